This design comes from an exercise in tuning for small area and a short achievable clock period on the open sky130 flow, not from production work.
At most, simulation tests tie the RTL to the original design; equivalence was not proved.
The runs stand in the order in which they began. Some may have run side by side, so a run need not build on the results above it, and the first need not be the original design.
Some runs may be left out. An edit can pass the tests and still lose a function that they never use.
Function not checked in runs 2 to 6: the RTL went through the layout flow alone.
Power and IR drop assume default switching activity.

`run.sh`:
```
#!/bin/bash
# synth_recipe.tcl (not shown) runs the flow's synth.tcl, then flattens the netlist and writes it again
# the make line also repeats each setting of config.mk as NAME=value (left out here)
make -C /OpenROAD-flow-scripts/flow DESIGN_CONFIG=/design/flow/config.mk WORK_HOME=/design/flow/orfs CLKGATE_MAP_FILE= SYNTH_SCRIPT=/design/flow/synth_recipe.tcl finish
```
`config.mk`:
```
export PLATFORM = sky130hd
export DESIGN_NAME = ooo_issue_exec_top
export DESIGN_NICKNAME = ooo_issue_exec_top
export VERILOG_FILES = /design/flow/design.v
export SDC_FILE = /design/flow/constraint.sdc
export NUM_CORES = 8
export LEC_CHECK = 0
export CAP_MARGIN = 20
export CORE_MARGIN = 2
export CORE_UTILIZATION = 25
export SLEW_MARGIN = 20
```
`constraint.sdc`:
```
create_clock -name core_clock -period 8.5 [get_ports {clk}]
set_input_delay 1.7000 -clock core_clock [delete_from_list [all_inputs] [get_ports {clk}]]
set_output_delay 1.7000 -clock core_clock [all_outputs]
set_load 0.01 [all_outputs]
```
`design.v`:
```
package ooo_pkg;
	localparam int tag_w = 4;
	localparam int rob_size = 16;
	typedef enum logic [6:0] {
		op_lui = 7'b0110111,
		op_auipc = 7'b0010111,
		op_jal = 7'b1101111,
		op_jalr = 7'b1100111,
		op_br = 7'b1100011,
		op_imm = 7'b0010011,
		op_reg = 7'b0110011
	} opcode_e;
	typedef enum logic [3:0] {
		alu_add = 4'b0000,
		alu_sll = 4'b0001,
		alu_xor = 4'b0100,
		alu_srl = 4'b0101,
		alu_or = 4'b0110,
		alu_and = 4'b0111,
		alu_sub = 4'b1000,
		alu_sra = 4'b1101
	} alu_op_e;
	typedef enum logic [2:0] {
		cmp_beq = 3'b000,
		cmp_bne = 3'b001,
		cmp_blt = 3'b100,
		cmp_bge = 3'b101,
		cmp_bltu = 3'b110,
		cmp_bgeu = 3'b111
	} cmp_op_e;
	localparam logic [2:0] f3_add = 3'b000;
	localparam logic [2:0] f3_sll = 3'b001;
	localparam logic [2:0] f3_slt = 3'b010;
	localparam logic [2:0] f3_sltu = 3'b011;
	localparam logic [2:0] f3_sr = 3'b101;
	typedef struct packed {
		logic [6:0] funct7;
		logic [4:0] rs2;
		logic [4:0] rs1;
		logic [2:0] funct3;
		logic [4:0] rd;
		opcode_e opcode;
	} r_view_t;
	typedef struct packed {
		logic [11:0] imm12;
		logic [4:0] rs1;
		logic [2:0] funct3;
		logic [4:0] rd;
		opcode_e opcode;
	} i_view_t;
	typedef union packed {
		r_view_t r_view;
		i_view_t i_view;
	} inst_u;
	typedef struct packed {
		logic busy;
		logic [31:0] value;
	} operand_t;
	typedef struct packed {
		logic [tag_w-1:0] tag;
		inst_u inst;
		logic [31:0] pc;
		operand_t src1;
		operand_t src2;
	} issue_t;
	typedef struct packed {
		logic valid;
		logic [tag_w-1:0] tag;
		operand_t op1;
		operand_t op2;
		alu_op_e alu_op;
		cmp_op_e cmp_op;
		logic use_cmp;
	} rs_entry_t;
	typedef struct packed {
		logic rdy;
		logic [31:0] data;
	} rob_bcast_t;
	typedef struct packed {
		logic valid;
		logic [tag_w-1:0] front_tag;
		logic [tag_w-1:0] rear_tag;
		logic [tag_w-1:0] flush_tag;
	} flush_t;
	typedef struct packed {
		logic valid;
		logic [tag_w-1:0] tag;
		logic [31:0] data;
	} result_t;
	localparam int issue_w = 134;  
	localparam int entry_w = 79;  
endpackage
`timescale 1ns/1ps
module issue_decode (
	input ooo_pkg::issue_t slot,
	input logic [ooo_pkg::rob_size-1:0] bc_rdy,
	input logic [32*ooo_pkg::rob_size-1:0] bc_data,
	output ooo_pkg::rs_entry_t entry
);
	logic [31:0] word;
	logic [2:0] funct3;
	logic f7b5;
	logic [31:0] i_imm;
	logic [31:0] u_imm;
	logic [31:0] j_imm;
	ooo_pkg::operand_t src1_r;
	ooo_pkg::operand_t src2_r;
	function automatic ooo_pkg::operand_t resolve(input ooo_pkg::operand_t src);
		ooo_pkg::operand_t res;
		res = src;
		if (src.busy && bc_rdy[src.value[ooo_pkg::tag_w-1:0]]) begin
			res.busy = 1'b0;
			res.value = bc_data[32*src.value[ooo_pkg::tag_w-1:0] +: 32];
		end
		resolve = res;
	endfunction
	function automatic ooo_pkg::operand_t imm_operand(input logic [31:0] v);
		imm_operand = {1'b0, v};
	endfunction
	assign word = slot.inst;
	assign funct3 = slot.inst.r_view.funct3;
	assign f7b5 = slot.inst.r_view.funct7[5];
	assign i_imm = {{20{slot.inst.i_view.imm12[11]}}, slot.inst.i_view.imm12};
	assign u_imm = {word[31:12], 12'b0};
	assign j_imm = {{12{word[31]}}, word[19:12], word[20], word[30:21], 1'b0};
	always_comb begin
		src1_r = resolve(slot.src1);
		src2_r = resolve(slot.src2);
	end
	always_comb begin
		entry = '0;
		entry.valid = 1'b1;
		entry.tag = slot.tag;
		entry.alu_op = ooo_pkg::alu_add;
		entry.cmp_op = ooo_pkg::cmp_beq;
		entry.use_cmp = 1'b0;
		entry.op1 = src1_r;
		entry.op2 = src2_r;
		case (slot.inst.r_view.opcode)
			ooo_pkg::op_jal: begin
				entry.op1 = imm_operand(slot.pc);
				entry.op2 = imm_operand(j_imm);
			end
			ooo_pkg::op_jalr: begin
				entry.op2 = imm_operand(i_imm);
			end
			ooo_pkg::op_lui: begin
				entry.op1 = imm_operand(u_imm);
				entry.op2 = imm_operand(32'b0);
			end
			ooo_pkg::op_auipc: begin
				entry.op1 = imm_operand(slot.pc);
				entry.op2 = imm_operand(u_imm);
			end
			ooo_pkg::op_reg: begin
				if (funct3 == ooo_pkg::f3_slt) begin
					entry.use_cmp = 1'b1;
					entry.cmp_op = ooo_pkg::cmp_blt;
				end else if (funct3 == ooo_pkg::f3_sltu) begin
					entry.use_cmp = 1'b1;
					entry.cmp_op = ooo_pkg::cmp_bltu;
				end else begin
					entry.alu_op = ooo_pkg::alu_op_e'({f7b5 &
						(funct3 == ooo_pkg::f3_add || funct3 == ooo_pkg::f3_sr), funct3});
				end
			end
			ooo_pkg::op_imm: begin
				entry.op2 = imm_operand(i_imm);
				if (funct3 == ooo_pkg::f3_slt) begin
					entry.use_cmp = 1'b1;
					entry.cmp_op = ooo_pkg::cmp_blt;
				end else if (funct3 == ooo_pkg::f3_sltu) begin
					entry.use_cmp = 1'b1;
					entry.cmp_op = ooo_pkg::cmp_bltu;
				end else if (funct3 == ooo_pkg::f3_sll || funct3 == ooo_pkg::f3_sr) begin
					entry.op2 = imm_operand({27'b0, slot.inst.i_view.imm12[4:0]});
					entry.alu_op = ooo_pkg::alu_op_e'({f7b5 & (funct3 == ooo_pkg::f3_sr), funct3});
				end else begin
					entry.alu_op = ooo_pkg::alu_op_e'({1'b0, funct3});
				end
			end
			ooo_pkg::op_br: begin
				entry.use_cmp = 1'b1;
				entry.cmp_op = ooo_pkg::cmp_op_e'(funct3);
			end
			default: ;
		endcase
	end
endmodule
`timescale 1ns/1ps
module reservation_station #(
	parameter int rs_size = 8
) (
	input logic clk,
	input logic rst,
	input ooo_pkg::flush_t flush,
	input logic [ooo_pkg::rob_size-1:0] bc_rdy,
	input logic [32*ooo_pkg::rob_size-1:0] bc_data,
	input logic load0,
	input logic load1,
	input logic [$clog2(rs_size)-1:0] alloc0,
	input logic [$clog2(rs_size)-1:0] alloc1,
	input ooo_pkg::rs_entry_t entry0,
	input ooo_pkg::rs_entry_t entry1,
	input logic disp_valid,
	input logic [$clog2(rs_size)-1:0] disp_idx,
	output logic [rs_size*ooo_pkg::entry_w-1:0] entries,
	output ooo_pkg::rs_entry_t disp_entry
);
	function automatic logic survives(input logic [ooo_pkg::tag_w-1:0] t);
		logic [ooo_pkg::tag_w-1:0] after_rear;
		after_rear = flush.rear_tag + 1'b1;
		if (after_rear == flush.flush_tag) begin
			survives = 1'b1;
		end else if (flush.front_tag <= flush.flush_tag) begin
			survives = (t >= flush.front_tag) && (t < flush.flush_tag);
		end else begin
			survives = (t >= flush.front_tag) || (t < flush.flush_tag);
		end
	endfunction
	assign disp_entry = entries[disp_idx*ooo_pkg::entry_w +: ooo_pkg::entry_w];
	logic [rs_size*ooo_pkg::entry_w-1:0] entries_n;
	ooo_pkg::rs_entry_t e;
	always_comb begin
		for (int i = 0; i < rs_size; i++) begin
			e = entries[i*ooo_pkg::entry_w +: ooo_pkg::entry_w];
			if (rst) begin
				e.valid = 1'b0;
			end else begin
				if (e.valid && e.op1.busy && bc_rdy[e.op1.value[ooo_pkg::tag_w-1:0]]) begin
					e.op1.busy = 1'b0;
					e.op1.value = bc_data[32*e.op1.value[ooo_pkg::tag_w-1:0] +: 32];
				end
				if (e.valid && e.op2.busy && bc_rdy[e.op2.value[ooo_pkg::tag_w-1:0]]) begin
					e.op2.busy = 1'b0;
					e.op2.value = bc_data[32*e.op2.value[ooo_pkg::tag_w-1:0] +: 32];
				end
				if (flush.valid) begin
					if (!survives(e.tag)) begin
						e.valid = 1'b0;
					end
				end else begin
					if (load0 && alloc0 == i) begin
						e = entry0;
					end
					if (load1 && alloc1 == i) begin
						e = entry1;
					end
				end
				if (disp_valid && disp_idx == i) begin
					e.valid = 1'b0;
				end
			end
			entries_n[i*ooo_pkg::entry_w +: ooo_pkg::entry_w] = e;
		end
	end
	always_ff @(posedge clk) begin
		entries <= entries_n;
	end
endmodule
`timescale 1ns/1ps
module rs_control #(
	parameter int rs_size = 8
) (
	input logic clk,
	input logic rst,
	input logic [1:0] issue_valid,
	input logic [rs_size*ooo_pkg::entry_w-1:0] entries,
	output logic [1:0] accept,
	output logic load0,
	output logic load1,
	output logic [$clog2(rs_size)-1:0] alloc0,
	output logic [$clog2(rs_size)-1:0] alloc1,
	output logic disp_valid,
	output logic [$clog2(rs_size)-1:0] disp_idx,
	output logic [$clog2(rs_size+1)-1:0] num_free
);
	localparam int idx_w = $clog2(rs_size);
	localparam int cnt_w = $clog2(rs_size + 1);
	logic found0;
	logic found1;
	ooo_pkg::rs_entry_t e;
	always_comb begin
		num_free = '0;
		found0 = 1'b0;
		found1 = 1'b0;
		alloc0 = '0;
		alloc1 = '0;
		disp_valid = 1'b0;
		disp_idx = '0;
		for (int i = 0; i < rs_size; i++) begin
			e = entries[i*ooo_pkg::entry_w +: ooo_pkg::entry_w];
			if (!e.valid) begin
				num_free = num_free + 1'b1;
				if (!found0) begin
					found0 = 1'b1;
					alloc0 = idx_w'(i);
				end else if (!found1) begin
					found1 = 1'b1;
					alloc1 = idx_w'(i);
				end
			end else if (!e.op1.busy && !e.op2.busy && !disp_valid) begin
				disp_valid = 1'b1;
				disp_idx = idx_w'(i);
			end
		end
	end
	assign accept[0] = (num_free >= cnt_w'(1));
	assign accept[1] = (num_free >= cnt_w'(2));
	assign load0 = issue_valid[0] && accept[0];
	assign load1 = issue_valid[1] && accept[1];
endmodule
`timescale 1ns/1ps
module exec_unit (
	input logic clk,
	input logic rst,
	input logic disp_valid,
	input ooo_pkg::rs_entry_t disp_entry,
	output ooo_pkg::result_t result
);
	logic [31:0] a;
	logic [31:0] b;
	logic [31:0] alu_out;
	logic cmp_out;
	logic res_valid;
	logic [ooo_pkg::tag_w-1:0] res_tag;
	logic [31:0] res_data;
	assign a = disp_entry.op1.value;
	assign b = disp_entry.op2.value;
	always_comb begin
		case (disp_entry.alu_op)
			ooo_pkg::alu_sub: alu_out = a - b;
			ooo_pkg::alu_sll: alu_out = a << b[4:0];
			ooo_pkg::alu_xor: alu_out = a ^ b;
			ooo_pkg::alu_srl: alu_out = a >> b[4:0];
			ooo_pkg::alu_sra: alu_out = $unsigned($signed(a) >>> b[4:0]);
			ooo_pkg::alu_or: alu_out = a | b;
			ooo_pkg::alu_and: alu_out = a & b;
			default: alu_out = a + b;
		endcase
	end
	always_comb begin
		case (disp_entry.cmp_op)
			ooo_pkg::cmp_bne: cmp_out = (a != b);
			ooo_pkg::cmp_blt: cmp_out = ($signed(a) < $signed(b));
			ooo_pkg::cmp_bge: cmp_out = ($signed(a) >= $signed(b));
			ooo_pkg::cmp_bltu: cmp_out = (a < b);
			ooo_pkg::cmp_bgeu: cmp_out = (a >= b);
			default: cmp_out = (a == b);
		endcase
	end
	always_ff @(posedge clk) begin
		if (rst) begin
			res_valid <= 1'b0;
		end else begin
			res_valid <= disp_valid;
		end
	end
	always_ff @(posedge clk) begin
		res_tag <= disp_entry.tag;
		res_data <= disp_entry.use_cmp ? {31'b0, cmp_out} : alu_out;
	end
	assign result = {res_valid, res_tag, res_data};
endmodule
`timescale 1ns/1ps
module issue_exec_slice #(
	parameter int rs_size = 8
) (
	input logic clk,
	input logic rst,
	input logic [1:0] issue_valid,
	input logic [2*ooo_pkg::issue_w-1:0] issue,
	input logic [ooo_pkg::rob_size-1:0] bc_rdy,
	input logic [32*ooo_pkg::rob_size-1:0] bc_data,
	input ooo_pkg::flush_t flush,
	output logic [1:0] accept,
	output logic [$clog2(rs_size+1)-1:0] num_free,
	output ooo_pkg::result_t result
);
	ooo_pkg::rs_entry_t dec_entry0;
	ooo_pkg::rs_entry_t dec_entry1;
	logic [rs_size*ooo_pkg::entry_w-1:0] entries;
	ooo_pkg::rs_entry_t disp_entry;
	logic load0;
	logic load1;
	logic [$clog2(rs_size)-1:0] alloc0;
	logic [$clog2(rs_size)-1:0] alloc1;
	logic disp_valid;
	logic [$clog2(rs_size)-1:0] disp_idx;
	issue_decode dec0 (
		.slot(issue[0 +: ooo_pkg::issue_w]),
		.bc_rdy(bc_rdy),
		.bc_data(bc_data),
		.entry(dec_entry0)
	);
	issue_decode dec1 (
		.slot(issue[ooo_pkg::issue_w +: ooo_pkg::issue_w]),
		.bc_rdy(bc_rdy),
		.bc_data(bc_data),
		.entry(dec_entry1)
	);
	reservation_station #(.rs_size(rs_size)) rs0 (
		.clk(clk),
		.rst(rst),
		.flush(flush),
		.bc_rdy(bc_rdy),
		.bc_data(bc_data),
		.load0(load0),
		.load1(load1),
		.alloc0(alloc0),
		.alloc1(alloc1),
		.entry0(dec_entry0),
		.entry1(dec_entry1),
		.disp_valid(disp_valid),
		.disp_idx(disp_idx),
		.entries(entries),
		.disp_entry(disp_entry)
	);
	rs_control #(.rs_size(rs_size)) ctrl0 (
		.clk(clk),
		.rst(rst),
		.issue_valid(issue_valid),
		.entries(entries),
		.accept(accept),
		.load0(load0),
		.load1(load1),
		.alloc0(alloc0),
		.alloc1(alloc1),
		.disp_valid(disp_valid),
		.disp_idx(disp_idx),
		.num_free(num_free)
	);
	exec_unit exec0 (
		.clk(clk),
		.rst(rst),
		.disp_valid(disp_valid),
		.disp_entry(disp_entry),
		.result(result)
	);
endmodule
`timescale 1ns/1ps
module ooo_issue_exec_top (
	input logic clk,
	input logic rst,
	input logic [1:0] issue_valid,
	input logic [3:0] issue0_tag,
	input logic [31:0] issue0_inst,
	input logic [31:0] issue0_pc,
	input logic issue0_src1_busy,
	input logic [31:0] issue0_src1,
	input logic issue0_src2_busy,
	input logic [31:0] issue0_src2,
	input logic [3:0] issue1_tag,
	input logic [31:0] issue1_inst,
	input logic [31:0] issue1_pc,
	input logic issue1_src1_busy,
	input logic [31:0] issue1_src1,
	input logic issue1_src2_busy,
	input logic [31:0] issue1_src2,
	input logic [15:0] bcast_rdy,
	input logic [511:0] bcast_data,
	input logic flush_valid,
	input logic [3:0] flush_front_tag,
	input logic [3:0] flush_rear_tag,
	input logic [3:0] flush_tag,
	output logic [1:0] accept,
	output logic [3:0] num_free,
	output logic result_valid,
	output logic [3:0] result_tag,
	output logic [31:0] result_data
);
	logic [2*ooo_pkg::issue_w-1:0] issue;
	ooo_pkg::flush_t flush;
	ooo_pkg::result_t result;
	assign issue = {issue1_tag, issue1_inst, issue1_pc,
		issue1_src1_busy, issue1_src1, issue1_src2_busy, issue1_src2,
		issue0_tag, issue0_inst, issue0_pc,
		issue0_src1_busy, issue0_src1, issue0_src2_busy, issue0_src2};
	assign flush = {flush_valid, flush_front_tag, flush_rear_tag, flush_tag};
	issue_exec_slice #(.rs_size(8)) slice0 (
		.clk(clk),
		.rst(rst),
		.issue_valid(issue_valid),
		.issue(issue),
		.bc_rdy(bcast_rdy),
		.bc_data(bcast_data),
		.flush(flush),
		.accept(accept),
		.num_free(num_free),
		.result(result)
	);
	assign result_valid = result.valid;
	assign result_tag = result.tag;
	assign result_data = result.data;
endmodule
```
==> impl_results.md, run 1 <==
- Core box area: ~550000 um^2
- Worst Path Required: 6.80 ns
- Area growth, synth to finish: 13.4%
- First-pass GRT wire length: 1170000 um
- DR DRC count: 0
- Post-cts resize count: 0
- Bufs on Longest Clock Path: 4
- Max frequency: roughly 0.12 GHz
- RSZ-0062 raised after global routing: false
- Static Leak: 51.2 nW
- Max incr delay on CP: 0.61 ns
- # port buffers: 845
- Largest net degree at the start of global routing: 141
- Iteration-0 DRC Markers: 31300
- Drt wl/cell: 48.1 um
- Post-synthesis cell area: 138000 um^2
- Root buffer cell: clkbuf_16
- Die ar.: between 500000 and 600000 um^2
- Placed Area: 153000 um^2
- P per Cell Area: 292 nW/um^2
- Placed insts: approximately 18000
- Worst-margin pin slew: 1.42 ns
- Final setup vio count: 0
- Detailed Routing Iterations Pass 1: 14
- CP Launch Type: flop
- Effective utilization at floorplan: 25.0%
- FFs w/ async S/R, synth: 0%
- Detail Route Antenna Nets: 0
- Postcts setup bufs: 0
- Worst skew pair latency: between 0.9 and 1 ns
- Die Y: 747 um
- Fin crit period: ~8 ns
- DR vias: 140000
- # fillers: 55900
- Hold WS: 0.668 ns
- Cts hold-fix bufs: 0
- Max VDD drop: 0.539 mV
- Synth unique cells: ~110
- Total negative slack: 0 ns
- Share of layout cells above drive strength 1: ~40%
- Seq/Total Area, Yosys: 14.2%
- Total CTS buffers: 98
- Layout Cells excl Fill: 18400
- Gr usage total: 30.4%
- GRT overflow: 0
- CP Max Fanout: 10
- Crit-path slowest cell: dfxtp_1
- Post-synthesis register bit count: 669
- Vias in the first global route: 126000
- CTS H-tree depth: 3
- Max Slew Vio Count: 0
- Post-synthesis cell count: 11600
- Routability cong.: 1.05
- Mapped Avg Cell Area: 11.9 um^2
- Relative slew margins: ~5.4%
- Clk sink count: 669
- CTS tree: built
- Most frequent cells in the layout: 3237 x mux4_2, 827 x clkdlybuf4s50_1, 747 x nand2_1
- Fin nets: 11800
- Overall die width: 747 um
- DP Wirelength: approximately 600000 um
- Site row count: 273
- Data arrival, critical path: 6.32 ns
- Overall power: 45.8 mW
- Post-Layout Inst Area: 157000 um^2
- Final hold viol count: 0
- Ys Warns: 4
- Hold Path Class: reg2reg
- Status: timing/DRC/antenna clean
- # Max-Cap Violations: 0
- Post-synth EDFFs: approximately 620
- Routed vias/inst: between 7 and 8
- Reg clk slew, reported paths: ~0.060 ns
- IO Pins: 856
- CP Capture Type: primary output
- Commonest non-fill, non-tap cell in the layout: mux4_2
- Final cycle utilization of the critical path: between 90% and 100%
- Top_reg_cell synth: edfxtp_1
- Initial antenna violation count: 264
- Critical path type: reg2out
- Skew final: 0.119 ns
- Drt total wl: 887000 um
- Most common cell type on the critical path: ha_1
cell type report:
class	count	area (um^2)	area share [%]
Tap cell	7287	9120	5.82
Clock inverter	62	563	0.359
Multi-Input combinational cell	8380	109000	69.8
Sequential cell	669	19600	12.5
Timing Repair Buffer	1489	14200	9.07
Inverter	144	557	0.355
Antenna cell	278	696	0.444
Clock buffer	112	2510	1.60
flip-flops by register name, summed over array words and instances (netlist names):
name and cells:
slice0.rs0.entries 632, slice0.exec0.res_data 32, slice0.exec0.res_tag 4, slice0.exec0.res_valid 1
synthesized netlist by cell type, types with 43 or more instances:
cell type | number | share of area, %
mux4_2 | 3237 | 53
clkbuf_1 | 1924 | 5.2
nand2_1 | 751 | 2.0
mux2i_1 | 694 | 5.0
edfxtp_1 | 624 | 14
nor2_1 | 486 | 1.3
o21ai_0 | 459 | 1.7
buf_1 | 336 | 0.91
o221ai_1 | 255 | 1.6
a21oi_1 | 246 | 0.89
o22ai_1 | 232 | 1.1
a221oi_1 | 207 | 1.3
ha_1 | 167 | 1.5
nor3_1 | 137 | 0.50
a22oi_1 | 128 | 0.70
inv_1 | 128 | 0.35
a222oi_1 | 126 | 0.91
buf_2 | 112 | 0.41
a211oi_1 | 97 | 0.53
or3_1 | 85 | 0.38
and2_1 | 82 | 0.37
and3_1 | 78 | 0.35
mux2_2 | 76 | 0.62
a22o_1 | 75 | 0.48
nand3_1 | 73 | 0.26
nand2b_1 | 49 | 0.22
dfxtp_1 | 45 | 0.65
a31oi_1 | 43 | 0.19
per-layer routing:
metal,up-vias,track usage (%),share of wire [%]
met1,69400,33.3,31
met4,140,24.6,11
met3,5078,21.1,20
met2,18000,39.2,38
li1,47600,-,-
met5,-,4.79,0.30
power by group:
group | internal, mW | switching, mW
clock network | 2.33 | 1.99
logic | 13.7 | 22.3
registers | 4.82 | 0.641
total | 20.9 | 24.9
worst max-delay path, delay by kind of cell (launching register included):
kind | cells | cell delay [ns]
AOI/OAI and AO/OA | 3 | 0.39
and+or+nand+nor | 9 | 1.23
muxes | 3 | 0.74
DFF | 1 | 0.61
adders and majority gates | 6 | 1.75
buffers and inverters | 4 | 0.76
stage by stage:
| step | setup WS (ns) | util, % |
|---|---|---|
| after CTS | 0.295 | 28.2 |
| after detailed placement | 0.925 | 27.7 |
| after global routing | 0.0914 | 28.3 |
| after floorplan | -1.57 | - |
| after global placement | 0.962 | 27.7 |
| final | 0.479 | 28.4 |
final timing paths:
kind | from | end | slack (ns) | cells past startpoint
setup / recovery | slice0.rs0.entries[157]$_SDFFE_PP0P_ | accept[0] | 0.48 | 25
hold / removal | slice0.rs0.entries[505]$_DFFE_PN_ | slice0.rs0.entries[505]$_DFFE_PN_ | 0.67 | 2
setup reg to reg | slice0.rs0.entries[356]$_DFFE_PN_ | slice0.exec0.res_data[14]$_SDFF_PP0_ | 0.53 | 24
hold reg to reg | slice0.rs0.entries[505]$_DFFE_PN_ | slice0.rs0.entries[505]$_DFFE_PN_ | 0.67 | 2
cell families (layout without fill, tap and decap cells):
group	count (synthesis)	count (layout)	synth area share [%]
simple gates	1908	1908	6.41
other cells	0	278	0
flops	669	669	14.2
xor+xnor	54	54	0.378
fa+ha+maj	169	169	1.54
buf+inv	2547	1807	7.14
compound gates	2240	2240	11.9
mux	4009	4009	58.4
==> inputs of run 2 (changes only) <==
==> design.v (replaced) <==
package ooo_pkg;
	localparam int tag_w = 4;
	localparam int rob_size = 16;
	localparam int rs_size = 8;
	localparam logic [3:0] x_add = 4'b0000;
	localparam logic [3:0] x_sub = 4'b0001;
	localparam logic [3:0] x_sll = 4'b0010;
	localparam logic [3:0] x_srl = 4'b0011;
	localparam logic [3:0] x_xor = 4'b0100;
	localparam logic [3:0] x_sra = 4'b0101;
	localparam logic [3:0] x_or = 4'b0110;
	localparam logic [3:0] x_and = 4'b0111;
endpackage
`timescale 1ns/1ps
module issue_decode (
	input logic [31:0] inst,
	input logic [31:0] pc,
	input logic src1_busy,
	input logic [31:0] src1,
	input logic src2_busy,
	input logic [31:0] src2,
	output logic op1_busy,
	output logic [31:0] op1,
	output logic op2_busy,
	output logic [31:0] op2,
	output logic [3:0] op
);
	logic [6:0] opc;
	logic [2:0] f3;
	logic b5;
	logic [31:0] i_imm;
	logic [31:0] u_imm;
	logic [31:0] j_imm;
	assign opc = inst[6:0];
	assign f3 = inst[14:12];
	assign b5 = inst[30];
	assign i_imm = {{20{inst[31]}}, inst[31:20]};
	assign u_imm = {inst[31:12], 12'b0};
	assign j_imm = {{12{inst[31]}}, inst[19:12], inst[20], inst[30:21], 1'b0};
	always_comb begin
		op1_busy = src1_busy;
		op1 = src1;
		op2_busy = src2_busy;
		op2 = src2;
		op = ooo_pkg::x_add;
		case (opc)
			7'b1101111: begin  
				op1_busy = 1'b0;
				op1 = pc;
				op2_busy = 1'b0;
				op2 = j_imm;
			end
			7'b1100111: begin  
				op2_busy = 1'b0;
				op2 = i_imm;
			end
			7'b0110111: begin  
				op1_busy = 1'b0;
				op1 = u_imm;
				op2_busy = 1'b0;
				op2 = 32'b0;
			end
			7'b0010111: begin  
				op1_busy = 1'b0;
				op1 = pc;
				op2_busy = 1'b0;
				op2 = u_imm;
			end
			7'b0110011: begin  
				case (f3)
					3'b000: op = b5 ? ooo_pkg::x_sub : ooo_pkg::x_add;
					3'b001: op = ooo_pkg::x_sll;
					3'b010: op = 4'b1100;
					3'b011: op = 4'b1110;
					3'b100: op = ooo_pkg::x_xor;
					3'b101: op = b5 ? ooo_pkg::x_sra : ooo_pkg::x_srl;
					3'b110: op = ooo_pkg::x_or;
					default: op = ooo_pkg::x_and;
				endcase
			end
			7'b0010011: begin  
				op2_busy = 1'b0;
				op2 = i_imm;
				case (f3)
					3'b000: op = ooo_pkg::x_add;
					3'b001: begin
						op = ooo_pkg::x_sll;
						op2 = {27'b0, inst[24:20]};
					end
					3'b010: op = 4'b1100;
					3'b011: op = 4'b1110;
					3'b100: op = ooo_pkg::x_xor;
					3'b101: begin
						op = b5 ? ooo_pkg::x_sra : ooo_pkg::x_srl;
						op2 = {27'b0, inst[24:20]};
					end
					3'b110: op = ooo_pkg::x_or;
					default: op = ooo_pkg::x_and;
				endcase
			end
			7'b1100011: begin  
				op = {1'b1, f3[2], f3[2] & f3[1], f3[0] & (f3[2] | ~f3[1])};
			end
			default: ;
		endcase
	end
endmodule
`timescale 1ns/1ps
module ao222n (
	input logic a1,
	input logic b1,
	input logic a2,
	input logic b2,
	input logic a3,
	input logic b3,
	output logic y
);
	assign y = ~((a1 & b1) | (a2 & b2) | (a3 & b3));
endmodule
module capture_bit (
	input logic [15:0] s,
	input logic [15:0] d,
	input logic sa,
	input logic da,
	input logic sb,
	input logic db,
	input logic sh,
	input logic dh,
	output logic y
);
	logic [6:0] p;
	ao222n u0 (.a1(s[0]), .b1(d[0]), .a2(s[1]), .b2(d[1]), .a3(s[2]), .b3(d[2]), .y(p[0]));
	ao222n u1 (.a1(s[3]), .b1(d[3]), .a2(s[4]), .b2(d[4]), .a3(s[5]), .b3(d[5]), .y(p[1]));
	ao222n u2 (.a1(s[6]), .b1(d[6]), .a2(s[7]), .b2(d[7]), .a3(s[8]), .b3(d[8]), .y(p[2]));
	ao222n u3 (.a1(s[9]), .b1(d[9]), .a2(s[10]), .b2(d[10]), .a3(s[11]), .b3(d[11]), .y(p[3]));
	ao222n u4 (.a1(s[12]), .b1(d[12]), .a2(s[13]), .b2(d[13]), .a3(s[14]), .b3(d[14]), .y(p[4]));
	ao222n u5 (.a1(s[15]), .b1(d[15]), .a2(sa), .b2(da), .a3(sb), .b3(db), .y(p[5]));
	assign p[6] = ~(sh & dh);
	assign y = ~&p;
endmodule
module dispatch_bit (
	input logic [7:0] s,
	input logic [7:0] d,
	output logic y
);
	logic [2:0] p;
	ao222n u0 (.a1(s[0]), .b1(d[0]), .a2(s[1]), .b2(d[1]), .a3(s[2]), .b3(d[2]), .y(p[0]));
	ao222n u1 (.a1(s[3]), .b1(d[3]), .a2(s[4]), .b2(d[4]), .a3(s[5]), .b3(d[5]), .y(p[1]));
	assign p[2] = ~((s[6] & d[6]) | (s[7] & d[7]));
	assign y = ~&p;
endmodule
module operand_select (
	input logic ld0,
	input logic ld1,
	input logic b0_busy,
	input logic [3:0] b0_tag,
	input logic b1_busy,
	input logic [3:0] b1_tag,
	input logic h_busy,
	input logic [3:0] h_tag,
	input logic [15:0] bc_rdy,
	output logic [15:0] hit,
	output logic sa,
	output logic sb,
	output logic sh,
	output logic busy_n
);
	logic sel_busy;
	logic [3:0] sel_tag;
	logic cap;
	always_comb begin
		if (ld0) begin
			sel_busy = b0_busy;
			sel_tag = b0_tag;
		end else if (ld1) begin
			sel_busy = b1_busy;
			sel_tag = b1_tag;
		end else begin
			sel_busy = h_busy;
			sel_tag = h_tag;
		end
		for (int t = 0; t < 16; t++) begin
			hit[t] = sel_busy && (sel_tag == t) && bc_rdy[t];
		end
	end
	assign cap = |hit;
	assign sa = ld0 & ~cap;
	assign sb = ld1 & ~cap;
	assign sh = ~ld0 & ~ld1 & ~cap;
	assign busy_n = sel_busy & ~cap;
endmodule
`timescale 1ns/1ps
module rs_control (
	input logic [7:0] valid,
	input logic [7:0] ready,
	output logic [7:0] alloc0,
	output logic [7:0] alloc1,
	output logic [7:0] disp,
	output logic [3:0] num_free,
	output logic [1:0] accept
);
	logic [7:0] free;
	logic [7:0] free_rest;
	assign free = ~valid;
	assign alloc0 = free & (~free + 8'd1);
	assign free_rest = free & ~alloc0;
	assign alloc1 = free_rest & (~free_rest + 8'd1);
	assign disp = ready & (~ready + 8'd1);
	always_comb begin
		num_free = '0;
		for (int i = 0; i < 8; i++) begin
			num_free = num_free + {3'b0, free[i]};
		end
	end
	assign accept[0] = |free;
	assign accept[1] = |free_rest;
endmodule
`timescale 1ns/1ps
module exec_unit (
	input logic [3:0] op,
	input logic [31:0] a,
	input logic [31:0] b,
	output logic [31:0] y
);
	logic is_cmp;
	logic sub;
	logic [31:0] bx;
	logic [33:0] sum_w;
	logic [31:0] sum;
	logic carry;
	logic eq;
	logic lt;
	logic ltu;
	logic cmp_out;
	logic right;
	logic [31:0] sh_in;
	logic [31:0] sh_r;
	logic [31:0] sh_out;
	logic fill;
	logic [31:0] alu_out;
	assign is_cmp = op[3];
	assign sub = is_cmp | (op[2:0] == 3'b001);
	assign bx = sub ? ~b : b;
	assign sum_w = {1'b0, a, 1'b1} + {1'b0, bx, sub};
	assign sum = sum_w[32:1];
	assign carry = sum_w[33];
	assign eq = (a == b);
	assign ltu = ~carry;
	assign lt = (a[31] ^ b[31]) ? a[31] : sum[31];
	assign cmp_out = (op[2] ? (op[1] ? ltu : lt) : eq) ^ op[0];
	assign right = op[0] | op[2];
	assign fill = op[2] & a[31];
	always_comb begin
		for (int k = 0; k < 32; k++) begin
			sh_in[k] = right ? a[k] : a[31-k];
		end
	end
	assign sh_r = $unsigned($signed({fill, sh_in}) >>> b[4:0]);
	always_comb begin
		for (int k = 0; k < 32; k++) begin
			sh_out[k] = right ? sh_r[k] : sh_r[31-k];
		end
	end
	always_comb begin
		case (op[2:0])
			3'b000, 3'b001: alu_out = sum;
			3'b010, 3'b011, 3'b101: alu_out = sh_out;
			3'b100: alu_out = a ^ b;
			3'b110: alu_out = a | b;
			default: alu_out = a & b;
		endcase
	end
	assign y = is_cmp ? {31'b0, cmp_out} : alu_out;
endmodule
`timescale 1ns/1ps
module issue_exec_slice (
	input logic [3:0] front,
	input logic [3:0] rear,
	input logic [3:0] ftag,
	input logic [7:0][3:0] tags,
	output logic [7:0] keep
);
	logic wrap_all;
	logic no_wrap;
	assign wrap_all = (rear + 4'd1) == ftag;
	assign no_wrap = front <= ftag;
	always_comb begin
		for (int i = 0; i < 8; i++) begin
			if (wrap_all) begin
				keep[i] = 1'b1;
			end else if (no_wrap) begin
				keep[i] = (tags[i] >= front) && (tags[i] < ftag);
			end else begin
				keep[i] = (tags[i] >= front) || (tags[i] < ftag);
			end
		end
	end
endmodule
`timescale 1ns/1ps
module ooo_issue_exec_top (
	input logic clk,
	input logic rst,
	input logic [1:0] issue_valid,
	input logic [3:0] issue0_tag,
	input logic [31:0] issue0_inst,
	input logic [31:0] issue0_pc,
	input logic issue0_src1_busy,
	input logic [31:0] issue0_src1,
	input logic issue0_src2_busy,
	input logic [31:0] issue0_src2,
	input logic [3:0] issue1_tag,
	input logic [31:0] issue1_inst,
	input logic [31:0] issue1_pc,
	input logic issue1_src1_busy,
	input logic [31:0] issue1_src1,
	input logic issue1_src2_busy,
	input logic [31:0] issue1_src2,
	input logic [15:0] bcast_rdy,
	input logic [511:0] bcast_data,
	input logic flush_valid,
	input logic [3:0] flush_front_tag,
	input logic [3:0] flush_rear_tag,
	input logic [3:0] flush_tag,
	output logic [1:0] accept,
	output logic [3:0] num_free,
	output logic result_valid,
	output logic [3:0] result_tag,
	output logic [31:0] result_data
);
	logic [7:0] valid;
	logic [7:0][3:0] tag;
	logic [7:0][3:0] op;
	logic [7:0] b1;
	logic [7:0] b2;
	logic [7:0][31:0] v1;
	logic [7:0][31:0] v2;
	logic d0_b1, d0_b2, d1_b1, d1_b2;
	logic [31:0] d0_v1, d0_v2, d1_v1, d1_v2;
	logic [3:0] d0_op, d1_op;
	logic [7:0] ready;
	logic [7:0] alloc0;
	logic [7:0] alloc1;
	logic [7:0] disp;
	logic [7:0] ld0;
	logic [7:0] ld1;
	logic [7:0] keep;
	logic [7:0] b1_n;
	logic [7:0] b2_n;
	logic [7:0][31:0] v1_n;
	logic [7:0][31:0] v2_n;
	logic [3:0] disp_tag;
	logic [3:0] disp_op;
	logic [31:0] disp_a;
	logic [31:0] disp_b;
	logic [31:0] alu_y;
	issue_decode dec0 (
		.inst(issue0_inst), .pc(issue0_pc),
		.src1_busy(issue0_src1_busy), .src1(issue0_src1),
		.src2_busy(issue0_src2_busy), .src2(issue0_src2),
		.op1_busy(d0_b1), .op1(d0_v1), .op2_busy(d0_b2), .op2(d0_v2), .op(d0_op)
	);
	issue_decode dec1 (
		.inst(issue1_inst), .pc(issue1_pc),
		.src1_busy(issue1_src1_busy), .src1(issue1_src1),
		.src2_busy(issue1_src2_busy), .src2(issue1_src2),
		.op1_busy(d1_b1), .op1(d1_v1), .op2_busy(d1_b2), .op2(d1_v2), .op(d1_op)
	);
	assign ready = valid & ~b1 & ~b2;
	rs_control ctrl0 (
		.valid(valid), .ready(ready), .alloc0(alloc0), .alloc1(alloc1), .disp(disp),
		.num_free(num_free), .accept(accept)
	);
	assign ld0 = alloc0 & {8{issue_valid[0] & accept[0] & ~flush_valid}};
	assign ld1 = alloc1 & {8{issue_valid[1] & accept[1] & ~flush_valid}};
	issue_exec_slice fl0 (
		.front(flush_front_tag), .rear(flush_rear_tag), .ftag(flush_tag), .tags(tag), .keep(keep)
	);
	for (genvar i = 0; i < 8; i++) begin : g_slot
		logic [15:0] h1;
		logic [15:0] h2;
		logic sa1, sb1, sh1, sa2, sb2, sh2;
		operand_select os1 (
			.ld0(ld0[i]), .ld1(ld1[i]),
			.b0_busy(d0_b1), .b0_tag(d0_v1[3:0]), .b1_busy(d1_b1), .b1_tag(d1_v1[3:0]),
			.h_busy(b1[i]), .h_tag(v1[i][3:0]), .bc_rdy(bcast_rdy),
			.hit(h1), .sa(sa1), .sb(sb1), .sh(sh1), .busy_n(b1_n[i])
		);
		operand_select os2 (
			.ld0(ld0[i]), .ld1(ld1[i]),
			.b0_busy(d0_b2), .b0_tag(d0_v2[3:0]), .b1_busy(d1_b2), .b1_tag(d1_v2[3:0]),
			.h_busy(b2[i]), .h_tag(v2[i][3:0]), .bc_rdy(bcast_rdy),
			.hit(h2), .sa(sa2), .sb(sb2), .sh(sh2), .busy_n(b2_n[i])
		);
		for (genvar k = 0; k < 32; k++) begin : g_bit
			logic [15:0] d;
			for (genvar t = 0; t < 16; t++) begin : g_src
				assign d[t] = bcast_data[32*t + k];
			end
			capture_bit cb1 (
				.s(h1), .d(d), .sa(sa1), .da(d0_v1[k]), .sb(sb1), .db(d1_v1[k]),
				.sh(sh1), .dh(v1[i][k]), .y(v1_n[i][k])
			);
			capture_bit cb2 (
				.s(h2), .d(d), .sa(sa2), .da(d0_v2[k]), .sb(sb2), .db(d1_v2[k]),
				.sh(sh2), .dh(v2[i][k]), .y(v2_n[i][k])
			);
		end
		always_ff @(posedge clk) begin
			if (rst) begin
				valid[i] <= 1'b0;
			end else begin
				valid[i] <= ((valid[i] && !(flush_valid && !keep[i])) || ld0[i] || ld1[i]) && !disp[i];
			end
		end
		always_ff @(posedge clk) begin
			if (ld0[i]) begin
				tag[i] <= issue0_tag;
				op[i] <= d0_op;
			end else if (ld1[i]) begin
				tag[i] <= issue1_tag;
				op[i] <= d1_op;
			end
			b1[i] <= b1_n[i];
			b2[i] <= b2_n[i];
			v1[i] <= v1_n[i];
			v2[i] <= v2_n[i];
		end
	end
	for (genvar k = 0; k < 32; k++) begin : g_da
		logic [7:0] xa;
		logic [7:0] xb;
		for (genvar i = 0; i < 8; i++) begin : g_s
			assign xa[i] = v1[i][k];
			assign xb[i] = v2[i][k];
		end
		dispatch_bit dba (.s(disp), .d(xa), .y(disp_a[k]));
		dispatch_bit dbb (.s(disp), .d(xb), .y(disp_b[k]));
	end
	for (genvar k = 0; k < 4; k++) begin : g_dt
		logic [7:0] xt;
		logic [7:0] xo;
		for (genvar i = 0; i < 8; i++) begin : g_s
			assign xt[i] = tag[i][k];
			assign xo[i] = op[i][k];
		end
		dispatch_bit dbt (.s(disp), .d(xt), .y(disp_tag[k]));
		dispatch_bit dbo (.s(disp), .d(xo), .y(disp_op[k]));
	end
	exec_unit exec0 (.op(disp_op), .a(disp_a), .b(disp_b), .y(alu_y));
	always_ff @(posedge clk) begin
		if (rst) begin
			result_valid <= 1'b0;
		end else begin
			result_valid <= |disp;
		end
	end
	always_ff @(posedge clk) begin
		result_tag <= disp_tag;
		result_data <= alu_y;
	end
endmodule
--- a/config.mk
+++ b/config.mk
@@ -7,5 +7,7 @@
 export LEC_CHECK = 0
 export CAP_MARGIN = 20
 export CORE_MARGIN = 2
-export CORE_UTILIZATION = 25
+export CORE_UTILIZATION = 40
 export SLEW_MARGIN = 20
+export SYNTH_HIERARCHICAL = 1
+export SYNTH_MINIMUM_KEEP_SIZE = 0
==> run 2 against run 1 <==
  * Synthesized cell count fell by 28%
  * The flow now stops in 5_1_grt
  * Area after synthesis fell by 44%
==> impl_results.md, run 2 <==
- # port buffers: 845
- Root buffer cell: clkbuf_16
- IO Pins: ~860
- DP Wirelength: 554000 um
- Placed insts: 12100
- Synth unique cells: about 100
- Site row count: around 160
- Cts hold-fix bufs: 0
- Largest cells by area after synthesis: a222oi_1 42%, dfxtp_1 15%, and4_1 5.8%, nand4_1 4.4%, nand2_1 3.8%
- GRT overflow: 8353
- First-pass GRT wire length: between 1000000 and 1500000 um
- Post-synth EDFFs: 64
- Post-synthesis cell area: 77100 um^2
- Synth cell count leaders: 3225 x a222oi_1, 777 x nand2_1, 573 x dfxtp_1, 545 x nand4_1, 514 x and4_1
- Overall die width: 443 um
- Postcts setup bufs: 0
- Synth area leader: a222oi_1
- Tool Error: [ERROR GRT-0116] Global routing finished with congestion. Check the congestion regions in the DRC Viewer.
- Top_reg_cell synth: dfxtp_1
- Placed Area: 95000 um^2
- Post-cts resize count: 0
- Clk sink count: 637
- Largest net degree at the start of global routing: 74
- Status: did not finish
- FFs w/ async S/R, synth: 0%
- Post-synthesis register bit count: 637
- Failing step: 5_1_grt
- Routability cong.: ~1.2
- Die Y: approximately 440 um
- Total CTS buffers: around 90
- Dpl ws: between 0.7 and 0.8 ns
- Bufs on Longest Clock Path: 3
- Gr usage total: 101%
- Ys Warns: 12
- Seq/Total Area, Yosys: 17.4%
- Most common cell in the netlist: a222oi_1
- Vias in the first global route: 147000
- Mapped Avg Cell Area: 9.26 um^2
- CTS H-tree depth: 3
- Effective utilization at floorplan: 40.2%
- Post-synthesis cell count: 8324
- Top cell type's share of synthesized area: 41.9%
[run 2: changes by cell type after synthesis, moves of 274 or more]
cell      previous run  this run
a222oi_1           126      3225
and4_1               1       514
buf_1              336        12
clkbuf_1          1924        90
dfxtp_1             45       573
edfxtp_1           624        64
mux2i_1            694       116
mux4_2            3237        18
nand4_1             12       545
nor2_1             486       212
o21ai_0            459       108
[run 2: worst min path at each step]
stage               startpoint               to  slack (ns)
2_1_floorplan  v1[100]$_DFF_P_  v1[100]$_DFF_P_        0.45
3_3_place_gp    v1[56]$_DFF_P_   v1[56]$_DFF_P_        0.46
3_5_place_dp    v1[56]$_DFF_P_   v1[56]$_DFF_P_        0.47
4_1_cts         v1[56]$_DFF_P_   v1[56]$_DFF_P_        0.48
[run 2: cell families after synthesis]
| group | synth area share (%) |
|---|---|
| simple gates | 21.5 |
| fa+ha+maj | 3.06 |
| xor+xnor | 0.818 |
| other cells | 0.00486 |
| compound gates | 48.9 |
| buf+inv | 2.14 |
| flops | 17.4 |
| mux | 6.17 |
[run 2: layer usage]
layer,track usage [%],GRT overflow
met5,89.8,169
met2,106,3335
met3,98.2,1479
met4,102,1801
met1,99.0,1569
[run 2: power groups by stage]
stage	sequential (mW)	combinational (mW)	clock (mW)
floorplan	4.23	4.48	0
global placement	4.36	8.91	0
detailed placement	4.39	9.03	0
CTS	4.33	9.06	3.95
[run 2: per-module statistics from Yosys (local to each module, per instance)]
module / flops+latches / cells / times used
exec_unit: 0 / 996 / 1
issue_exec_slice: 0 / 180 / 1
ao222n: 0 / 1 / 3216
rs_control: 0 / 78 / 1
issue_decode: 0 / 192 / 2
capture_bit: 0 / 3 / 512
dispatch_bit: 0 / 2 / 72
operand_select: 0 / 63 / 16
ooo_issue_exec_top: 637 / 782 / 1
==> inputs of run 3 (changes only) <==
--- a/design.v
+++ b/design.v
@@ -23,7 +23,12 @@
 	output logic [31:0] op1,
 	output logic op2_busy,
 	output logic [31:0] op2,
-	output logic [3:0] op
+	output logic [3:0] op,
+	input logic [15:0] bc_rdy,
+	output logic [15:0] hit1,
+	output logic [15:0] hit2,
+	output logic cap1,
+	output logic cap2
 );
 	logic [6:0] opc;
 	logic [2:0] f3;
@@ -104,6 +109,14 @@
 			default: ;
 		endcase
 	end
+	always_comb begin
+		for (int t = 0; t < 16; t++) begin
+			hit1[t] = op1_busy && (op1[3:0] == t) && bc_rdy[t];
+			hit2[t] = op2_busy && (op2[3:0] == t) && bc_rdy[t];
+		end
+	end
+	assign cap1 = |hit1;
+	assign cap2 = |hit2;
 endmodule
 `timescale 1ns/1ps
 module ao222n (
@@ -152,47 +165,50 @@
 module operand_select (
 	input logic ld0,
 	input logic ld1,
-	input logic b0_busy,
-	input logic [3:0] b0_tag,
-	input logic b1_busy,
-	input logic [3:0] b1_tag,
+	input logic [15:0] l0_hit,
+	input logic l0_cap,
+	input logic l0_busy,
+	input logic [15:0] l1_hit,
+	input logic l1_cap,
+	input logic l1_busy,
+	input logic h_valid,
 	input logic h_busy,
 	input logic [3:0] h_tag,
 	input logic [15:0] bc_rdy,
-	output logic [15:0] hit,
-	output logic sa,
-	output logic sb,
-	output logic sh,
+	output logic [15:0] s,
+	output logic sa_lo,
+	output logic sa_hi,
+	output logic sb_lo,
+	output logic sb_hi,
+	output logic sh_lo,
+	output logic sh_hi,
 	output logic busy_n
 );
-	logic sel_busy;
-	logic [3:0] sel_tag;
-	logic cap;
+	logic [15:0] h_hit;
+	logic h_wait;
+	logic h_cap;
+	logic hold;
+	assign h_wait = h_valid & h_busy;
 	always_comb begin
-		if (ld0) begin
-			sel_busy = b0_busy;
-			sel_tag = b0_tag;
-		end else if (ld1) begin
-			sel_busy = b1_busy;
-			sel_tag = b1_tag;
-		end else begin
-			sel_busy = h_busy;
-			sel_tag = h_tag;
-		end
 		for (int t = 0; t < 16; t++) begin
-			hit[t] = sel_busy && (sel_tag == t) && bc_rdy[t];
+			h_hit[t] = h_wait && (h_tag == t) && bc_rdy[t];
 		end
 	end
-	assign cap = |hit;
-	assign sa = ld0 & ~cap;
-	assign sb = ld1 & ~cap;
-	assign sh = ~ld0 & ~ld1 & ~cap;
-	assign busy_n = sel_busy & ~cap;
+	assign hold = ~ld0 & ~ld1;
+	assign s = (l0_hit & {16{ld0}}) | (l1_hit & {16{ld1}}) | h_hit;
+	assign h_cap = h_wait & bc_rdy[h_tag];
+	assign sa_lo = ld0 & ~l0_cap;
+	assign sa_hi = ld0 & ~l0_busy;
+	assign sb_lo = ld1 & ~l1_cap;
+	assign sb_hi = ld1 & ~l1_busy;
+	assign sh_lo = hold & ~h_cap;
+	assign sh_hi = hold & ~h_busy;
+	assign busy_n = ld0 ? (l0_busy & ~l0_cap) : ld1 ? (l1_busy & ~l1_cap) : (h_busy & ~h_cap);
 endmodule
 `timescale 1ns/1ps
 module rs_control (
-	input logic [7:0] valid,
-	input logic [7:0] ready,
+	input logic [7:0] valid_n,
+	input logic [7:0] ready_n,
 	output logic [7:0] alloc0,
 	output logic [7:0] alloc1,
 	output logic [7:0] disp,
@@ -200,12 +216,23 @@
 	output logic [1:0] accept
 );
 	logic [7:0] free;
-	logic [7:0] free_rest;
-	assign free = ~valid;
-	assign alloc0 = free & (~free + 8'd1);
-	assign free_rest = free & ~alloc0;
-	assign alloc1 = free_rest & (~free_rest + 8'd1);
-	assign disp = ready & (~ready + 8'd1);
+	logic [7:0] free_before;
+	logic [7:0] two_before;
+	logic [7:0] ready_before;
+	assign free = ~valid_n;
+	always_comb begin
+		free_before[0] = 1'b0;
+		two_before[0] = 1'b0;
+		ready_before[0] = 1'b0;
+		for (int i = 1; i < 8; i++) begin
+			free_before[i] = free_before[i-1] | free[i-1];
+			two_before[i] = two_before[i-1] | (free_before[i-1] & free[i-1]);
+			ready_before[i] = ready_before[i-1] | ready_n[i-1];
+		end
+	end
+	assign alloc0 = free & ~free_before;
+	assign alloc1 = free & free_before & ~two_before;
+	assign disp = ready_n & ~ready_before;
 	always_comb begin
 		num_free = '0;
 		for (int i = 0; i < 8; i++) begin
@@ -213,7 +240,7 @@
 		end
 	end
 	assign accept[0] = |free;
-	assign accept[1] = |free_rest;
+	assign accept[1] = free_before[7] & free[7] | two_before[7];
 endmodule
 `timescale 1ns/1ps
 module exec_unit (
@@ -277,21 +304,20 @@
 	input logic [3:0] front,
 	input logic [3:0] rear,
 	input logic [3:0] ftag,
-	input logic [7:0][3:0] tags,
-	output logic [7:0] keep
+	output logic [15:0] keep
 );
 	logic wrap_all;
 	logic no_wrap;
 	assign wrap_all = (rear + 4'd1) == ftag;
 	assign no_wrap = front <= ftag;
 	always_comb begin
-		for (int i = 0; i < 8; i++) begin
+		for (int t = 0; t < 16; t++) begin
 			if (wrap_all) begin
-				keep[i] = 1'b1;
+				keep[t] = 1'b1;
 			end else if (no_wrap) begin
-				keep[i] = (tags[i] >= front) && (tags[i] < ftag);
+				keep[t] = (t >= front) && (t < ftag);
 			end else begin
-				keep[i] = (tags[i] >= front) || (tags[i] < ftag);
+				keep[t] = (t >= front) || (t < ftag);
 			end
 		end
 	end
@@ -334,20 +360,30 @@
 	logic [7:0] b2;
 	logic [7:0][31:0] v1;
 	logic [7:0][31:0] v2;
+	logic [7:0] disp;
+	logic [7:0] alloc0;
+	logic [7:0] alloc1;
+	logic [3:0] nf;
+	logic [1:0] acc;
 	logic d0_b1, d0_b2, d1_b1, d1_b2;
 	logic [31:0] d0_v1, d0_v2, d1_v1, d1_v2;
 	logic [3:0] d0_op, d1_op;
-	logic [7:0] ready;
-	logic [7:0] alloc0;
-	logic [7:0] alloc1;
-	logic [7:0] disp;
+	logic [15:0] d0_s1, d0_s2, d1_s1, d1_s2;
+	logic d0_c1, d0_c2, d1_c1, d1_c2;
 	logic [7:0] ld0;
 	logic [7:0] ld1;
-	logic [7:0] keep;
+	logic [15:0] keep_tag;
+	logic [7:0] valid_n;
+	logic [7:0] ready_n;
 	logic [7:0] b1_n;
 	logic [7:0] b2_n;
 	logic [7:0][31:0] v1_n;
 	logic [7:0][31:0] v2_n;
+	logic [7:0] disp_n;
+	logic [7:0] alloc0_n;
+	logic [7:0] alloc1_n;
+	logic [3:0] nf_n;
+	logic [1:0] acc_n;
 	logic [3:0] disp_tag;
 	logic [3:0] disp_op;
 	logic [31:0] disp_a;
@@ -357,62 +393,74 @@
 		.inst(issue0_inst), .pc(issue0_pc),
 		.src1_busy(issue0_src1_busy), .src1(issue0_src1),
 		.src2_busy(issue0_src2_busy), .src2(issue0_src2),
-		.op1_busy(d0_b1), .op1(d0_v1), .op2_busy(d0_b2), .op2(d0_v2), .op(d0_op)
+		.op1_busy(d0_b1), .op1(d0_v1), .op2_busy(d0_b2), .op2(d0_v2), .op(d0_op),
+		.bc_rdy(bcast_rdy), .hit1(d0_s1), .hit2(d0_s2), .cap1(d0_c1), .cap2(d0_c2)
 	);
 	issue_decode dec1 (
 		.inst(issue1_inst), .pc(issue1_pc),
 		.src1_busy(issue1_src1_busy), .src1(issue1_src1),
 		.src2_busy(issue1_src2_busy), .src2(issue1_src2),
-		.op1_busy(d1_b1), .op1(d1_v1), .op2_busy(d1_b2), .op2(d1_v2), .op(d1_op)
-	);
-	assign ready = valid & ~b1 & ~b2;
-	rs_control ctrl0 (
-		.valid(valid), .ready(ready), .alloc0(alloc0), .alloc1(alloc1), .disp(disp),
-		.num_free(num_free), .accept(accept)
+		.op1_busy(d1_b1), .op1(d1_v1), .op2_busy(d1_b2), .op2(d1_v2), .op(d1_op),
+		.bc_rdy(bcast_rdy), .hit1(d1_s1), .hit2(d1_s2), .cap1(d1_c1), .cap2(d1_c2)
 	);
-	assign ld0 = alloc0 & {8{issue_valid[0] & accept[0] & ~flush_valid}};
-	assign ld1 = alloc1 & {8{issue_valid[1] & accept[1] & ~flush_valid}};
+	assign accept = acc;
+	assign num_free = nf;
+	assign ld0 = alloc0 & {8{issue_valid[0] & acc[0] & ~flush_valid}};
+	assign ld1 = alloc1 & {8{issue_valid[1] & acc[1] & ~flush_valid}};
 	issue_exec_slice fl0 (
-		.front(flush_front_tag), .rear(flush_rear_tag), .ftag(flush_tag), .tags(tag), .keep(keep)
+		.front(flush_front_tag), .rear(flush_rear_tag), .ftag(flush_tag), .keep(keep_tag)
 	);
 	for (genvar i = 0; i < 8; i++) begin : g_slot
-		logic [15:0] h1;
-		logic [15:0] h2;
-		logic sa1, sb1, sh1, sa2, sb2, sh2;
+		logic [15:0] s1;
+		logic [15:0] s2;
+		logic sa1_lo, sa1_hi, sb1_lo, sb1_hi, sh1_lo, sh1_hi;
+		logic sa2_lo, sa2_hi, sb2_lo, sb2_hi, sh2_lo, sh2_hi;
 		operand_select os1 (
 			.ld0(ld0[i]), .ld1(ld1[i]),
-			.b0_busy(d0_b1), .b0_tag(d0_v1[3:0]), .b1_busy(d1_b1), .b1_tag(d1_v1[3:0]),
-			.h_busy(b1[i]), .h_tag(v1[i][3:0]), .bc_rdy(bcast_rdy),
-			.hit(h1), .sa(sa1), .sb(sb1), .sh(sh1), .busy_n(b1_n[i])
+			.l0_hit(d0_s1), .l0_cap(d0_c1), .l0_busy(d0_b1),
+			.l1_hit(d1_s1), .l1_cap(d1_c1), .l1_busy(d1_b1),
+			.h_valid(valid[i]), .h_busy(b1[i]), .h_tag(v1[i][3:0]), .bc_rdy(bcast_rdy),
+			.s(s1), .sa_lo(sa1_lo), .sa_hi(sa1_hi), .sb_lo(sb1_lo), .sb_hi(sb1_hi),
+			.sh_lo(sh1_lo), .sh_hi(sh1_hi), .busy_n(b1_n[i])
 		);
 		operand_select os2 (
 			.ld0(ld0[i]), .ld1(ld1[i]),
-			.b0_busy(d0_b2), .b0_tag(d0_v2[3:0]), .b1_busy(d1_b2), .b1_tag(d1_v2[3:0]),
-			.h_busy(b2[i]), .h_tag(v2[i][3:0]), .bc_rdy(bcast_rdy),
-			.hit(h2), .sa(sa2), .sb(sb2), .sh(sh2), .busy_n(b2_n[i])
+			.l0_hit(d0_s2), .l0_cap(d0_c2), .l0_busy(d0_b2),
+			.l1_hit(d1_s2), .l1_cap(d1_c2), .l1_busy(d1_b2),
+			.h_valid(valid[i]), .h_busy(b2[i]), .h_tag(v2[i][3:0]), .bc_rdy(bcast_rdy),
+			.s(s2), .sa_lo(sa2_lo), .sa_hi(sa2_hi), .sb_lo(sb2_lo), .sb_hi(sb2_hi),
+			.sh_lo(sh2_lo), .sh_hi(sh2_hi), .busy_n(b2_n[i])
 		);
 		for (genvar k = 0; k < 32; k++) begin : g_bit
 			logic [15:0] d;
 			for (genvar t = 0; t < 16; t++) begin : g_src
 				assign d[t] = bcast_data[32*t + k];
 			end
-			capture_bit cb1 (
-				.s(h1), .d(d), .sa(sa1), .da(d0_v1[k]), .sb(sb1), .db(d1_v1[k]),
-				.sh(sh1), .dh(v1[i][k]), .y(v1_n[i][k])
-			);
-			capture_bit cb2 (
-				.s(h2), .d(d), .sa(sa2), .da(d0_v2[k]), .sb(sb2), .db(d1_v2[k]),
-				.sh(sh2), .dh(v2[i][k]), .y(v2_n[i][k])
-			);
-		end
-		always_ff @(posedge clk) begin
-			if (rst) begin
-				valid[i] <= 1'b0;
-			end else begin
-				valid[i] <= ((valid[i] && !(flush_valid && !keep[i])) || ld0[i] || ld1[i]) && !disp[i];
+			if (k < 4) begin : g_lo
+				capture_bit cb1 (
+					.s(s1), .d(d), .sa(sa1_lo), .da(d0_v1[k]), .sb(sb1_lo), .db(d1_v1[k]),
+					.sh(sh1_lo), .dh(v1[i][k]), .y(v1_n[i][k])
+				);
+				capture_bit cb2 (
+					.s(s2), .d(d), .sa(sa2_lo), .da(d0_v2[k]), .sb(sb2_lo), .db(d1_v2[k]),
+					.sh(sh2_lo), .dh(v2[i][k]), .y(v2_n[i][k])
+				);
+			end else begin : g_hi
+				capture_bit cb1 (
+					.s(s1), .d(d), .sa(sa1_hi), .da(d0_v1[k]), .sb(sb1_hi), .db(d1_v1[k]),
+					.sh(sh1_hi), .dh(v1[i][k]), .y(v1_n[i][k])
+				);
+				capture_bit cb2 (
+					.s(s2), .d(d), .sa(sa2_hi), .da(d0_v2[k]), .sb(sb2_hi), .db(d1_v2[k]),
+					.sh(sh2_hi), .dh(v2[i][k]), .y(v2_n[i][k])
+				);
 			end
 		end
+		assign valid_n[i] = ~rst & ((valid[i] & ~(flush_valid & ~keep_tag[tag[i]])) | ld0[i] | ld1[i])
+			& ~disp[i];
+		assign ready_n[i] = valid_n[i] & ~b1_n[i] & ~b2_n[i];
 		always_ff @(posedge clk) begin
+			valid[i] <= valid_n[i];
 			if (ld0[i]) begin
 				tag[i] <= issue0_tag;
 				op[i] <= d0_op;
@@ -426,6 +474,17 @@
 			v2[i] <= v2_n[i];
 		end
 	end
+	rs_control ctrl0 (
+		.valid_n(valid_n), .ready_n(ready_n), .alloc0(alloc0_n), .alloc1(alloc1_n), .disp(disp_n),
+		.num_free(nf_n), .accept(acc_n)
+	);
+	always_ff @(posedge clk) begin
+		disp <= disp_n;
+		alloc0 <= alloc0_n;
+		alloc1 <= alloc1_n;
+		nf <= nf_n;
+		acc <= acc_n;
+	end
 	for (genvar k = 0; k < 32; k++) begin : g_da
 		logic [7:0] xa;
 		logic [7:0] xb;
--- a/config.mk
+++ b/config.mk
@@ -7,7 +7,7 @@
 export LEC_CHECK = 0
 export CAP_MARGIN = 20
 export CORE_MARGIN = 2
-export CORE_UTILIZATION = 40
+export CORE_UTILIZATION = 32
 export SLEW_MARGIN = 20
 export SYNTH_HIERARCHICAL = 1
 export SYNTH_MINIMUM_KEEP_SIZE = 0
==> run 3 against run 2 <==
  * Synthesized cell count rose by 9.1%
  * Area after synthesis rose by 4.6%
  * The flow again stops in 5_1_grt
==> impl_results.md, run 3 <==
- Root buffer cell: clkbuf_16
- GRT overflow: ~2100
- Overall die width: 506 um
- Top cell type's share of synthesized area: 40.6%
- Clk sink count: between 600 and 700
- Cts hold-fix bufs: 0
- Routability cong.: 1.24
- First-pass GRT wire length: 1660000 um
- FFs w/ async S/R, synth: 0%
- IO Pins: about 860
- Postcts setup bufs: 0
- # port buffers: 845
- Synth unique cells: between 100 and 150
- Bufs on Longest Clock Path: 3
- Most common cell in the netlist: a222oi_1
- Mapped Avg Cell Area: 8.88 um^2
- Synth area leader: a222oi_1
- Largest net degree at the start of global routing: 55
- Failing step: 5_1_grt
- Die Y: ~510 um
- Site row count: 184
- Post-synth EDFFs: 64
- Post-synthesis register bit count: 667
- Ys Warns: 12
- Gr usage total: about nine tenths
- Effective utilization at floorplan: 32.1%
- Synth cell count leaders: 3269 x a222oi_1, 1003 x nand2_1, 603 x dfxtp_1, 570 x nand4_1, 533 x and4_1
- Post-cts resize count: 0
- Tool Error: [ERROR GRT-0116] Global routing finished with congestion. Check the congestion regions in the DRC Viewer.
- Top_reg_cell synth: dfxtp_1
- Placed insts: 13600
- Largest cells by area after synthesis: a222oi_1 41%, dfxtp_1 15%, and4_1 5.8%, nand2_1 4.7%, nand4_1 4.4%
- Post-synthesis cell area: a little over 80000 um^2
- CTS H-tree depth: 3
- Vias in the first global route: 161000
- Total CTS buffers: just under 100
- DP Wirelength: 671000 um
- Status: did not finish
- Seq/Total Area, Yosys: 17.4%
- Post-synthesis cell count: 9081
## run 3: cell count changes after synthesis, moves of 56 or more
cell and change:
clkbuf_1 +67, nor2_1 +62, nand3_1 +183, and3_2 -64, ha_1 -56, mux2_2 -88
a22oi_1 +260, a221o_1 -81, nand2_1 +226
## run 3: logic make-up after synthesis
| kind of cell | synth area share (%) |
|---|---|
| compound gates | 49.9 |
| xor+xnor | 0.782 |
| fa+ha+maj | 1.97 |
| buf+inv | 2.75 |
| flops | 17.4 |
| mux | 5.42 |
| other cells | 0.00465 |
| simple gates | 21.8 |
## run 3: worst max path at each step
stage / from / endpoint / slack (ns) / cells past startpoint
after detailed placement: flush_tag[3] / nf[1]$_DFF_P_ / 0.57 / 20
after CTS: flush_tag[3] / nf[1]$_DFF_P_ / 1.38 / 20
after global placement: flush_tag[3] / nf[2]$_DFF_P_ / 0.51 / 21
after floorplan: flush_tag[2] / nf[2]$_DFF_P_ / 2.00 / 20
## run 3: layer usage
layer,track usage (%),GRT overflow
met2,97.1,681
met4,87.7,580
met5,75.1,73
met3,88.8,446
met1,92.4,315
## run 3: stage by stage
| stage | power [mW] | area [um^2] | worst slack (ns) | util (%) | hold WS, ns |
|---|---|---|---|---|---|
| after floorplan | 5.73 | 80600 | 2.00 | - | 0.447 |
| after global placement | 8.80 | 99100 | 0.512 | 39.5 | 0.460 |
| after detailed placement | 8.83 | 99200 | 0.573 | 39.5 | 0.465 |
| after CTS | 13.4 | 103000 | 1.38 | 40.9 | 0.478 |
## run 3: modules after synthesis, one instance, submodules excluded
module              area, um^2  flip-flops and latches
operand_select             572                       0
ao222n                    10.0                       0
issue_decode              1970                       0
dispatch_bit              12.5                       0
capture_bit               18.8                       0
issue_exec_slice           688                       0
ooo_issue_exec_top       16400                     667
rs_control                 617                       0
exec_unit                 7120                       0
## run 3: power groups by stage
stage | sequential (mW) | combinational [mW] | clock, mW
floorplan | 3.83 | 1.91 | 0
global placement | 4.00 | 4.80 | 0
detailed placement | 4.01 | 4.83 | 0
CTS | 3.94 | 4.84 | 4.58
==> inputs of run 4 (changes only) <==
--- a/design.v
+++ b/design.v
@@ -25,8 +25,8 @@
 	output logic [31:0] op2,
 	output logic [3:0] op,
 	input logic [15:0] bc_rdy,
-	output logic [15:0] hit1,
-	output logic [15:0] hit2,
+	output logic [15:0] sel1,
+	output logic [15:0] sel2,
 	output logic cap1,
 	output logic cap2
 );
@@ -111,12 +111,12 @@
 	end
 	always_comb begin
 		for (int t = 0; t < 16; t++) begin
-			hit1[t] = op1_busy && (op1[3:0] == t) && bc_rdy[t];
-			hit2[t] = op2_busy && (op2[3:0] == t) && bc_rdy[t];
+			sel1[t] = op1_busy && (op1[3:0] == t);
+			sel2[t] = op2_busy && (op2[3:0] == t);
 		end
 	end
-	assign cap1 = |hit1;
-	assign cap2 = |hit2;
+	assign cap1 = |(sel1 & bc_rdy);
+	assign cap2 = |(sel2 & bc_rdy);
 endmodule
 `timescale 1ns/1ps
 module ao222n (
@@ -162,19 +162,32 @@
 	assign p[2] = ~((s[6] & d[6]) | (s[7] & d[7]));
 	assign y = ~&p;
 endmodule
+module select_gate (
+	input logic a1,
+	input logic b1,
+	input logic a2,
+	input logic b2,
+	input logic a3,
+	input logic b3,
+	input logic rn,
+	output logic y
+);
+	assign y = ((a1 & b1) | (a2 & b2) | (a3 & b3)) & ~rn;
+endmodule
 module operand_select (
 	input logic ld0,
 	input logic ld1,
-	input logic [15:0] l0_hit,
+	input logic [15:0] l0_sel,
 	input logic l0_cap,
 	input logic l0_busy,
-	input logic [15:0] l1_hit,
+	input logic [15:0] l1_sel,
 	input logic l1_cap,
 	input logic l1_busy,
 	input logic h_valid,
 	input logic h_busy,
 	input logic [3:0] h_tag,
 	input logic [15:0] bc_rdy,
+	input logic [15:0] bc_rdy_n,
 	output logic [15:0] s,
 	output logic sa_lo,
 	output logic sa_hi,
@@ -184,18 +197,25 @@
 	output logic sh_hi,
 	output logic busy_n
 );
-	logic [15:0] h_hit;
 	logic h_wait;
 	logic h_cap;
 	logic hold;
+	logic [3:0] pl;
+	logic [3:0] ph;
 	assign h_wait = h_valid & h_busy;
 	always_comb begin
-		for (int t = 0; t < 16; t++) begin
-			h_hit[t] = h_wait && (h_tag == t) && bc_rdy[t];
+		for (int j = 0; j < 4; j++) begin
+			pl[j] = h_wait && (h_tag[1:0] == j);
+			ph[j] = (h_tag[3:2] == j);
 		end
 	end
+	for (genvar t = 0; t < 16; t++) begin : g_t
+		select_gate u (
+			.a1(ld0), .b1(l0_sel[t]), .a2(ld1), .b2(l1_sel[t]), .a3(pl[t % 4]), .b3(ph[t / 4]),
+			.rn(bc_rdy_n[t]), .y(s[t])
+		);
+	end
 	assign hold = ~ld0 & ~ld1;
-	assign s = (l0_hit & {16{ld0}}) | (l1_hit & {16{ld1}}) | h_hit;
 	assign h_cap = h_wait & bc_rdy[h_tag];
 	assign sa_lo = ld0 & ~l0_cap;
 	assign sa_hi = ld0 & ~l0_busy;
@@ -212,8 +232,7 @@
 	output logic [7:0] alloc0,
 	output logic [7:0] alloc1,
 	output logic [7:0] disp,
-	output logic [3:0] num_free,
-	output logic [1:0] accept
+	output logic [3:0][1:0] pair_free
 );
 	logic [7:0] free;
 	logic [7:0] free_before;
@@ -234,13 +253,10 @@
 	assign alloc1 = free & free_before & ~two_before;
 	assign disp = ready_n & ~ready_before;
 	always_comb begin
-		num_free = '0;
-		for (int i = 0; i < 8; i++) begin
-			num_free = num_free + {3'b0, free[i]};
+		for (int j = 0; j < 4; j++) begin
+			pair_free[j] = {free[2*j] & free[2*j+1], free[2*j] ^ free[2*j+1]};
 		end
 	end
-	assign accept[0] = |free;
-	assign accept[1] = free_before[7] & free[7] | two_before[7];
 endmodule
 `timescale 1ns/1ps
 module exec_unit (
@@ -260,11 +276,17 @@
 	logic ltu;
 	logic cmp_out;
 	logic right;
+	logic fill;
 	logic [31:0] sh_in;
-	logic [31:0] sh_r;
+	logic [31:0] sh1;
+	logic [31:0] sh2;
+	logic [31:0] sh3;
 	logic [31:0] sh_out;
-	logic fill;
-	logic [31:0] alu_out;
+	logic sel_sum;
+	logic sel_sh;
+	logic sel_xor;
+	logic sel_or;
+	logic sel_and;
 	assign is_cmp = op[3];
 	assign sub = is_cmp | (op[2:0] == 3'b001);
 	assign bx = sub ? ~b : b;
@@ -281,44 +303,56 @@
 		for (int k = 0; k < 32; k++) begin
 			sh_in[k] = right ? a[k] : a[31-k];
 		end
-	end
-	assign sh_r = $unsigned($signed({fill, sh_in}) >>> b[4:0]);
-	always_comb begin
 		for (int k = 0; k < 32; k++) begin
-			sh_out[k] = right ? sh_r[k] : sh_r[31-k];
+			case (b[1:0])
+				2'd0: sh1[k] = sh_in[k];
+				2'd1: sh1[k] = (k + 1 < 32) ? sh_in[(k+1)%32] : fill;
+				2'd2: sh1[k] = (k + 2 < 32) ? sh_in[(k+2)%32] : fill;
+				default: sh1[k] = (k + 3 < 32) ? sh_in[(k+3)%32] : fill;
+			endcase
+		end
+		for (int k = 0; k < 32; k++) begin
+			case (b[3:2])
+				2'd0: sh2[k] = sh1[k];
+				2'd1: sh2[k] = (k + 4 < 32) ? sh1[(k+4)%32] : fill;
+				2'd2: sh2[k] = (k + 8 < 32) ? sh1[(k+8)%32] : fill;
+				default: sh2[k] = (k + 12 < 32) ? sh1[(k+12)%32] : fill;
+			endcase
+		end
+		for (int k = 0; k < 32; k++) begin
+			sh3[k] = b[4] ? ((k + 16 < 32) ? sh2[(k+16)%32] : fill) : sh2[k];
+		end
+		for (int k = 0; k < 32; k++) begin
+			sh_out[k] = right ? sh3[k] : sh3[31-k];
 		end
 	end
-	always_comb begin
-		case (op[2:0])
-			3'b000, 3'b001: alu_out = sum;
-			3'b010, 3'b011, 3'b101: alu_out = sh_out;
-			3'b100: alu_out = a ^ b;
-			3'b110: alu_out = a | b;
-			default: alu_out = a & b;
-		endcase
-	end
-	assign y = is_cmp ? {31'b0, cmp_out} : alu_out;
+	assign sel_sum = ~op[3] & (op[2:1] == 2'b00);
+	assign sel_sh = ~op[3] & ((op[2:1] == 2'b01) | (op[2:0] == 3'b101));
+	assign sel_xor = ~op[3] & (op[2:0] == 3'b100);
+	assign sel_or = ~op[3] & (op[2:0] == 3'b110);
+	assign sel_and = ~op[3] & (op[2:0] == 3'b111);
+	assign y = ({32{sel_sum}} & sum) | ({32{sel_sh}} & sh_out) | ({32{sel_xor}} & (a ^ b))
+		| ({32{sel_or}} & (a | b)) | ({32{sel_and}} & (a & b)) | {31'b0, is_cmp & cmp_out};
 endmodule
 `timescale 1ns/1ps
 module issue_exec_slice (
 	input logic [3:0] front,
 	input logic [3:0] rear,
 	input logic [3:0] ftag,
-	output logic [15:0] keep
+	input logic [7:0][3:0] tags,
+	output logic [7:0] keep
 );
 	logic wrap_all;
 	logic no_wrap;
+	logic [7:0] ge;
+	logic [7:0] lt;
 	assign wrap_all = (rear + 4'd1) == ftag;
 	assign no_wrap = front <= ftag;
 	always_comb begin
-		for (int t = 0; t < 16; t++) begin
-			if (wrap_all) begin
-				keep[t] = 1'b1;
-			end else if (no_wrap) begin
-				keep[t] = (t >= front) && (t < ftag);
-			end else begin
-				keep[t] = (t >= front) || (t < ftag);
-			end
+		for (int i = 0; i < 8; i++) begin
+			ge[i] = tags[i] >= front;
+			lt[i] = tags[i] < ftag;
+			keep[i] = wrap_all | (no_wrap ? (ge[i] & lt[i]) : (ge[i] | lt[i]));
 		end
 	end
 endmodule
@@ -363,8 +397,7 @@
 	logic [7:0] disp;
 	logic [7:0] alloc0;
 	logic [7:0] alloc1;
-	logic [3:0] nf;
-	logic [1:0] acc;
+	logic [3:0][1:0] pair_free;
 	logic d0_b1, d0_b2, d1_b1, d1_b2;
 	logic [31:0] d0_v1, d0_v2, d1_v1, d1_v2;
 	logic [3:0] d0_op, d1_op;
@@ -372,7 +405,7 @@
 	logic d0_c1, d0_c2, d1_c1, d1_c2;
 	logic [7:0] ld0;
 	logic [7:0] ld1;
-	logic [15:0] keep_tag;
+	logic [7:0] keep;
 	logic [7:0] valid_n;
 	logic [7:0] ready_n;
 	logic [7:0] b1_n;
@@ -382,8 +415,7 @@
 	logic [7:0] disp_n;
 	logic [7:0] alloc0_n;
 	logic [7:0] alloc1_n;
-	logic [3:0] nf_n;
-	logic [1:0] acc_n;
+	logic [3:0][1:0] pair_free_n;
 	logic [3:0] disp_tag;
 	logic [3:0] disp_op;
 	logic [31:0] disp_a;
@@ -394,21 +426,22 @@
 		.src1_busy(issue0_src1_busy), .src1(issue0_src1),
 		.src2_busy(issue0_src2_busy), .src2(issue0_src2),
 		.op1_busy(d0_b1), .op1(d0_v1), .op2_busy(d0_b2), .op2(d0_v2), .op(d0_op),
-		.bc_rdy(bcast_rdy), .hit1(d0_s1), .hit2(d0_s2), .cap1(d0_c1), .cap2(d0_c2)
+		.bc_rdy(bcast_rdy), .sel1(d0_s1), .sel2(d0_s2), .cap1(d0_c1), .cap2(d0_c2)
 	);
 	issue_decode dec1 (
 		.inst(issue1_inst), .pc(issue1_pc),
 		.src1_busy(issue1_src1_busy), .src1(issue1_src1),
 		.src2_busy(issue1_src2_busy), .src2(issue1_src2),
 		.op1_busy(d1_b1), .op1(d1_v1), .op2_busy(d1_b2), .op2(d1_v2), .op(d1_op),
-		.bc_rdy(bcast_rdy), .hit1(d1_s1), .hit2(d1_s2), .cap1(d1_c1), .cap2(d1_c2)
+		.bc_rdy(bcast_rdy), .sel1(d1_s1), .sel2(d1_s2), .cap1(d1_c1), .cap2(d1_c2)
 	);
-	assign accept = acc;
-	assign num_free = nf;
-	assign ld0 = alloc0 & {8{issue_valid[0] & acc[0] & ~flush_valid}};
-	assign ld1 = alloc1 & {8{issue_valid[1] & acc[1] & ~flush_valid}};
+	assign accept = {|alloc1, |alloc0};
+	assign num_free = {2'b0, pair_free[0]} + {2'b0, pair_free[1]} + {2'b0, pair_free[2]}
+		+ {2'b0, pair_free[3]};
+	assign ld0 = alloc0 & {8{issue_valid[0] & ~flush_valid}};
+	assign ld1 = alloc1 & {8{issue_valid[1] & ~flush_valid}};
 	issue_exec_slice fl0 (
-		.front(flush_front_tag), .rear(flush_rear_tag), .ftag(flush_tag), .keep(keep_tag)
+		.front(flush_front_tag), .rear(flush_rear_tag), .ftag(flush_tag), .tags(tag), .keep(keep)
 	);
 	for (genvar i = 0; i < 8; i++) begin : g_slot
 		logic [15:0] s1;
@@ -417,17 +450,17 @@
 		logic sa2_lo, sa2_hi, sb2_lo, sb2_hi, sh2_lo, sh2_hi;
 		operand_select os1 (
 			.ld0(ld0[i]), .ld1(ld1[i]),
-			.l0_hit(d0_s1), .l0_cap(d0_c1), .l0_busy(d0_b1),
-			.l1_hit(d1_s1), .l1_cap(d1_c1), .l1_busy(d1_b1),
-			.h_valid(valid[i]), .h_busy(b1[i]), .h_tag(v1[i][3:0]), .bc_rdy(bcast_rdy),
+			.l0_sel(d0_s1), .l0_cap(d0_c1), .l0_busy(d0_b1),
+			.l1_sel(d1_s1), .l1_cap(d1_c1), .l1_busy(d1_b1),
+			.h_valid(valid[i]), .h_busy(b1[i]), .h_tag(v1[i][3:0]), .bc_rdy(bcast_rdy), .bc_rdy_n(~bcast_rdy),
 			.s(s1), .sa_lo(sa1_lo), .sa_hi(sa1_hi), .sb_lo(sb1_lo), .sb_hi(sb1_hi),
 			.sh_lo(sh1_lo), .sh_hi(sh1_hi), .busy_n(b1_n[i])
 		);
 		operand_select os2 (
 			.ld0(ld0[i]), .ld1(ld1[i]),
-			.l0_hit(d0_s2), .l0_cap(d0_c2), .l0_busy(d0_b2),
-			.l1_hit(d1_s2), .l1_cap(d1_c2), .l1_busy(d1_b2),
-			.h_valid(valid[i]), .h_busy(b2[i]), .h_tag(v2[i][3:0]), .bc_rdy(bcast_rdy),
+			.l0_sel(d0_s2), .l0_cap(d0_c2), .l0_busy(d0_b2),
+			.l1_sel(d1_s2), .l1_cap(d1_c2), .l1_busy(d1_b2),
+			.h_valid(valid[i]), .h_busy(b2[i]), .h_tag(v2[i][3:0]), .bc_rdy(bcast_rdy), .bc_rdy_n(~bcast_rdy),
 			.s(s2), .sa_lo(sa2_lo), .sa_hi(sa2_hi), .sb_lo(sb2_lo), .sb_hi(sb2_hi),
 			.sh_lo(sh2_lo), .sh_hi(sh2_hi), .busy_n(b2_n[i])
 		);
@@ -456,7 +489,7 @@
 				);
 			end
 		end
-		assign valid_n[i] = ~rst & ((valid[i] & ~(flush_valid & ~keep_tag[tag[i]])) | ld0[i] | ld1[i])
+		assign valid_n[i] = ~rst & ((valid[i] & ~(flush_valid & ~keep[i])) | ld0[i] | ld1[i])
 			& ~disp[i];
 		assign ready_n[i] = valid_n[i] & ~b1_n[i] & ~b2_n[i];
 		always_ff @(posedge clk) begin
@@ -476,14 +509,13 @@
 	end
 	rs_control ctrl0 (
 		.valid_n(valid_n), .ready_n(ready_n), .alloc0(alloc0_n), .alloc1(alloc1_n), .disp(disp_n),
-		.num_free(nf_n), .accept(acc_n)
+		.pair_free(pair_free_n)
 	);
 	always_ff @(posedge clk) begin
 		disp <= disp_n;
 		alloc0 <= alloc0_n;
 		alloc1 <= alloc1_n;
-		nf <= nf_n;
-		acc <= acc_n;
+		pair_free <= pair_free_n;
 	end
 	for (genvar k = 0; k < 32; k++) begin : g_da
 		logic [7:0] xa;
--- a/config.mk
+++ b/config.mk
@@ -7,7 +7,8 @@
 export LEC_CHECK = 0
 export CAP_MARGIN = 20
 export CORE_MARGIN = 2
-export CORE_UTILIZATION = 32
+export CORE_UTILIZATION = 25
+export SETUP_SLACK_MARGIN = 4
 export SLEW_MARGIN = 20
 export SYNTH_HIERARCHICAL = 1
 export SYNTH_MINIMUM_KEEP_SIZE = 0
==> run 4 against run 3 <==
  * The flow again stops in 5_1_grt
  * Area after synthesis fell by 2.2%
  * Synthesized cell count is 4.0% lower
==> impl_results.md, run 4 <==
- Status: did not finish
- Failing step: 5_1_grt
- Tool Error: [ERROR GRT-0232] Routing congestion too high. Check the congestion heatmap in the GUI.
- Effective utilization at floorplan: approximately a quarter
- Mapped Avg Cell Area: 9.04 um^2
- Gr usage total: 71.3%
- Top cell type's share of synthesized area: roughly 44%
- Post-synthesis register bit count: 669
- Post-synth EDFFs: between 60 and 70
- Largest cells by area after synthesis: a222oi_1 44%, dfxtp_1 15%, and4_1 5.7%, nand4_1 4.2%, nand2_1 3.8%
- Synth area leader: a222oi_1
- Post-synthesis cell count: approximately 8700
- Die Y: 565 um
- Root buffer cell: clkbuf_16
- FFs w/ async S/R, synth: 0%
- Synth cell count leaders: 3472 x a222oi_1, 808 x nand2_1, 605 x dfxtp_1, 577 x nor2_1, 524 x nand4_1
- # port buffers: 845
- Total CTS buffers: 101
- Synth unique cells: 110
- Dpl ws: 1.24 ns
- Cts hold-fix bufs: 0
- Overall die width: about 570 um
- CTS H-tree depth: 3
- Post-synthesis cell area: between 70000 and 80000 um^2
- Largest net degree at the start of global routing: slightly below 50
- Most common cell in the netlist: a222oi_1
- IO Pins: 856
- Site row count: between 200 and 250
- Seq/Total Area, Yosys: 17.8%
- Clk sink count: 669
- Ys Warns: 12
- Bufs on Longest Clock Path: 4
- Placed insts: 14400
- DP Wirelength: around 710000 um
- GRT overflow: 5
- Top_reg_cell synth: dfxtp_1
- Routability cong.: 1.20
==> run 4: timing repair <==
item	4_1_cts
endpoints found under the setup margin	577
pin swaps	281
cloned	16
gates resized for setup	558
setup buffers	348
==> run 4: cells by family after synthesis <==
family,after synthesis,share of synthesized area [%]
xor+xnor,70,0.778
flops,669,17.8
compound gates,4202,51.1
simple gates,2963,20.8
fa+ha+maj,181,2.89
other cells,1,0.00476
mux,262,4.53
buf+inv,366,2.13
==> run 4: worst min path at each step <==
| stage | startpoint | endpoint | depth (start not counted) |
|---|---|---|---|
| CTS | v1[53]$_DFF_P_ | v1[53]$_DFF_P_ | 2 |
| global placement | v1[45]$_DFF_P_ | v1[45]$_DFF_P_ | 2 |
| detailed placement | v2[43]$_DFF_P_ | v2[43]$_DFF_P_ | 2 |
| floorplan | v1[100]$_DFF_P_ | v1[100]$_DFF_P_ | 2 |
==> run 4: power by group through the flow <==
stage          Clock [mW]  Combinational (mW)  Sequential, mW
2_1_floorplan           0                1.98            3.92
3_3_place_gp            0                4.86            4.14
3_5_place_dp            0                4.85            4.14
4_1_cts              4.72                5.08            4.07
==> run 4: per-layer routing <==
layer | global-route usage, % | GRT overflow
met3 | 65.2 | 0
met2 | 79.9 | 2
met1 | 71.5 | 1
met4 | 67.6 | 2
met5 | 47.1 | 0
==> run 4: per-stage QoR <==
step,power (mW),area (um^2)
floorplan,5.90,80500
global placement,9.00,101000
detailed placement,8.99,101000
CTS,13.9,111000
==> run 4: per-module statistics from Yosys (local to each module, per instance) <==
module	flops+latches	copies in the design
issue_exec_slice	0	1
rs_control	0	1
capture_bit	0	512
dispatch_bit	0	72
ao222n	0	3216
exec_unit	0	1
select_gate	0	256
operand_select	0	16
ooo_issue_exec_top	669	1
issue_decode	0	2
==> inputs of run 5 (changes only) <==
--- a/config.mk
+++ b/config.mk
@@ -8,6 +8,7 @@
 export CAP_MARGIN = 20
 export CORE_MARGIN = 2
 export CORE_UTILIZATION = 25
+export PLACE_DENSITY = 0.3
 export SETUP_SLACK_MARGIN = 4
 export SLEW_MARGIN = 20
 export SYNTH_HIERARCHICAL = 1
==> run 5 against run 4 <==
  * The flow again stops in 5_1_grt
  * Area after synthesis is the same
  * Synthesized cell count is the same
==> impl_results.md, run 5 <==
- Top cell type's share of synthesized area: about 44%
- Site row count: a little over 200
- FFs w/ async S/R, synth: 0%
- Synth area leader: a222oi_1
- Synth cell count leaders: 3472 x a222oi_1, 808 x nand2_1, 605 x dfxtp_1, 577 x nor2_1, 524 x nand4_1
- Failing step: 5_1_grt
- Clk sink count: 669
- Dpl ws: approximately 0.8 ns
- Overall die width: 565 um
- GRT overflow: 1
- Cts hold-fix bufs: 0
- Largest cells by area after synthesis: a222oi_1 44%, dfxtp_1 15%, and4_1 5.7%, nand4_1 4.2%, nand2_1 3.8%
- Mapped Avg Cell Area: approximately 9 um^2
- CTS H-tree depth: 3
- DP Wirelength: just over 700000 um
- Status: did not finish
- # port buffers: 845
- Effective utilization at floorplan: 25.1%
- Post-synth EDFFs: 64
- Post-synthesis register bit count: 669
- Tool Error: [ERROR GRT-0232] Routing congestion too high. Check the congestion heatmap in the GUI.
- Post-synthesis cell area: ~80000 um^2
- Top_reg_cell synth: dfxtp_1
- Die Y: 565 um
- Largest net degree at the start of global routing: 43
- Gr usage total: 74.4%
- Seq/Total Area, Yosys: 17.8%
- Routability cong.: 1.15
- Post-synthesis cell count: just under 9000
- Most common cell in the netlist: a222oi_1
- Ys Warns: 12
- Total CTS buffers: 105
- Synth unique cells: between 100 and 150
- Root buffer cell: clkbuf_16
- IO Pins: 856
- Bufs on Longest Clock Path: 4
run 5: repair_timing:
item,CTS
gates cloned,25
pin swaps,503
setup endpoints to repair,589
resized for setup,773
setup buffers,389
run 5: logic make-up after synthesis:
family          share of synthesized area [%]
simple gates                             20.8
other cells                           0.00476
fa+ha+maj                                2.89
compound gates                           51.1
buf+inv                                  2.13
xor+xnor                                0.778
mux                                      4.53
flops                                    17.8
run 5: per-module statistics from Yosys (local to each module, per instance), a selection:
module	cell area, um^2	cells inside	times used	flip-flops and latches
dispatch_bit	12.5	2	72	0
capture_bit	18.8	3	512	0
rs_control	439	62	1	0
exec_unit	6440	850	1	0
select_gate	13.8	2	256	0
issue_exec_slice	1530	178	1	0
run 5: how the worst min path moves through the flow:
| stage | to | depth (start not counted) | slack (ns) |
|---|---|---|---|
| after CTS | v1[10]$_DFF_P_ | 2 | 0.48 |
| after detailed placement | v1[101]$_DFF_P_ | 2 | 0.46 |
| after global placement | v1[108]$_DFF_P_ | 2 | 0.46 |
| after floorplan | v1[100]$_DFF_P_ | 2 | 0.45 |
run 5: through the flow:
stage	cell area, um^2	std cells	hold slack (ns)
after floorplan	80500	8714	0.447
after global placement	101000	14300	0.462
after detailed placement	102000	14300	0.465
after CTS	113000	14900	0.479
run 5: layer usage:
layer  GRT overflow  track usage, %
met5              0            51.8
met4              0            69.0
met3              0            64.8
met2              1            84.5
met1              0            75.9
run 5: power groups by stage:
stage          Sequential, mW  Combinational (mW)  Clock, mW
2_1_floorplan            3.92                1.98          0
3_3_place_gp             4.19                4.91          0
3_5_place_dp             4.19                4.92          0
4_1_cts                  4.11                5.26       4.88
==> inputs of run 6 (changes only) <==
--- a/config.mk
+++ b/config.mk
@@ -7,8 +7,8 @@
 export LEC_CHECK = 0
 export CAP_MARGIN = 20
 export CORE_MARGIN = 2
-export CORE_UTILIZATION = 25
-export PLACE_DENSITY = 0.3
+export CORE_UTILIZATION = 18
+export PLACE_DENSITY = 0.24
 export SETUP_SLACK_MARGIN = 4
 export SLEW_MARGIN = 20
 export SYNTH_HIERARCHICAL = 1
==> run 6 against run 5 <==
  * The run again fails in 5_1_grt
  * Synthesized cell count is the same
  * Area after synthesis is the same
==> impl_results.md, run 6 <==
- Status: did not finish
- Failing step: 5_1_grt
- Tool Error: [ERROR GRT-0232] Routing congestion too high. Check the congestion heatmap in the GUI.
- Clk sink count: 669
- Post-synthesis cell area: 78800 um^2
- CTS H-tree depth: 3
- Post-synthesis adder-cell area fraction: about 2.9%
- Post-synth EDFFs: 64
- GRT overflow: 1
- Post-synthesis cell count: around 8700
- Placed insts: 16100
- Largest net degree at the start of global routing: 50
- # port buffers: 845
- Simple-Gate Fraction of Synth Area: 20.8%
- DP Wirelength: 880000 um
- Die Y: roughly 670 um
- FFs w/ async S/R, synth: 0%
- Bufs on Longest Clock Path: 4
- Synth area leader: a222oi_1
- Top_reg_cell synth: dfxtp_1
- Routability cong.: 1.09
- Site row count: 242
- Mux contribution to synthesized area: 4.53%
- Post-synthesis compound-gate area fraction: 51.1%
- Most common cell in the netlist: a222oi_1
- Total CTS buffers: 115
- IO Pins: 856
- Post-synthesis register bit count: 669
- Mapped Avg Cell Area: 9.04 um^2
- Synth unique cells: 110
- Gr usage total: 65.1%
- Synth cell count leaders: 3472 x a222oi_1, 808 x nand2_1, 605 x dfxtp_1, 577 x nor2_1, 524 x nand4_1
- XOR/XNOR Fraction of Synth Area: less than 1%
- Largest family of logic cells by synthesized area: compound AO/OA/AOI/OAI gates
- Ys Warns: 12
- Effective utilization at floorplan: 18.1%
- Root buffer cell: clkbuf_16
- Top cell type's share of synthesized area: 44.1%
- Overall die width: 666 um
- Seq/Total Area, Yosys: between 10% and 20%
- Largest cells by area after synthesis: a222oi_1 44%, dfxtp_1 15%, and4_1 5.7%, nand4_1 4.2%, nand2_1 3.8%
run 6: cell counts after synthesis:
Identical to the previous run, type by type.
run 6: per-layer routing:
| metal | GRT overflow | GRT usage (%) |
|---|---|---|
| met5 | 0 | 35.0 |
| met4 | 0 | 65.0 |
| met3 | 0 | 50.9 |
| met2 | 1 | 79.8 |
| met1 | 0 | 64.4 |
run 6: cells by family after synthesis:
| group | Yosys count |
|---|---|
| buf+inv | 366 |
| flops | 669 |
| compound gates | 4202 |
| simple gates | 2963 |
| fa+ha+maj | 181 |
| other cells | 1 |
| xor+xnor | 70 |
| mux | 262 |
run 6: how the worst max path moves through the flow:
stage / cells past startpoint / endpoint / from
after floorplan: 16 / disp[7]$_DFF_P_ / issue1_inst[3]
after global placement: 16 / disp[7]$_DFF_P_ / issue0_inst[3]
after detailed placement: 16 / disp[7]$_DFF_P_ / issue0_inst[3]
after CTS: 16 / result_data[0]$_DFF_P_ / disp[3]$_DFF_P_
run 6: metrics by stage:
stage                     hold slack (ns)  instance area, um^2  worst slack [ns]  util, %  power [mW]
after floorplan                     0.447                80500              3.47        -        5.90
after CTS                           0.478               120000              3.46     27.7        15.4
after detailed placement            0.465               107000             0.650     24.6        9.60
after global placement              0.460               106000             0.642     24.4        9.60
run 6: power by group through the flow:
stage                     clock [mW]  sequential (mW)  combinational, mW
after floorplan                    0             3.92               1.98
after global placement             0             4.19               5.42
after detailed placement           0             4.19               5.41
after CTS                       5.43             4.12               5.86
run 6: timing repair:
item / 4_1_cts
pin swaps: 654
hold buffers: 0
gates resized for setup: 892
endpoints found under the setup margin: 589
gates cloned: 30
setup buffers: 513
run 6: modules after synthesis (local to each module, per instance):
module,cells inside,area (um^2)
rs_control,62,439
operand_select,40,289
select_gate,2,13.8
issue_decode,359,1960
ooo_issue_exec_top,858,15600
capture_bit,3,18.8
dispatch_bit,2,12.5
issue_exec_slice,178,1530
exec_unit,850,6440
ao222n,1,10.0
==> inputs of run 7 (changes only) <==
--- a/design.v
+++ b/design.v
@@ -2,14 +2,6 @@
 	localparam int tag_w = 4;
 	localparam int rob_size = 16;
 	localparam int rs_size = 8;
-	localparam logic [3:0] x_add = 4'b0000;
-	localparam logic [3:0] x_sub = 4'b0001;
-	localparam logic [3:0] x_sll = 4'b0010;
-	localparam logic [3:0] x_srl = 4'b0011;
-	localparam logic [3:0] x_xor = 4'b0100;
-	localparam logic [3:0] x_sra = 4'b0101;
-	localparam logic [3:0] x_or = 4'b0110;
-	localparam logic [3:0] x_and = 4'b0111;
 endpackage
 `timescale 1ns/1ps
 module issue_decode (
@@ -36,6 +28,16 @@
 	logic [31:0] i_imm;
 	logic [31:0] u_imm;
 	logic [31:0] j_imm;
+	localparam logic [3:0] x_sll = 4'b0000;
+	localparam logic [3:0] x_srl = 4'b0001;
+	localparam logic [3:0] x_sra = 4'b0011;
+	localparam logic [3:0] x_add = 4'b0100;
+	localparam logic [3:0] x_xor = 4'b0101;
+	localparam logic [3:0] x_or = 4'b0110;
+	localparam logic [3:0] x_and = 4'b0111;
+	localparam logic [3:0] x_sub = 4'b1010;
+	localparam logic [3:0] x_lt = 4'b1100;
+	localparam logic [3:0] x_ltu = 4'b1110;
 	assign opc = inst[6:0];
 	assign f3 = inst[14:12];
 	assign b5 = inst[30];
@@ -47,7 +49,7 @@
 		op1 = src1;
 		op2_busy = src2_busy;
 		op2 = src2;
-		op = ooo_pkg::x_add;
+		op = x_add;
 		case (opc)
 			7'b1101111: begin  
 				op1_busy = 1'b0;
@@ -73,34 +75,34 @@
 			end
 			7'b0110011: begin  
 				case (f3)
-					3'b000: op = b5 ? ooo_pkg::x_sub : ooo_pkg::x_add;
-					3'b001: op = ooo_pkg::x_sll;
-					3'b010: op = 4'b1100;
-					3'b011: op = 4'b1110;
-					3'b100: op = ooo_pkg::x_xor;
-					3'b101: op = b5 ? ooo_pkg::x_sra : ooo_pkg::x_srl;
-					3'b110: op = ooo_pkg::x_or;
-					default: op = ooo_pkg::x_and;
+					3'b000: op = b5 ? x_sub : x_add;
+					3'b001: op = x_sll;
+					3'b010: op = x_lt;
+					3'b011: op = x_ltu;
+					3'b100: op = x_xor;
+					3'b101: op = b5 ? x_sra : x_srl;
+					3'b110: op = x_or;
+					default: op = x_and;
 				endcase
 			end
 			7'b0010011: begin  
 				op2_busy = 1'b0;
 				op2 = i_imm;
 				case (f3)
-					3'b000: op = ooo_pkg::x_add;
+					3'b000: op = x_add;
 					3'b001: begin
-						op = ooo_pkg::x_sll;
+						op = x_sll;
 						op2 = {27'b0, inst[24:20]};
 					end
-					3'b010: op = 4'b1100;
-					3'b011: op = 4'b1110;
-					3'b100: op = ooo_pkg::x_xor;
+					3'b010: op = x_lt;
+					3'b011: op = x_ltu;
+					3'b100: op = x_xor;
 					3'b101: begin
-						op = b5 ? ooo_pkg::x_sra : ooo_pkg::x_srl;
+						op = b5 ? x_sra : x_srl;
 						op2 = {27'b0, inst[24:20]};
 					end
-					3'b110: op = ooo_pkg::x_or;
-					default: op = ooo_pkg::x_and;
+					3'b110: op = x_or;
+					default: op = x_and;
 				endcase
 			end
 			7'b1100011: begin  
@@ -195,7 +197,8 @@
 	output logic sb_hi,
 	output logic sh_lo,
 	output logic sh_hi,
-	output logic busy_n
+	output logic busy_n,
+	output logic held_busy_n
 );
 	logic h_wait;
 	logic h_cap;
@@ -223,52 +226,112 @@
 	assign sb_hi = ld1 & ~l1_busy;
 	assign sh_lo = hold & ~h_cap;
 	assign sh_hi = hold & ~h_busy;
-	assign busy_n = ld0 ? (l0_busy & ~l0_cap) : ld1 ? (l1_busy & ~l1_cap) : (h_busy & ~h_cap);
+	assign held_busy_n = h_busy & ~h_cap;
+	assign busy_n = ld0 ? (l0_busy & ~l0_cap) : ld1 ? (l1_busy & ~l1_cap) : held_busy_n;
 endmodule
 `timescale 1ns/1ps
 module rs_control (
-	input logic [7:0] valid_n,
-	input logic [7:0] ready_n,
-	output logic [7:0] alloc0,
-	output logic [7:0] alloc1,
-	output logic [7:0] disp,
-	output logic [3:0][1:0] pair_free
+	input logic rst,
+	input logic [7:0] held_valid,
+	input logic [7:0] held_ready,
+	input logic [7:0] alloc0,
+	input logic [7:0] alloc1,
+	input logic go0,
+	input logic go1,
+	input logic rdy0,
+	input logic rdy1,
+	output logic [7:0] valid_n,
+	output logic [7:0] alloc0_n,
+	output logic [7:0] alloc1_n,
+	output logic [7:0] disp_n
 );
+	function automatic logic [7:0] lowest(input logic [7:0] x);
+		logic [7:0] seen;
+		seen[0] = 1'b0;
+		for (int i = 1; i < 8; i++) begin
+			seen[i] = seen[i-1] | x[i-1];
+		end
+		lowest = x & ~seen;
+	endfunction
 	logic [7:0] free;
-	logic [7:0] free_before;
-	logic [7:0] two_before;
-	logic [7:0] ready_before;
+	logic [7:0] a0;
+	logic [7:0] p00;
+	logic [7:0] p10;
+	logic [7:0] p01;
+	logic [7:0] p11;
+	assign valid_n = {8{~rst}} & (held_valid | (alloc0 & {8{go0}}) | (alloc1 & {8{go1}}));
 	assign free = ~valid_n;
+	assign a0 = lowest(free);
+	assign alloc0_n = a0;
+	assign alloc1_n = lowest(free & ~a0);
+	assign p00 = lowest(held_ready);
+	assign p10 = lowest(held_ready | alloc0);
+	assign p01 = lowest(held_ready | alloc1);
+	assign p11 = lowest(held_ready | alloc0 | alloc1);
 	always_comb begin
-		free_before[0] = 1'b0;
-		two_before[0] = 1'b0;
-		ready_before[0] = 1'b0;
-		for (int i = 1; i < 8; i++) begin
-			free_before[i] = free_before[i-1] | free[i-1];
-			two_before[i] = two_before[i-1] | (free_before[i-1] & free[i-1]);
-			ready_before[i] = ready_before[i-1] | ready_n[i-1];
+		case ({go1 & rdy1, go0 & rdy0})
+			2'b00: disp_n = p00;
+			2'b01: disp_n = p10;
+			2'b10: disp_n = p01;
+			default: disp_n = p11;
+		endcase
+		if (rst) begin
+			disp_n = '0;
 		end
 	end
-	assign alloc0 = free & ~free_before;
-	assign alloc1 = free & free_before & ~two_before;
-	assign disp = ready_n & ~ready_before;
+endmodule
+module free_count (
+	input logic [7:0] valid,
+	output logic [3:0] num_free
+);
+	function automatic logic [4:0] count4(input logic [3:0] f);
+		count4 = '0;
+		case (f)
+			4'b0000: count4[0] = 1'b1;
+			4'b0001, 4'b0010, 4'b0100, 4'b1000: count4[1] = 1'b1;
+			4'b0011, 4'b0101, 4'b0110, 4'b1001, 4'b1010, 4'b1100: count4[2] = 1'b1;
+			4'b1111: count4[4] = 1'b1;
+			default: count4[3] = 1'b1;
+		endcase
+	endfunction
+	logic [4:0] lo;
+	logic [4:0] hi;
+	logic [8:0] n;
+	assign lo = count4(~valid[3:0]);
+	assign hi = count4(~valid[7:4]);
 	always_comb begin
-		for (int j = 0; j < 4; j++) begin
-			pair_free[j] = {free[2*j] & free[2*j+1], free[2*j] ^ free[2*j+1]};
+		n = '0;
+		for (int i = 0; i < 5; i++) begin
+			for (int j = 0; j < 5; j++) begin
+				n[i+j] = n[i+j] | (lo[i] & hi[j]);
+			end
 		end
 	end
+	assign num_free[3] = n[8];
+	assign num_free[2] = n[4] | n[5] | n[6] | n[7];
+	assign num_free[1] = n[2] | n[3] | n[6] | n[7];
+	assign num_free[0] = n[1] | n[3] | n[5] | n[7];
 endmodule
 `timescale 1ns/1ps
+module pg_cell (
+	input logic gh,
+	input logic ph,
+	input logic gl,
+	input logic pl,
+	output logic g,
+	output logic p
+);
+	assign g = gh | (ph & gl);
+	assign p = ph & pl;
+endmodule
 module exec_unit (
 	input logic [3:0] op,
 	input logic [31:0] a,
 	input logic [31:0] b,
 	output logic [31:0] y
 );
-	logic is_cmp;
 	logic sub;
 	logic [31:0] bx;
-	logic [33:0] sum_w;
 	logic [31:0] sum;
 	logic carry;
 	logic eq;
@@ -287,18 +350,37 @@
 	logic sel_xor;
 	logic sel_or;
 	logic sel_and;
-	assign is_cmp = op[3];
-	assign sub = is_cmp | (op[2:0] == 3'b001);
-	assign bx = sub ? ~b : b;
-	assign sum_w = {1'b0, a, 1'b1} + {1'b0, bx, sub};
-	assign sum = sum_w[32:1];
-	assign carry = sum_w[33];
+	logic sel_cmp;
+	assign sub = op[3];
+	assign bx = b ^ {32{sub}};
+	logic [31:0] g0, p0;
+	logic [5:0][31:0] gk;
+	logic [5:0][31:0] pk;
+	always_comb begin
+		g0 = a & bx;
+		p0 = a ^ bx;
+	end
+	assign gk[0] = {g0[31:1], g0[0] | (p0[0] & sub)};
+	assign pk[0] = p0;
+	for (genvar l = 0; l < 5; l++) begin : g_lvl
+		for (genvar k = 0; k < 32; k++) begin : g_k
+			if (k >= (1 << l)) begin : g_op
+				pg_cell u (.gh(gk[l][k]), .ph(pk[l][k]), .gl(gk[l][k - (1 << l)]), .pl(pk[l][k - (1 << l)]),
+					.g(gk[l+1][k]), .p(pk[l+1][k]));
+			end else begin : g_pass
+				assign gk[l+1][k] = gk[l][k];
+				assign pk[l+1][k] = pk[l][k];
+			end
+		end
+	end
+	assign sum = p0 ^ {gk[5][30:0], sub};
+	assign carry = gk[5][31];
 	assign eq = (a == b);
 	assign ltu = ~carry;
 	assign lt = (a[31] ^ b[31]) ? a[31] : sum[31];
 	assign cmp_out = (op[2] ? (op[1] ? ltu : lt) : eq) ^ op[0];
-	assign right = op[0] | op[2];
-	assign fill = op[2] & a[31];
+	assign right = op[0];
+	assign fill = op[1] & a[31];
 	always_comb begin
 		for (int k = 0; k < 32; k++) begin
 			sh_in[k] = right ? a[k] : a[31-k];
@@ -326,13 +408,14 @@
 			sh_out[k] = right ? sh3[k] : sh3[31-k];
 		end
 	end
-	assign sel_sum = ~op[3] & (op[2:1] == 2'b00);
-	assign sel_sh = ~op[3] & ((op[2:1] == 2'b01) | (op[2:0] == 3'b101));
-	assign sel_xor = ~op[3] & (op[2:0] == 3'b100);
-	assign sel_or = ~op[3] & (op[2:0] == 3'b110);
-	assign sel_and = ~op[3] & (op[2:0] == 3'b111);
+	assign sel_sh = (op[3:2] == 2'b00);
+	assign sel_sum = (op == 4'b0100) | (op[3:1] == 3'b101);
+	assign sel_xor = (op == 4'b0101);
+	assign sel_or = (op == 4'b0110);
+	assign sel_and = (op == 4'b0111);
+	assign sel_cmp = op[3] & (op[2] | ~op[1]);
 	assign y = ({32{sel_sum}} & sum) | ({32{sel_sh}} & sh_out) | ({32{sel_xor}} & (a ^ b))
-		| ({32{sel_or}} & (a | b)) | ({32{sel_and}} & (a & b)) | {31'b0, is_cmp & cmp_out};
+		| ({32{sel_or}} & (a | b)) | ({32{sel_and}} & (a & b)) | {31'b0, sel_cmp & cmp_out};
 endmodule
 `timescale 1ns/1ps
 module issue_exec_slice (
@@ -397,7 +480,6 @@
 	logic [7:0] disp;
 	logic [7:0] alloc0;
 	logic [7:0] alloc1;
-	logic [3:0][1:0] pair_free;
 	logic d0_b1, d0_b2, d1_b1, d1_b2;
 	logic [31:0] d0_v1, d0_v2, d1_v1, d1_v2;
 	logic [3:0] d0_op, d1_op;
@@ -407,7 +489,6 @@
 	logic [7:0] ld1;
 	logic [7:0] keep;
 	logic [7:0] valid_n;
-	logic [7:0] ready_n;
 	logic [7:0] b1_n;
 	logic [7:0] b2_n;
 	logic [7:0][31:0] v1_n;
@@ -415,7 +496,14 @@
 	logic [7:0] disp_n;
 	logic [7:0] alloc0_n;
 	logic [7:0] alloc1_n;
-	logic [3:0][1:0] pair_free_n;
+	logic [7:0] hb1_n;
+	logic [7:0] hb2_n;
+	logic [7:0] held_valid;
+	logic [7:0] held_ready;
+	logic go0;
+	logic go1;
+	logic l0_rdy;
+	logic l1_rdy;
 	logic [3:0] disp_tag;
 	logic [3:0] disp_op;
 	logic [31:0] disp_a;
@@ -436,10 +524,13 @@
 		.bc_rdy(bcast_rdy), .sel1(d1_s1), .sel2(d1_s2), .cap1(d1_c1), .cap2(d1_c2)
 	);
 	assign accept = {|alloc1, |alloc0};
-	assign num_free = {2'b0, pair_free[0]} + {2'b0, pair_free[1]} + {2'b0, pair_free[2]}
-		+ {2'b0, pair_free[3]};
-	assign ld0 = alloc0 & {8{issue_valid[0] & ~flush_valid}};
-	assign ld1 = alloc1 & {8{issue_valid[1] & ~flush_valid}};
+	free_count fc0 (.valid(valid), .num_free(num_free));
+	assign go0 = issue_valid[0] & ~flush_valid;
+	assign go1 = issue_valid[1] & ~flush_valid;
+	assign ld0 = alloc0 & {8{go0}};
+	assign ld1 = alloc1 & {8{go1}};
+	assign l0_rdy = ~(d0_b1 & ~d0_c1) & ~(d0_b2 & ~d0_c2);
+	assign l1_rdy = ~(d1_b1 & ~d1_c1) & ~(d1_b2 & ~d1_c2);
 	issue_exec_slice fl0 (
 		.front(flush_front_tag), .rear(flush_rear_tag), .ftag(flush_tag), .tags(tag), .keep(keep)
 	);
@@ -454,7 +545,7 @@
 			.l1_sel(d1_s1), .l1_cap(d1_c1), .l1_busy(d1_b1),
 			.h_valid(valid[i]), .h_busy(b1[i]), .h_tag(v1[i][3:0]), .bc_rdy(bcast_rdy), .bc_rdy_n(~bcast_rdy),
 			.s(s1), .sa_lo(sa1_lo), .sa_hi(sa1_hi), .sb_lo(sb1_lo), .sb_hi(sb1_hi),
-			.sh_lo(sh1_lo), .sh_hi(sh1_hi), .busy_n(b1_n[i])
+			.sh_lo(sh1_lo), .sh_hi(sh1_hi), .busy_n(b1_n[i]), .held_busy_n(hb1_n[i])
 		);
 		operand_select os2 (
 			.ld0(ld0[i]), .ld1(ld1[i]),
@@ -462,7 +553,7 @@
 			.l1_sel(d1_s2), .l1_cap(d1_c2), .l1_busy(d1_b2),
 			.h_valid(valid[i]), .h_busy(b2[i]), .h_tag(v2[i][3:0]), .bc_rdy(bcast_rdy), .bc_rdy_n(~bcast_rdy),
 			.s(s2), .sa_lo(sa2_lo), .sa_hi(sa2_hi), .sb_lo(sb2_lo), .sb_hi(sb2_hi),
-			.sh_lo(sh2_lo), .sh_hi(sh2_hi), .busy_n(b2_n[i])
+			.sh_lo(sh2_lo), .sh_hi(sh2_hi), .busy_n(b2_n[i]), .held_busy_n(hb2_n[i])
 		);
 		for (genvar k = 0; k < 32; k++) begin : g_bit
 			logic [15:0] d;
@@ -489,9 +580,8 @@
 				);
 			end
 		end
-		assign valid_n[i] = ~rst & ((valid[i] & ~(flush_valid & ~keep[i])) | ld0[i] | ld1[i])
-			& ~disp[i];
-		assign ready_n[i] = valid_n[i] & ~b1_n[i] & ~b2_n[i];
+		assign held_valid[i] = valid[i] & ~(flush_valid & ~keep[i]) & ~disp[i];
+		assign held_ready[i] = held_valid[i] & ~hb1_n[i] & ~hb2_n[i];
 		always_ff @(posedge clk) begin
 			valid[i] <= valid_n[i];
 			if (ld0[i]) begin
@@ -508,14 +598,14 @@
 		end
 	end
 	rs_control ctrl0 (
-		.valid_n(valid_n), .ready_n(ready_n), .alloc0(alloc0_n), .alloc1(alloc1_n), .disp(disp_n),
-		.pair_free(pair_free_n)
+		.rst(rst), .held_valid(held_valid), .held_ready(held_ready), .alloc0(alloc0), .alloc1(alloc1),
+		.go0(go0), .go1(go1), .rdy0(l0_rdy), .rdy1(l1_rdy),
+		.valid_n(valid_n), .alloc0_n(alloc0_n), .alloc1_n(alloc1_n), .disp_n(disp_n)
 	);
 	always_ff @(posedge clk) begin
 		disp <= disp_n;
 		alloc0 <= alloc0_n;
 		alloc1 <= alloc1_n;
-		pair_free <= pair_free_n;
 	end
 	for (genvar k = 0; k < 32; k++) begin : g_da
 		logic [7:0] xa;
--- a/config.mk
+++ b/config.mk
@@ -6,9 +6,10 @@
 export NUM_CORES = 8
 export LEC_CHECK = 0
 export CAP_MARGIN = 20
+export CORE_ASPECT_RATIO = 0.6
 export CORE_MARGIN = 2
-export CORE_UTILIZATION = 18
-export PLACE_DENSITY = 0.24
+export CORE_UTILIZATION = 20
+export PLACE_DENSITY = 0.26
 export SETUP_SLACK_MARGIN = 4
 export SLEW_MARGIN = 20
 export SYNTH_HIERARCHICAL = 1
==> run 7 against run 6 <==
  * The flow again stops in 5_1_grt
  * Synthesized cell count up 1.4%
  * Area after synthesis up 1.7%
==> impl_results.md, run 7 <==
- Effective utilization at floorplan: 20.2%
- GRT overflow: 3
- IO Pins: 856
- Tool Error: [ERROR GRT-0232] Routing congestion too high. Check the congestion heatmap in the GUI.
- Placed insts: 15800
- Die Y: just under 500 um
- Largest net degree at the start of global routing: 55
- Failing step: 5_1_grt
- Mapped Avg Cell Area: around 9.1 um^2
- Gr usage total: about two thirds
- DP Wirelength: 872000 um
- Routability cong.: between 1 and 1.5
- Status: did not finish
- Post-synthesis cell area: 80100 um^2
- Ys Warns: 13
- Total CTS buffers: 97
- Site row count: 179
- CTS H-tree depth: 3
- Bufs on Longest Clock Path: 3
- Cts hold-fix bufs: 0
- Post-synthesis cell count: 8832
- Overall die width: 821 um
- Root buffer cell: clkbuf_16
- Clk sink count: 661
- # port buffers: 845
[run 7: timing repair]
item | 4_1_cts
pin swaps | 1033
setup buffers | 588
cloned | 53
resized for setup | 922
endpoints found under the setup margin | 601
[run 7: power groups by stage]
stage	Clock [mW]	Sequential (mW)	Combinational (mW)
after CTS	4.75	4.34	6.66
after detailed placement	0	4.41	6.22
after global placement	0	4.41	6.22
after floorplan	0	4.03	2.30
[run 7: how the worst min path moves through the flow]
stage | from | endpoint | slack [ns] | depth (start not counted)
after CTS | v2[89]$_DFF_P_ | v2[89]$_DFF_P_ | 0.47 | 2
after detailed placement | v2[25]$_DFF_P_ | v2[25]$_DFF_P_ | 0.46 | 2
after global placement | v2[31]$_DFF_P_ | v2[31]$_DFF_P_ | 0.46 | 2
after floorplan | v1[100]$_DFF_P_ | v1[100]$_DFF_P_ | 0.45 | 2
[run 7: per-layer routing]
layer  track usage [%]  GRT overflow
met5              47.7             0
met4              52.3             0
met3              58.1             0
met2              71.8             3
met1              72.9             0
[run 7: stage by stage]
step                setup WS [ns]  power (mW)  instance area [um^2]  hold slack, ns  util, %
floorplan                    3.68        6.33                 82100           0.447        -
global placement            0.793        10.6                107000           0.457     26.8
detailed placement           1.15        10.6                107000           0.464     26.9
CTS                          3.60        15.8                122000           0.467     30.6
==> inputs of run 8 (changes only) <==
--- a/config.mk
+++ b/config.mk
@@ -6,10 +6,10 @@
 export NUM_CORES = 8
 export LEC_CHECK = 0
 export CAP_MARGIN = 20
-export CORE_ASPECT_RATIO = 0.6
+export CORE_ASPECT_RATIO = 0.7
 export CORE_MARGIN = 2
-export CORE_UTILIZATION = 20
-export PLACE_DENSITY = 0.26
+export CORE_UTILIZATION = 16
+export PLACE_DENSITY = 0.22
 export SETUP_SLACK_MARGIN = 4
 export SLEW_MARGIN = 20
 export SYNTH_HIERARCHICAL = 1
==> run 8 against run 7 <==
  * The flow again stops in 5_1_grt
  * Synthesized cell count is the same
  * Area after synthesis is the same
==> impl_results.md, run 8 <==
- Post-synthesis cell count: 8832
- Effective utilization at floorplan: 16.1%
- Total CTS buffers: 108
- DP Wirelength: 933000 um
- IO Pins: ~860
- Status: did not finish
- Cts hold-fix bufs: 0
- CTS H-tree depth: 3
- Die Y: 596 um
- Clk sink count: 661
- Bufs on Longest Clock Path: 4
- Post-synthesis cell area: 80100 um^2
- Site row count: 217
- Gr usage total: between 50% and 60%
- Ys Warns: 13
- Failing step: 5_1_grt
- Mapped Avg Cell Area: 9.07 um^2
- GRT overflow: 1
- Root buffer cell: clkbuf_16
- # port buffers: 845
- Overall die width: 850 um
- Dpl ws: 0.809 ns
- Routability cong.: 1.03
- Largest net degree at the start of global routing: 52
- Tool Error: [ERROR GRT-0232] Routing congestion too high. Check the congestion heatmap in the GUI.
[run 8: worst max-delay path by stage]
stage                 endpoint      startpoint  slack [ns]  cells past startpoint
2_1_floorplan  disp[3]$_DFF_P_  issue1_inst[2]        3.68                     13
3_3_place_gp   v2[120]$_DFF_P_  issue1_inst[3]        0.70                     13
3_5_place_dp    v2[18]$_DFF_P_  issue1_inst[3]        0.81                     13
4_1_cts        v2[114]$_DFF_P_  issue0_inst[5]        3.85                     19
[run 8: power by group through the flow]
| stage | sequential, mW | clock [mW] | combinational, mW |
|---|---|---|---|
| after floorplan | 4.03 | 0 | 2.30 |
| after global placement | 4.31 | 0 | 6.61 |
| after detailed placement | 4.31 | 0 | 6.58 |
| after CTS | 4.24 | 5.15 | 7.03 |
[run 8: timing repair]
| item | CTS |
|---|---|
| setup buffers | 422 |
| pin swaps | 562 |
| setup endpoints to repair | 595 |
| gates cloned | 27 |
| resized for setup | 712 |
[run 8: per-layer routing]
layer	GRT usage, %	GRT overflow
met4	42.6	0
met1	65.1	0
met2	63.6	0
met5	23.0	0
met3	44.1	1
[run 8: through the flow]
stage	total power [mW]	instance area, um^2	hold WS (ns)	std cells
4_1_cts	16.4	121000	0.481	17800
3_3_place_gp	10.9	109000	0.461	17200
2_1_floorplan	6.33	82100	0.447	8832
3_5_place_dp	10.9	109000	0.465	17200
==> inputs of run 9 (changes only) <==
==> flow/run.sh (new file) <==
#!/bin/bash
# The standard ORFS layout (standard.sh, synthesis unchanged), with
# three settings changed: ports get a buf_2 instead of the default delay
# buffer, the synthesis buffers are removed before placement instead of a
# pre-placement timing repair, and global routing derates the layers a little
# less. The full make output goes to standard_flow.log; each step's tool log
# is under orfs/logs.
set -uo pipefail
bash standard.sh \
	"BUFFER_PORTS_ARGS=-buffer_cell sky130_fd_sc_hd__buf_2" \
	REMOVE_ABC_BUFFERS=1 \
	ROUTING_LAYER_ADJUSTMENT=0.45 \
	finish > standard_flow.log 2>&1
==> standard.sh (new file) <==
#!/bin/bash
# synth_recipe.tcl (not shown) runs the flow's synth.tcl, then flattens the netlist and writes it again
# the make line also repeats each setting of config.mk as NAME=value (left out here)
make -C /OpenROAD-flow-scripts/flow DESIGN_CONFIG=/design/flow/config.mk WORK_HOME=/design/flow/orfs CLKGATE_MAP_FILE= SYNTH_SCRIPT=/design/flow/synth_recipe.tcl "${@:-finish}"
--- a/config.mk
+++ b/config.mk
@@ -8,8 +8,8 @@
 export CAP_MARGIN = 20
 export CORE_ASPECT_RATIO = 0.7
 export CORE_MARGIN = 2
-export CORE_UTILIZATION = 16
-export PLACE_DENSITY = 0.22
+export CORE_UTILIZATION = 22
+export PLACE_DENSITY = 0.28
 export SETUP_SLACK_MARGIN = 4
 export SLEW_MARGIN = 20
 export SYNTH_HIERARCHICAL = 1
removed: run.sh
==> run 9 against run 8 <==
  * Synthesized cell count unchanged
  * The run again fails in 5_1_grt
  * Area after synthesis is the same
==> impl_results.md, run 9 <==
- Status: did not finish
- Failing step: 5_1_grt
- Tool Error: [ERROR GRT-0232] Routing congestion too high. Check the congestion heatmap in the GUI.
- Largest net degree at the start of global routing: 45
- Site row count: 185
- Effective utilization at floorplan: 22.1%
- Total CTS buffers: 97
- Mapped Avg Cell Area: ~9 um^2
- GRT overflow: 1
- Root buffer cell: clkbuf_16
- # port buffers: about 850
- Dpl ws: 1.45 ns
- Post-synthesis cell area: approximately 80000 um^2
- Overall die width: 725 um
- Routability cong.: between 1 and 1.5
- Post-synthesis cell count: 8832
- Clk sink count: 661
- Placed insts: ~15000
- Gr usage total: a little over two thirds
- Bufs on Longest Clock Path: 3
- DP Wirelength: 827000 um
- Die Y: 509 um
- Ys Warns: 13
- IO Pins: 856
- CTS H-tree depth: 3
[run 9: power by group through the flow]
stage               clock [mW]  combinational, mW  sequential (mW)
floorplan                    0               2.10             4.09
global placement             0               5.82             4.30
detailed placement           0               5.83             4.30
CTS                       4.80               6.32             4.23
[run 9: what timing repair did]
item,4_1_cts
setup buffers,586
resized for setup,851
gates cloned,21
pin swaps,562
hold buffers,0
setup endpoints to repair,585
hold endpoints to repair,0
[run 9: metrics by stage]
step / cell area, um^2 / hold WS, ns / power [mW] / utilization (%)
floorplan: 79300 / 0.447 / 6.19 / -
global placement: 98800 / 0.460 / 10.1 / 27.2
detailed placement: 99400 / 0.466 / 10.1 / 27.4
CTS: 114000 / 0.482 / 15.4 / 31.3
[run 9: how the worst max path moves through the flow]
stage,from,to,slack (ns)
after floorplan,disp[0]$_DFF_P_,result_data[8]$_DFF_P_,1.92
after global placement,issue1_inst[3],v1[0]$_DFF_P_,1.12
after detailed placement,issue1_inst[3],v2[67]$_DFF_P_,1.45
after CTS,disp[0]$_DFF_P_,result_data[0]$_DFF_P_,3.47
[run 9: per-layer routing]
| metal | overflow | track usage [%] |
|---|---|---|
| met5 | 0 | 46.9 |
| met4 | 0 | 59.4 |
| met3 | 1 | 61.8 |
| met2 | 0 | 76.8 |
| met1 | 0 | 74.3 |

-- port drivers added, routing unchanged --
How much do the figures lean on ideal ports? The routed layout below was timed once more, with nothing changed but the port constraints. Step 1 (the two cells are an assumption about what drives the block):
set clk [get_ports {clk}]
set_driving_cell -lib_cell sky130_fd_sc_hd__clkbuf_16 $clk
set_driving_cell -lib_cell sky130_fd_sc_hd__buf_2 [delete_from_list [all_inputs] $clk]
Step 2, shift: input delay + t, output delay - t, t = (earliest + latest rising clock arrival at the registers) / 2. This alone moves slack from input paths to output paths. Slacks: no drivers / after step 1 / after step 2; pairs: no drivers / after step 1.
run: run 1
shift t [ns]: 0.969
setup slack, ns: 0.479 / 0.391 / 0.526
worst setup path at the end: register to register
clock arrival spread, ns: 0.120 / 0.119
worst slew at a driven data input, ns: 0.52
After both steps run 1 still meets setup and hold. The setup slack of run 1 moves by -0.088 ns with the drivers and by +0.047 ns with both steps.
